This is an optimization exercise on Yosys and OpenROAD, whose aim is small area and a short achievable clock period, not a production implementation. In this exercise RTL edits were held to simulation tests only and were not proved equivalent to the original. Runs are listed by start time; runs that overlapped did not see each other's results, and the first one shown may already differ from the original design. The series may have gaps, and a smaller design here may also do less where the tests do not look.

$ cat flow/constraint.sdc
create_clock -name core_clock -period 4.0 [get_ports {CLK}]
set_input_delay 0.8000 -clock core_clock [delete_from_list [all_inputs] [get_ports {CLK}]]
set_output_delay 0.8000 -clock core_clock [all_outputs]
set_load 0.01 [all_outputs]
$ cat flow/config.mk
export PLATFORM = sky130hd
export DESIGN_NAME = fft64_result_collector
export DESIGN_NICKNAME = fft64_result_collector
export VERILOG_FILES = /design/flow/design.v
export SDC_FILE = /design/flow/constraint.sdc
export NUM_CORES = 4
export LEC_CHECK = 0
export CAP_MARGIN = 20
export CORE_MARGIN = 2
export CORE_UTILIZATION = 40
export SLEW_MARGIN = 20
$ cat flow/run.sh
#!/bin/bash
# synth_recipe.tcl (not shown) runs the flow's synth.tcl, then flattens the netlist and writes it again
# the make line also repeats each setting of config.mk as NAME=value (left out here)
make -C /OpenROAD-flow-scripts/flow DESIGN_CONFIG=/design/flow/config.mk WORK_HOME=/design/flow/orfs CLKGATE_MAP_FILE= SYNTH_SCRIPT=/design/flow/synth_recipe.tcl finish
$ cat flow/design.v
package fft64_pkg;
    localparam int AW_DEF = 6;
    localparam int N_DEF  = 1 << AW_DEF;
    localparam int DW_DEF = 19;
    typedef enum logic [1:0] {
        ST_IDLE    = 2'd0,
        ST_CAPTURE = 2'd1,
        ST_DRAIN   = 2'd2
    } state_t;
    function automatic logic [15:0] bitrev(input logic [15:0] a, input int w);
        bitrev = '0;
        for (int i = 0; i < 16; i++) begin
            if (i < w) bitrev[i] = a[w - 1 - i];
        end
    endfunction
endpackage
module fft64_frame_ram #(
    parameter int DW = 19,
    parameter int AW = 6
) (
    input  logic              clk,
    input  logic              we,
    input  logic [AW-1:0]     waddr,
    input  logic [2*DW-1:0]   wdata,
    input  logic [AW-1:0]     raddr,
    output logic [2*DW-1:0]   rdata
);
    localparam int N = 1 << AW;
    logic [2*DW-1:0] mem [N];
    always_ff @(posedge clk) begin
        if (we) mem[waddr] <= wdata;
    end
    assign rdata = mem[raddr];
endmodule
module fft64_result_collector
#(
    parameter int DW     = fft64_pkg::DW_DEF,
    parameter int AW     = fft64_pkg::AW_DEF,
    parameter bit BITREV = 1'b0
) (
    input  logic          CLK,
    input  logic          RST,
    input  logic          ED,
    input  logic          RDY,
    input  logic [AW-1:0] ADDR,
    input  logic [DW-1:0] DOR,
    input  logic [DW-1:0] DOI,
    input  logic          OVF1,
    input  logic          OVF2,
    output logic          M_VALID,
    input  logic          M_READY,
    output logic [DW-1:0] M_DR,
    output logic [DW-1:0] M_DI,
    output logic [AW-1:0] M_IDX,
    output logic          M_LAST,
    output logic [1:0]    M_OVF,
    output logic          BUSY,
    output logic [7:0]    DROP_CNT
);
    fft64_pkg::state_t          state;
    logic [AW-1:0]   wr_cnt;
    logic [AW:0]     rd_ptr;      
    logic [1:0]      frame_ovf;
    logic [AW-1:0]   wr_addr;
    logic [2*DW-1:0] rd_data;
    logic            we;
    logic            drop;
    logic            load;
    logic            hs;
    assign wr_addr = BITREV ? AW'(fft64_pkg::bitrev(16'(ADDR), AW)) : ADDR;
    assign we      = ED && ((state == fft64_pkg::ST_IDLE) ? RDY : (state == fft64_pkg::ST_CAPTURE));
    assign drop    = ED && RDY && (state != fft64_pkg::ST_IDLE);
    assign load    = (state == fft64_pkg::ST_DRAIN) && (!M_VALID || M_READY) && !rd_ptr[AW];
    assign hs      = M_VALID && M_READY;
    assign BUSY    = (state != fft64_pkg::ST_IDLE);
    fft64_frame_ram #(.DW(DW), .AW(AW)) u_ram (
        .clk   (CLK),
        .we    (we),
        .waddr (wr_addr),
        .wdata ({DOR, DOI}),
        .raddr (rd_ptr[AW-1:0]),
        .rdata (rd_data)
    );
    always_ff @(posedge CLK or posedge RST) begin
        if (RST) begin
            state     <= fft64_pkg::ST_IDLE;
            wr_cnt    <= '0;
            rd_ptr    <= '0;
            frame_ovf <= '0;
            M_VALID   <= 1'b0;
            M_DR      <= '0;
            M_DI      <= '0;
            M_IDX     <= '0;
            M_LAST    <= 1'b0;
            M_OVF     <= '0;
            DROP_CNT  <= '0;
        end else begin
            if (drop && (DROP_CNT != 8'hFF)) DROP_CNT <= DROP_CNT + 8'd1;
            case (state)
                fft64_pkg::ST_IDLE: begin
                    if (ED && RDY) begin
                        wr_cnt    <= AW'(1);
                        frame_ovf <= {OVF2, OVF1};
                        state     <= fft64_pkg::ST_CAPTURE;
                    end
                end
                fft64_pkg::ST_CAPTURE: begin
                    if (ED) begin
                        if (RDY) begin
                            wr_cnt    <= AW'(1);
                            frame_ovf <= {OVF2, OVF1};
                        end else begin
                            wr_cnt    <= wr_cnt + 1'b1;
                            frame_ovf <= frame_ovf | {OVF2, OVF1};
                            if (wr_cnt == {AW{1'b1}}) begin
                                state  <= fft64_pkg::ST_DRAIN;
                                rd_ptr <= '0;
                            end
                        end
                    end
                end
                fft64_pkg::ST_DRAIN: begin
                    if (load) begin
                        M_DR    <= rd_data[2*DW-1:DW];
                        M_DI    <= rd_data[DW-1:0];
                        M_IDX   <= rd_ptr[AW-1:0];
                        M_LAST  <= (rd_ptr[AW-1:0] == {AW{1'b1}});
                        M_OVF   <= frame_ovf;
                        M_VALID <= 1'b1;
                        rd_ptr  <= rd_ptr + 1'b1;
                    end else if (hs) begin
                        M_VALID <= 1'b0;
                    end
                    if (hs && M_LAST) state <= fft64_pkg::ST_IDLE;
                end
                default: state <= fft64_pkg::ST_IDLE;
            endcase
        end
    end
endmodule
==> impl_metrics.json, run 1 <==
{
  "status": "finished clean",
  "timing_max_transition_violations_final": 0,
  "hpwl_um": 156000,
  "grt_start_max_net_pins": 65,
  "cts-root-buf": "clkbuf_16",
  "wl_met1_um": 106000,
  "wl_met3_um": 18900,
  "ff2ff_path_depth": 9,
  "ctsResizeCount": 0,
  "drt_iter0_markers": 5507,
  "synth.avg_cell_area_um2": 22.1,
  "insertion_delay_ps": 870,
  "wl_met2_um": 117000,
  "netlist_top_cells_area": "edfxtp_1, mux4_2, mux2i_1",
  "fin_skew_ps": 32.0,
  "vias": 47000,
  "rsz0062_at_grt": "no",
  "tightestPinTransition_ps": 1150,
  "seq_area_frac_synth_pct": 78.2,
  "whs_path_depth": 1,
  "synth_area_um2": 95700,
  "overflow": 0,
  "cts.sinks": 2505,
  "coreArea_um2": 238000,
  "drive_gt1_share_pct": 27.4,
  "timing.fmax_mhz": 279,
  "die_area_um2": 243000,
  "slew_headroom_pct": 23.1,
  "viasPerCell": 5.77,
  "top_layer_used": "met5",
  "grt_pass1_wl_um": 352000,
  "drtAntennaViolNets": 0,
  "critPathArrivalTime_ps": 4360,
  "setup_viol": 0,
  "initial_core_util_pct": 40.2,
  "critPathCaptureType": "register",
  "die_h_um": 493,
  "avgRoutedWirePerCell_um": 30.4,
  "synth_edf_count": 2432,
  "dr.pass1.iters": 18,
  "cp_max_fo": 35,
  "die_w_um": 493,
  "track_usage_pct": 20.2,
  "synth_seq_cells": 2505,
  "clockBufferDepth": 3,
  "post-synth-top-area-cell": "edfxtp_1",
  "synthArstFlopShare_pct": 2.91,
  "antenna_found_initial": 22,
  "finalNetCount": 4808,
  "synth.net_count": 4394,
  "finalSetupTns_ps": 0,
  "hold_class": "in2reg",
  "synth_cells": 4340,
  "wl_um": 247000,
  "htreeDepth": 4,
  "ios": 108,
  "cts_tree": "done",
  "yosysWarnings": 2,
  "synthFlopType": "edfxtp_1",
  "ys_types": 57,
  "drv_cap": 0,
  "drc": 0,
  "gp_routability_congestion": 0.819,
  "cts_buffers": 235,
  "synth_top_area_share_pct": 76.3,
  "cp.required_ps": 4770,
  "finalHoldViolations": 0,
  "post-route-util_pct": 46.5,
  "cts_hold_buf": 0,
  "worstSetupPathType": "reg2reg",
  "start_kind": "register",
  "num_rows": 179,
  "area_growth_pct": 15.6,
  "period_minus_slack_ps": 3590,
  "port_buffers": 107,
  "clk_pin_slew_ps": 60,
  "grt_pass1_vias": 46400,
  "cts_setup_buffers": 0,
  "period_share_pct": 89.7
}
-- Yosys cell counts (6+ instances only) --
cell,number
nand3b_1,10
nor3_1,29
o32a_1,8
buf_1,21
a211oi_1,36
mux4_2,545
o221ai_1,27
nand2_1,70
mux2i_1,200
edfxtp_1,2432
a21oi_1,54
nor2_1,149
clkbuf_1,101
xnor2_1,8
o22ai_1,75
and2_1,7
a41oi_1,6
nand3_1,31
buf_2,53
a2111oi_0,22
a31oi_1,15
buf_6,19
buf_4,48
a221oi_1,7
a21o_1,7
dfrtp_1,73
mux2_2,40
nor4_1,16
o21ai_0,28
nand2b_1,16
nor2b_1,39
a22oi_1,72
-- path summary, 6_finish.rpt --
path	slack (ps)	from	end
worst max-delay path	410	rd_ptr[0]	M_DI[17]
worst min-delay path	330	DOI[16]	u_ram.mem[14][16]
worst max register to register	410	rd_ptr[0]	M_DI[17]
worst min register to register	480	frame_ovf[0]	M_OVF[0]
max in group asynchronous	2750	RST	M_IDX[5]
min in group asynchronous	480	RST	DROP_CNT[5]
-- metal layers --
| layer | vias up | track usage, % |
|---|---|---|
| li1 | 19200 | - |
| met4 | 2 | 4.05 |
| met3 | 273 | 3.66 |
| met5 | - | 0 |
| met2 | 1966 | 31.6 |
| met1 | 25500 | 29.8 |
-- per-stage QoR --
stage / std cells / cell area [um2] / worst slack (ps) / hold slack (ps)
detailed placement: 7684 / 103000 / 205 / 475
CTS: 8127 / 111000 / 518 / 266
floorplan: 4340 / 95700 / 164 / 439
global route: 8130 / 111000 / 311 / 282
finish: 8132 / 111000 / 410 / 333
global placement: 7684 / 103000 / 195 / 461
-- sequential cells by signal (all words and copies together) (netlist names) --
register   flops
M_VALID        1
M_DI          19
state          2
rd_ptr         7
M_DR          19
M_IDX          6
DROP_CNT       8
M_LAST         1
M_OVF          2
wr_cnt         6
u_ram.mem   2432
frame_ovf      2
-- cells in the final DEF (no fill, tap or decap), types with 46 or more instances in the layout --
master	n
a21oi_1	54
a22oi_1	72
buf_12	72
buf_4	251
clkbuf_1	61
clkbuf_16	236
clkdlybuf4s50_1	69
clkinv_1	46
dfrtp_1	67
edfxtp_1	2432
mux2i_1	200
mux4_2	545
nand2_1	70
nor2_1	85
nor2_4	64
o22ai_1	75
-- worst max-delay path, cell delays in order, from the launching register on --
cell       delay (ps)
dfrtp_4           880
buf_12            270
buf_12            230
buf_12            270
buf_4             270
mux2i_1           120
a2111oi_0         920
buf_4             250
nor4_1             50
a21oi_1           150
-- logic make-up after synthesis --
group           count (synthesis)  synth area share (%)
compound gates                394                  2.92
xor+xnor                       13                 0.119
fa+ha+maj                       3                0.0392
buf+inv                       247                  1.38
flops                        2505                  78.2
mux                           785                  15.4
simple gates                  393                  1.95
-- layout make-up --
type,instances,area (um2)
Fill cell,19600,127000
Sequential cell,2505,74900
Multi-Input combinational cell,1588,20000
Clock buffer,308,6290
Timing Repair Buffer,419,4150
Tap cell,3167,3960
Clock inverter,135,1330
Inverter,5,21.3
Antenna cell,5,12.5
Power of run 1 is not shown: the default activity estimate is doubtful for this run.
==> inputs of run 2 (changes only) <==
==> flow/design.v (replaced) <==
module fft64_result_collector (
    input  logic        CLK,
    input  logic        RST,
    input  logic        ED,
    input  logic        RDY,
    input  logic [5:0]  ADDR,
    input  logic [18:0] DOR,
    input  logic [18:0] DOI,
    input  logic        OVF1,
    input  logic        OVF2,
    output logic        M_VALID,
    input  logic        M_READY,
    output logic [18:0] M_DR,
    output logic [18:0] M_DI,
    output logic [5:0]  M_IDX,
    output logic        M_LAST,
    output logic [1:0]  M_OVF,
    output logic        BUSY,
    output logic [7:0]  DROP_CNT
);
    logic        drain;       
    logic [5:0]  cnt;         
    logic [1:0]  frame_ovf;
    logic [37:0] mem [1:63];
    logic [63:0] rsel;        
    logic [5:0]  cnt_d;
    logic capture, we, drop, load, first, ld_rd;
    assign capture = BUSY && !drain;
    assign we      = ED && (BUSY ? !drain : RDY);
    assign drop    = ED && RDY && BUSY;
    assign first   = drain && !M_VALID;
    assign load    = drain && (!M_VALID || (M_READY && !M_LAST));
    assign ld_rd   = drain && M_VALID && M_READY && !M_LAST;
    assign M_OVF   = frame_ovf;
    always_ff @(posedge CLK or posedge RST) begin
        if (RST) begin
            BUSY     <= 1'b0;
            drain    <= 1'b0;
            M_VALID  <= 1'b0;
            DROP_CNT <= 8'd0;
        end else begin
            if (drop && (DROP_CNT != 8'hFF)) DROP_CNT <= DROP_CNT + 8'd1;
            if (!BUSY) begin
                if (ED && RDY) BUSY <= 1'b1;
            end else if (!drain) begin
                if (ED && !RDY && (cnt == 6'd63)) drain <= 1'b1;
            end else begin
                if (load) M_VALID <= 1'b1;
                else if (M_READY && M_LAST) begin
                    M_VALID <= 1'b0;
                    BUSY    <= 1'b0;
                    drain   <= 1'b0;
                end
            end
        end
    end
    always_comb begin
        cnt_d = cnt;
        if (ED && RDY && !(BUSY && drain)) cnt_d = 6'd1;
        else if ((capture && ED) || load)  cnt_d = cnt + 6'd1;
    end
    always_ff @(posedge CLK) begin
        cnt <= cnt_d;
        for (int k = 0; k < 64; k++) rsel[k] <= (cnt_d == 6'(k));
        if (ED && RDY && !(BUSY && drain)) frame_ovf <= {OVF2, OVF1};
        else if (capture && ED)            frame_ovf <= frame_ovf | {OVF2, OVF1};
    end
    always_ff @(posedge CLK) begin
        for (int k = 1; k < 64; k++)
            if (we && (ADDR == 6'(k))) mem[k] <= {DOR, DOI};
    end
    logic [37:0] rd;
    always_comb begin
        rd = '0;
        for (int k = 1; k < 64; k++)
            rd = rd | ({38{rsel[k]}} & mem[k]);
    end
    always_ff @(posedge CLK) begin
        if (we && (ADDR == 6'd0)) {M_DR, M_DI} <= {DOR, DOI};
        else if (ld_rd)           {M_DR, M_DI} <= rd;
        if (load) begin
            M_IDX  <= cnt;
            M_LAST <= (cnt == 6'd63);
        end
    end
endmodule
--- a/flow/config.mk
+++ b/flow/config.mk
@@ -8,4 +8,6 @@
 export CAP_MARGIN = 20
 export CORE_MARGIN = 2
 export CORE_UTILIZATION = 40
+export SETUP_SLACK_MARGIN = 2.0
 export SLEW_MARGIN = 20
+export TNS_END_PERCENT = 5
==> run 2 against run 1 <==
  * First-iteration DRC count grew to 2.7 times the previous value
  * Core utilization up 5.3 points
  * Synthesized cell count increased by 3.2%
  * Sequential share of layout area fell by 2.3 points
  * Count of clock-buffer cells in the layout down 7
  * Global-route usage increased by 18 points
  * Sequential cell count rose by 16
  * Design area rose by 4.0%
  * Die area decreased by 6.4%
  * Wire length increased by 82%
  * Critical endpoint is now M_DR[6]
  * Largest cell class unchanged
  * Highest routed layer unchanged
==> impl_metrics.json, run 2 <==
{
  "period_share_pct": 74.5,
  "track_usage_pct": 37.7,
  "synthSimpleGateAreaFrac_pct": 2.38,
  "htreeDepth": 4,
  "seq_area_frac_synth_pct": 83.7,
  "synth.avg_cell_area_um2": 20.0,
  "yosysWarnings": 2,
  "drive_gt1_share_pct": 31.9,
  "cts_tree": "done",
  "finalNetCount": 5418,
  "ff2ff_path_depth": 5,
  "synth.net_count": 4532,
  "insertion_delay_ps": 930,
  "critical_path_buf_inv_count": 1,
  "slew_headroom_pct": 23.9,
  "coreArea_um2": 222000,
  "status": "finished clean",
  "synth_area_um2": 89500,
  "cts.sinks": 2521,
  "period_minus_slack_ps": 2980,
  "cts_hold_buf": 0,
  "drv_cap": 0,
  "tightestPinTransition_ps": 1140,
  "ys_types": 51,
  "cpPeakStageDelay_ps": 660,
  "setup_viol": 0,
  "synth_compound_area_share_pct": 12.0,
  "grt_start_max_net_pins": 65,
  "path_depth": 5,
  "largest-register": "mem",
  "mostFrequentLayoutCell": "edfxtp_1",
  "worstSetupPathType": "reg2reg",
  "synthFlopType": "edfxtp_1",
  "cp_top_family": "simple AND/OR/NAND/NOR gates",
  "reg_top3": "mem: 2394 flops, rsel: 63 flops",
  "die_h_um": 477,
  "die_w_um": 477,
  "drtAntennaViolNets": 0,
  "gp_routability_congestion": 0.874,
  "final_cell_mix": "edfxtp_1, a22o_1, buf_4",
  "crit_chain": "buf_6, a221oi_4, nand4_1, or4_4, mux2_4",
  "hold_class": "in2async",
  "cts-root-buf": "clkbuf_16",
  "initial_core_util_pct": 40.3,
  "synth_common_cells": "edfxtp_1, a22o_1, a221oi_1, clkbuf_1, nand4_1",
  "cp_max_fo": 12,
  "post-route-util_pct": 51.8,
  "critPathCaptureType": "register",
  "synth_top_area_share_pct": 81.9,
  "drt_iter0_markers": 14700,
  "synth_edf_count": 2441,
  "clk_pin_slew_ps": 70,
  "dr.pass1.iters": 10,
  "post-synth-top-area-cell": "edfxtp_1",
  "synth_cells": 4479,
  "timing_max_transition_violations_final": 0,
  "pre_cts_slack_ps": 295,
  "synth_most_common_cell": "edfxtp_1",
  "cp.required_ps": 4680,
  "hpwl_um": 207000,
  "fin_ws_ps": 1020,
  "clockBufferDepth": 3,
  "synth_comb_area_leader": "compound AO/OA/AOI/OAI gates",
  "finalSetupTns_ps": 0,
  "grt_pass1_vias": 55800,
  "synth_xor_area_share_pct": 0.117,
  "synthMuxAreaShare_pct": 0.513,
  "synthArstFlopShare_pct": 0.436,
  "start_kind": "register",
  "port_buffers": 107,
  "die_area_um2": 228000,
  "area_growth_pct": 28.6,
  "wl_um": 449000,
  "antenna_found_initial": 51,
  "timing.fmax_mhz": 335,
  "fin_skew_ps": 65.5,
  "drc": 0,
  "synth_fa_ha_area_share_pct": 0.0280,
  "critPathArrivalTime_ps": 3660,
  "synth_seq_cells": 2521,
  "critical-path-slowest-cell": "or4_4",
  "cts_buffers": 236,
  "ios": 108,
  "avgRoutedWirePerCell_um": 52.3,
  "viasPerCell": 7.44,
  "vias": 63900,
  "num_rows": 173,
  "grt_pass1_wl_um": 561000,
  "rsz0062_at_grt": "yes",
  "finalHoldViolations": 0,
  "largest_register_ffs": 2394,
  "netlist_top_cells_area": "edfxtp_1, a22o_1, a221oi_1",
  "overflow": 0
}
## run 2: changes by cell type after synthesis, moves of 72 or more
cell | before | now
a22o_1 | 4 | 572
a221oi_1 | 7 | 571
mux4_2 | 545 | 0
mux2i_1 | 200 | 2
nand4_1 | 4 | 158
clkbuf_1 | 101 | 199
o22ai_1 | 75 | 1
a22oi_1 | 72 | 0
## run 2: worst reg2reg max path, delay by kind of cell (launching register included)
family          cells  cell delay (ps)
simple gates        2             1320
flops               1              450
compound gates      1              380
mux                 1              300
buf+inv             1              290
## run 2: final timing paths
path	from	endpoint	slack [ps]
worst max-delay path	rsel[60]	M_DR[6]	1020
worst min-delay path	RST	DROP_CNT[7]	160
worst max register to register	rsel[60]	M_DR[6]	1020
worst min register to register	DROP_CNT[7]	DROP_CNT[7]	510
max in group asynchronous	RST	drain	3510
min in group core_clock	DOI[5]	mem[38][5]	220
## run 2: final cells by class
cell class	count	area, um2
well taps	2975	3720
clock inverters	133	1170
fillers	17200	107000
flip-flops and latches	2521	75200
clock buffers	301	6250
diodes	55	138
inverters	6	25.0
repair buffers	920	11800
multi-input cells	1680	16900
## run 2: cells by family after synthesis
group,count (synthesis)
flops,2521
compound gates,1222
simple gates,401
buf+inv,280
mux,41
xor+xnor,12
fa+ha+maj,2
## run 2: what timing repair did
action,in CTS,in global routing
gates cloned,21,18
gates resized for setup,550,316
setup buffers,382,110
pin swaps,117,110
endpoints found under the setup margin,2590,2598
## run 2: stage by stage
stage / std cells / instance area (um2) / hold slack, ps
global route: 8544 / 115000 / 215
finish: 8591 / 115000 / 163
floorplan: 4479 / 90100 / 403
detailed placement: 7571 / 97000 / 496
global placement: 7571 / 97000 / 488
CTS: 8408 / 112000 / 155
## run 2: per-layer routing
layer / vias to the layer above / part of all wire (%) / global-route usage [%]
li1: 21400 / - / -
met1: 31900 / 31 / 45.6
met2: 8370 / 39 / 50.7
met3: 2185 / 20 / 20.0
met4: 56 / 10 / 27.5
met5: - / 0.24 / 0.588
Power of run 2 is not shown: the default activity estimate is doubtful for this run.
==> inputs of run 3 (changes only) <==
--- a/flow/design.v
+++ b/flow/design.v
@@ -24,7 +24,7 @@
     logic [37:0] mem [1:63];
     logic [63:0] rsel;        
     logic [5:0]  cnt_d;
-    logic capture, we, drop, load, first, ld_rd;
+    logic capture, we, drop, load, first, ld_rd, drain_d, we0;
     assign capture = BUSY && !drain;
     assign we      = ED && (BUSY ? !drain : RDY);
     assign drop    = ED && RDY && BUSY;
@@ -32,6 +32,9 @@
     assign load    = drain && (!M_VALID || (M_READY && !M_LAST));
     assign ld_rd   = drain && M_VALID && M_READY && !M_LAST;
     assign M_OVF   = frame_ovf;
+    assign we0     = we && (ADDR == 6'd0);
+    assign drain_d = (capture && ED && !RDY && (cnt == 6'd63)) ||
+                     (drain && !(M_VALID && M_READY && M_LAST));
     always_ff @(posedge CLK or posedge RST) begin
         if (RST) begin
             BUSY     <= 1'b0;
@@ -61,7 +64,7 @@
     end
     always_ff @(posedge CLK) begin
         cnt <= cnt_d;
-        for (int k = 0; k < 64; k++) rsel[k] <= (cnt_d == 6'(k));
+        for (int k = 0; k < 64; k++) rsel[k] <= drain_d && (cnt_d == 6'(k));
         if (ED && RDY && !(BUSY && drain)) frame_ovf <= {OVF2, OVF1};
         else if (capture && ED)            frame_ovf <= frame_ovf | {OVF2, OVF1};
     end
@@ -70,17 +73,76 @@
             if (we && (ADDR == 6'(k))) mem[k] <= {DOR, DOI};
     end
     logic [37:0] rd;
-    always_comb begin
-        rd = '0;
-        for (int k = 1; k < 64; k++)
-            rd = rd | ({38{rsel[k]}} & mem[k]);
-    end
+    genvar gb;
+    generate
+        for (gb = 0; gb < 38; gb++) begin : g_rd
+            logic [63:0] col;
+            assign col[0] = (gb < 19) ? DOI[gb % 19] : DOR[gb % 19];
+            for (genvar k = 1; k < 64; k++) begin : g_c
+                assign col[k] = mem[k][gb];
+            end
+            fft64_rdbit u_rd (.sel({rsel[63:1], we0}), .d(col), .q(rd[gb]));
+        end
+    endgenerate
     always_ff @(posedge CLK) begin
-        if (we && (ADDR == 6'd0)) {M_DR, M_DI} <= {DOR, DOI};
-        else if (ld_rd)           {M_DR, M_DI} <= rd;
+        if (we0 || ld_rd) {M_DR, M_DI} <= rd;
         if (load) begin
             M_IDX  <= cnt;
-            M_LAST <= (cnt == 6'd63);
+            M_LAST <= rsel[63];
         end
     end
 endmodule
+module fft64_rdbit (
+    input  logic [63:0] sel,
+    input  logic [63:0] d,
+    output logic        q
+);
+    logic [21:0] g_n;    
+    logic [5:0]  h;      
+    logic [2:0]  m_n;
+    for (genvar j = 0; j < 21; j++) begin : g_a
+        fft64_aoi222 u_a (.a(sel[3*j+2:3*j]), .b(d[3*j+2:3*j]), .y(g_n[j]));
+    end
+    fft64_nand2 u_a21 (.a(sel[63]), .b(d[63]), .y(g_n[21]));
+    for (genvar j = 0; j < 4; j++) begin : g_h
+        fft64_nand4 u_h (.a(g_n[4*j+3:4*j]), .y(h[j]));
+    end
+    fft64_nand3 u_h4 (.a(g_n[18:16]), .y(h[4]));
+    fft64_nand3 u_h5 (.a(g_n[21:19]), .y(h[5]));
+    for (genvar j = 0; j < 3; j++) begin : g_m
+        fft64_nor2 u_m (.a(h[2*j+1:2*j]), .y(m_n[j]));
+    end
+    fft64_nand3 u_q (.a(m_n), .y(q));
+endmodule
+module fft64_aoi222 (
+    input  logic [2:0] a,
+    input  logic [2:0] b,
+    output logic       y
+);
+    assign y = ~((a[0] & b[0]) | (a[1] & b[1]) | (a[2] & b[2]));
+endmodule
+module fft64_nand2 (
+    input  logic a,
+    input  logic b,
+    output logic y
+);
+    assign y = ~(a & b);
+endmodule
+module fft64_nand3 (
+    input  logic [2:0] a,
+    output logic       y
+);
+    assign y = ~&a;
+endmodule
+module fft64_nand4 (
+    input  logic [3:0] a,
+    output logic       y
+);
+    assign y = ~&a;
+endmodule
+module fft64_nor2 (
+    input  logic [1:0] a,
+    output logic       y
+);
+    assign y = ~|a;
+endmodule
==> flow/flow/run.sh (new file) <==
#!/bin/bash
set -euo pipefail
bash standard.sh MATCH_CELL_FOOTPRINT=0 "BUFFER_PORTS_ARGS=-buffer_cell sky130_fd_sc_hd__buf_2" finish > run_standard.log 2>&1
==> flow/standard.sh (new file) <==
#!/bin/bash
# synth_recipe.tcl (not shown) runs the flow's synth.tcl, then flattens the netlist and writes it again
# the make line also repeats each setting of config.mk as NAME=value (left out here)
make -C /OpenROAD-flow-scripts/flow DESIGN_CONFIG=/design/flow/config.mk WORK_HOME=/design/flow/orfs CLKGATE_MAP_FILE= SYNTH_SCRIPT=/design/flow/synth_recipe.tcl "${@:-finish}"
--- a/flow/config.mk
+++ b/flow/config.mk
@@ -8,6 +8,9 @@
 export CAP_MARGIN = 20
 export CORE_MARGIN = 2
 export CORE_UTILIZATION = 40
-export SETUP_SLACK_MARGIN = 2.0
+export CTS_CLUSTER_DIAMETER = 100
+export CTS_CLUSTER_SIZE = 25
+export SETUP_SLACK_MARGIN = 1.7
 export SLEW_MARGIN = 20
-export TNS_END_PERCENT = 5
+export SYNTH_HIERARCHICAL = 1
+export TNS_END_PERCENT = 100
removed: flow/run.sh
==> run 3 against run 2 <==
  * Clock skew decreased by 36 ps
  * Non-clock buffer count decreased by 587
  * Global-route usage shrank 15 points
  * Synthesized area shrank 3.1%
  * Core utilization is 6.6 points lower
==> impl_metrics.json, run 3 <==
{
  "avgRoutedWirePerCell_um": 35.4,
  "r2r-start": "rsel[32]",
  "cts.sinks": 2521,
  "path_depth": 1,
  "use_met1_pct": 31.9,
  "ios": 108,
  "crit_path_end": "M_DI[11]",
  "port_buffers": 107,
  "htreeDepth": 3,
  "num_rows": 170,
  "wl_um": 261000,
  "grt_start_max_net_pins": 64,
  "timing.fmax_mhz": 418,
  "largest_register_ffs": 2394,
  "period_minus_slack_ps": 2390,
  "start_kind": "register",
  "reg_top3": "mem: 2394 flops, rsel: 63 flops",
  "fin_skew_ps": 29.9,
  "cp_top_family": "flip-flops",
  "clk_pin_slew_ps": 100,
  "overflow": 0,
  "status": "finished clean",
  "cpPeakStageDelay_ps": 590,
  "clockBufferDepth": 3,
  "synth_area_um2": 86800,
  "critPathArrivalTime_ps": 1590,
  "synth_cells": 4041,
  "largest-register": "mem",
  "drtAntennaViolNets": 0,
  "die_w_um": 470,
  "cts_buffers": 110,
  "top_usage_layer": "met2",
  "finalHoldViolations": 0,
  "synthArstFlopShare_pct": 0.436,
  "post-synth-top-area-cell": "edfxtp_1",
  "r2r_end": "M_DI[6]",
  "seq_area_frac_synth_pct": 86.4,
  "yosysWarnings": 8,
  "critical-path-slowest-cell": "edfxtp_1",
  "placed_area_um2": 92800,
  "drive_gt1_share_pct": 14.8,
  "drt_iter0_markers": 10400,
  "coreArea_um2": 215000,
  "viasPerCell": 6.47,
  "cp_max_fo": 1,
  "netlist_top_cells_area": "edfxtp_1, a222oi_1, dfxtp_1",
  "drv_cap": 0,
  "critical_path_buf_inv_count": 1,
  "tightestPinTransition_ps": 1200,
  "period_share_pct": 59.8,
  "worstSetupPathType": "reg2out",
  "synth_most_common_cell": "edfxtp_1",
  "die_area_um2": 221000,
  "slew_headroom_pct": 19.7,
  "rsz0062_at_grt": "yes",
  "crit_chain": "buf_2",
  "synthFlopType": "edfxtp_1",
  "ff2ff_path_depth": 6,
  "mostFrequentLayoutCell": "edfxtp_1",
  "ys_types": 56,
  "synth_common_cells": "edfxtp_1, a222oi_1, nor2_1, nand4_1, nand3_1",
  "cp.required_ps": 3200,
  "whs_ps": 144,
  "grt_pass1_wl_um": 353000,
  "hpwl_um": 152000,
  "gp_routability_congestion": 0.858,
  "synth.avg_cell_area_um2": 21.5,
  "critPathCaptureType": "output port",
  "final_cell_mix": "edfxtp_1, a222oi_1, nand4_1",
  "fin_area_um2": 97200,
  "antenna_found_initial": 30,
  "cp-startpoint": "M_DI[11]",
  "die_h_um": 470,
  "timing_max_transition_violations_final": 0,
  "cts-root-buf": "clkbuf_16",
  "synth_top_area_share_pct": 84.5,
  "setup_viol": 0,
  "drc": 0,
  "finalSetupTns_ps": 0,
  "met3_usage_pct": 4.57,
  "synth_edf_count": 2441,
  "grt_pass1_vias": 43800,
  "dr.pass1.iters": 10,
  "synth_seq_cells": 2521,
  "finalNetCount": 4514,
  "hold_class": "in2async",
  "track_usage_pct": 22.6,
  "initial_core_util_pct": 40.3,
  "grt_use_met2_pct": 35.9,
  "vias": 47600,
  "insertion_delay_ps": 800,
  "area_growth_pct": 12.0,
  "r2r_setup_slack_ps": 1650,
  "synth.net_count": 4094,
  "cts_tree": "done"
}
[run 3: changes by cell type after synthesis, moves of 52 or more]
cell / previous run / this run
nand3_1: 11 / 129
clkbuf_1: 199 / 10
a22o_1: 572 / 0
nor2_1: 142 / 194
buf_1: 52 / 0
a221oi_1: 571 / 0
a222oi_1: 38 / 798
[run 3: worst min-delay path by stage]
stage	end	start	slack, ps
finish	M_VALID	RST	140
global placement	DROP_CNT[6]	DROP_CNT[6]	480
CTS	M_VALID	RST	120
detailed placement	DROP_CNT[6]	DROP_CNT[6]	480
floorplan	M_IDX[1]	cnt[1]	430
global route	M_VALID	RST	140
[run 3: final cells by class]
| class | count | area, um2 |
|---|---|---|
| timing repair buffer | 333 | 2850 |
| sequential | 2521 | 75100 |
| clock buffer | 160 | 2980 |
| antenna | 5 | 12.5 |
| clock inverter | 4 | 53.8 |
| fill | 18000 | 118000 |
| multi-input combinational | 1491 | 12500 |
| inverter | 4 | 18.8 |
| tap | 2838 | 3550 |
[run 3: stage by stage]
step,setup WS [ps],instances,util [%]
after floorplan,1050,4041,-
after global placement,975,7137,43.2
after detailed placement,913,7137,43.2
after CTS,1520,7325,44.9
after global routing,1570,7351,45.2
final,1610,7356,45.2
[run 3: per-layer routing]
metal	routed length, um	share of wire (%)	vias to the layer above
met1	100000	38	24900
li1	-	-	19300
met3	30300	12	296
met4	8090	3.1	2
met2	122000	47	3029
met5	11	0.0042	-
[run 3: cell families after synthesis]
kind of cell,synth area share (%)
fa+ha+maj,0.0288
xor+xnor,0.121
buf+inv,0.170
flops,86.4
mux,0.0361
compound gates,9.58
simple gates,3.68
[run 3: repair_timing]
item / in CTS / in global routing
setup buffers: 22 / 22
pin swaps: 29 / 73
hold buffers: 0 / 0
resized for setup: 144 / 74
setup endpoints to repair: 2561 / 953
gates cloned: 2 / 4
[run 3: Yosys stat by module, one instance, submodules excluded, a selection]
module                  cell area, um2  cells  flip-flops and latches  copies in the design
fft64_nand2                       3.75      1                       0                    38
fft64_result_collector           76700   2825                    2521                     1
fft64_aoi222                      10.0      1                       0                   798
fft64_nand4                       6.26      1                       0                   152
fft64_nand3                       5.00      1                       0                   114
fft64_nor2                        3.75      1                       0                   114
Power of run 3 is not shown: the default activity estimate is doubtful for this run.
==> inputs of run 4 (changes only) <==
--- a/flow/design.v
+++ b/flow/design.v
@@ -19,14 +19,17 @@
     output logic [7:0]  DROP_CNT
 );
     logic        drain;       
+    logic        capt;        
     logic [5:0]  cnt;         
     logic [1:0]  frame_ovf;
     logic [37:0] mem [1:63];
-    logic [63:0] rsel;        
+    logic [63:0] rsel_i;      
+    logic [63:0] rsel_r;      
     logic [5:0]  cnt_d;
-    logic capture, we, drop, load, first, ld_rd, drain_d, we0;
-    assign capture = BUSY && !drain;
-    assign we      = ED && (BUSY ? !drain : RDY);
+    logic capture, we, drop, load, first, ld_rd, drain_d, we0, start, ld_out;
+    assign capture = capt;
+    assign we      = ED && !drain;
+    assign start   = ED && RDY && !drain;
     assign drop    = ED && RDY && BUSY;
     assign first   = drain && !M_VALID;
     assign load    = drain && (!M_VALID || (M_READY && !M_LAST));
@@ -39,14 +42,21 @@
         if (RST) begin
             BUSY     <= 1'b0;
             drain    <= 1'b0;
+            capt     <= 1'b0;
             M_VALID  <= 1'b0;
             DROP_CNT <= 8'd0;
         end else begin
             if (drop && (DROP_CNT != 8'hFF)) DROP_CNT <= DROP_CNT + 8'd1;
             if (!BUSY) begin
-                if (ED && RDY) BUSY <= 1'b1;
+                if (ED && RDY) begin
+                    BUSY <= 1'b1;
+                    capt <= 1'b1;
+                end
             end else if (!drain) begin
-                if (ED && !RDY && (cnt == 6'd63)) drain <= 1'b1;
+                if (ED && !RDY && (cnt == 6'd63)) begin
+                    drain <= 1'b1;
+                    capt  <= 1'b0;
+                end
             end else begin
                 if (load) M_VALID <= 1'b1;
                 else if (M_READY && M_LAST) begin
@@ -59,14 +69,17 @@
     end
     always_comb begin
         cnt_d = cnt;
-        if (ED && RDY && !(BUSY && drain)) cnt_d = 6'd1;
+        if (start)                         cnt_d = 6'd1;
         else if ((capture && ED) || load)  cnt_d = cnt + 6'd1;
     end
     always_ff @(posedge CLK) begin
         cnt <= cnt_d;
-        for (int k = 0; k < 64; k++) rsel[k] <= drain_d && (cnt_d == 6'(k));
-        if (ED && RDY && !(BUSY && drain)) frame_ovf <= {OVF2, OVF1};
-        else if (capture && ED)            frame_ovf <= frame_ovf | {OVF2, OVF1};
+        for (int k = 0; k < 64; k++) begin
+            rsel_i[k] <= drain_d && (cnt_d == 6'(k));
+            rsel_r[k] <= drain_d && ((load || (capture && ED)) ? (cnt == 6'(k - 1)) : (cnt == 6'(k)));
+        end
+        frame_ovf <= ({2{start}} & {OVF2, OVF1}) |
+                     ({2{!start}} & (frame_ovf | ({2{capture && ED}} & {OVF2, OVF1})));
     end
     always_ff @(posedge CLK) begin
         for (int k = 1; k < 64; k++)
@@ -81,15 +94,23 @@
             for (genvar k = 1; k < 64; k++) begin : g_c
                 assign col[k] = mem[k][gb];
             end
-            fft64_rdbit u_rd (.sel({rsel[63:1], we0}), .d(col), .q(rd[gb]));
+            fft64_rdbit u_rd (.sel(gb < 19 ? {rsel_i[63:1], we0} : {rsel_r[63:1], we0}), .d(col), .q(rd[gb]));
+        end
+    endgenerate
+    assign ld_out = we0 || ld_rd;
+    logic [37:0] m_d;
+    logic [6:0]  i_d;
+    generate
+        for (gb = 0; gb < 38; gb++) begin : g_hm
+            fft64_mux2 u_h (.s(ld_out), .a(rd[gb]), .b(gb < 19 ? M_DI[gb % 19] : M_DR[gb % 19]), .y(m_d[gb]));
+        end
+        for (gb = 0; gb < 7; gb++) begin : g_hi
+            fft64_mux2 u_h (.s(load), .a(gb < 6 ? cnt[gb % 6] : rsel_i[63]), .b(gb < 6 ? M_IDX[gb % 6] : M_LAST), .y(i_d[gb]));
         end
     endgenerate
     always_ff @(posedge CLK) begin
-        if (we0 || ld_rd) {M_DR, M_DI} <= rd;
-        if (load) begin
-            M_IDX  <= cnt;
-            M_LAST <= rsel[63];
-        end
+        {M_DR, M_DI}    <= m_d;
+        {M_LAST, M_IDX} <= i_d;
     end
 endmodule
 module fft64_rdbit (
@@ -146,3 +167,11 @@
 );
     assign y = ~|a;
 endmodule
+module fft64_mux2 (
+    input  logic s,
+    input  logic a,
+    input  logic b,
+    output logic y
+);
+    assign y = s ? a : b;
+endmodule
--- a/flow/config.mk
+++ b/flow/config.mk
@@ -7,10 +7,11 @@
 export LEC_CHECK = 0
 export CAP_MARGIN = 20
 export CORE_MARGIN = 2
-export CORE_UTILIZATION = 40
+export CORE_UTILIZATION = 55
 export CTS_CLUSTER_DIAMETER = 100
 export CTS_CLUSTER_SIZE = 25
-export SETUP_SLACK_MARGIN = 1.7
+export PLACE_DENSITY = 0.68
+export SETUP_SLACK_MARGIN = 1.8
 export SLEW_MARGIN = 20
 export SYNTH_HIERARCHICAL = 1
 export TNS_END_PERCENT = 100
==> run 4 against run 3 <==
  * Fmax is 4.0% higher
  * Final cell count decreased by 6.6%
  * Clock skew increased by 5.5 ps
  * Non-clock buffer count is 32 lower
  * Count of clock-buffer cells in the layout rose by 10
  * Hold slack got worse by 58 ps
  * Synthesized area rose by 2.4%
  * Global-route usage grew 6.9 points
  * Register-to-register slack gained 60 ps
  * Sequential share of layout area rose by 0.064 points
  * Synthesized cell count is 5.4% higher
  * Sequential cell count rose by 64
==> impl_metrics.json, run 4 <==
{
  "synth_compound_area_share_pct": 9.34,
  "clk_pin_slew_ps": 100,
  "cp.required_ps": 3200,
  "insertion_delay_ps": 780,
  "wl_um": 246000,
  "viasPerCell": 7.11,
  "ys_types": 65,
  "status": "finished clean",
  "cts-root-buf": "clkbuf_16",
  "wl_met1_um": 89700,
  "synthSimpleGateAreaFrac_pct": 4.11,
  "register_area_um2": 76000,
  "drc": 0,
  "synth_xor_area_share_pct": 0.107,
  "vias": 48900,
  "start_kind": "register",
  "crit_chain": "buf_6",
  "grt_start_max_net_pins": 64,
  "synth_comb_area_leader": "compound AO/OA/AOI/OAI gates",
  "hpwl_um": 143000,
  "fin_skew_ps": 35.4,
  "wl_met2_um": 116000,
  "die_h_um": 406,
  "port_buffers": 107,
  "setup_viol": 0,
  "critPathArrivalTime_ps": 1500,
  "grt_pass1_vias": 45500,
  "reg_top3": "mem: 2394 flops, rsel_i: 63 flops, rsel_r: 63 flops",
  "tightestPinTransition_ps": 1180,
  "rsz0062_at_grt": "yes",
  "synth_top_area_share_pct": 80.9,
  "finalNetCount": 4697,
  "finalSetupTns_ps": 0,
  "critPathCaptureType": "output port",
  "cp_max_fo": 7,
  "area_growth_pct": 10.5,
  "timing_max_transition_violations_final": 0,
  "seq_area_frac_synth_pct": 85.3,
  "avgRoutedWirePerCell_um": 35.8,
  "synthArstFlopShare_pct": 0.464,
  "cts_buffers": 113,
  "cts.sinks": 2585,
  "period_share_pct": 57.5,
  "die_area_um2": 165000,
  "drtAntennaViolNets": 0,
  "largest_register_ffs": 2394,
  "cpPeakStageDelay_ps": 560,
  "drv_cap": 0,
  "synth.net_count": 4317,
  "coreArea_um2": 161000,
  "slew_headroom_pct": 21.0,
  "antenna_found_initial": 15,
  "critical-path-slowest-cell": "dfrtp_2",
  "cp_top_family": "flip-flops",
  "worstSetupPathType": "reg2out",
  "dr.pass1.iters": 9,
  "hold_class": "in2async",
  "synth_common_cells": "edfxtp_1, a222oi_1, nor2_1, dfxtp_1, nand4_1",
  "n_fill_cell": 11200,
  "htreeDepth": 3,
  "synthFlopType": "edfxtp_1",
  "synth_edf_count": 2394,
  "critical_path_buf_inv_count": 1,
  "synth_area_um2": 88800,
  "final_cell_mix": "edfxtp_1, a222oi_1, nand4_1",
  "placed_cells": 6644,
  "ios": 108,
  "yosysWarnings": 8,
  "num_rows": 147,
  "synth_seq_cells": 2585,
  "synthMuxAreaShare_pct": 0.845,
  "initial_core_util_pct": 55.3,
  "multi_input_area_um2": 13700,
  "synth_most_common_cell": "edfxtp_1",
  "whs_ps": 85.4,
  "finalHoldViolations": 0,
  "largest-register": "mem",
  "finalNonFillerCells": 6870,
  "wl_met3_um": 29900,
  "period_minus_slack_ps": 2300,
  "overflow": 0,
  "grt_pass1_wl_um": 342000,
  "synth.avg_cell_area_um2": 20.8,
  "timing.fmax_mhz": 435,
  "post-synth-top-area-cell": "edfxtp_1",
  "mostFrequentLayoutCell": "edfxtp_1",
  "synth_fa_ha_area_share_pct": 0.0704,
  "track_usage_pct": 29.5,
  "gp_routability_congestion": 0.920,
  "clockBufferDepth": 3,
  "die_w_um": 406,
  "cts_tree": "done",
  "drt_iter0_markers": 10500,
  "netlist_top_cells_area": "edfxtp_1, a222oi_1, dfxtp_1",
  "drive_gt1_share_pct": 15.8,
  "synth_cells": 4261,
  "top_layer_used": "met5"
}
==> run 4: cell count changes in the layout (fill, tap and decap cells not counted), moves of 8 or more <==
| cell | previous run | this run |
|---|---|---|
| nor2_1 | 88 | 123 |
| dfxtp_4 | 40 | 25 |
| nor3_1 | 38 | 73 |
| buf_6 | 44 | 31 |
| dfxtp_1 | 1 | 63 |
| clkbuf_1 | 48 | 57 |
| buf_12 | 19 | 29 |
| buf_4 | 147 | 133 |
| mux2_4 | 0 | 45 |
| nand4_1 | 158 | 166 |
| edfxtp_1 | 2441 | 2394 |
| dfxtp_2 | 28 | 91 |
| buf_8 | 11 | 3 |
==> run 4: final timing paths <==
kind	startpoint	end	slack, ps	cells past startpoint
setup / recovery	M_VALID	M_VALID	1700	1
hold / removal	RST	BUSY	90	2
setup reg to reg	rsel_i[60]	M_DI[3]	1710	5
hold reg to reg	M_IDX[5]	M_IDX[5]	500	1
max in group asynchronous	RST	DROP_CNT[3]	3470	2
min in group core_clock	OVF2	frame_ovf[1]	250	2
==> run 4: logic make-up (layout without fill, tap and decap cells) <==
group           after synthesis  after routing
xor+xnor                     10             10
other cells                   0              6
buf+inv                      45            488
flops                      2585           2585
compound gates              836            836
fa+ha+maj                     5              5
mux                          52             52
simple gates                728            728
==> run 4: layout make-up <==
cell class              instances  area share (%)
repair buffers                301            2.66
clock buffers                 170            3.10
clock inverters                 8           0.101
flip-flops and latches       2585            77.4
well taps                    2160            2.75
diodes                          6          0.0153
inverters                       9          0.0344
multi-input cells            1631            13.9
==> run 4: modules after synthesis (local to each module, per instance), a selection <==
module,flip-flops and latches,cells inside,cell area [um2]
fft64_aoi222,0,1,10.0
fft64_mux2,0,1,15.0
fft64_nand2,0,1,3.75
fft64_nand3,0,1,5.00
fft64_nand4,0,1,6.26
fft64_nor2,0,1,3.75
fft64_result_collector,2585,3000,78100
==> run 4: through the flow <==
step / cell area (um2) / worst slack (ps) / util, %
final: 98200 / 1700 / 61.1
after global routing: 98200 / 1700 / 61.1
after CTS: 97700 / 1710 / 60.8
after detailed placement: 93800 / 643 / 58.4
after global placement: 93800 / 765 / 58.4
after floorplan: 89200 / 1080 / -
==> run 4: what timing repair did <==
item | CTS | global route
pin swaps | 22 | 50
hold buffers | 0 | 0
setup buffers | 18 | 18
endpoints found under the setup margin | 2029 | 536
gates cloned | 2 | 4
resized for setup | 221 | 84
hold endpoints to repair | 0 | 0
==> run 4: routing by layer <==
| layer | GRT usage [%] | up-vias |
|---|---|---|
| li1 | - | 20000 |
| met1 | 41.8 | 25100 |
| met2 | 46.7 | 3455 |
| met3 | 5.06 | 352 |
| met4 | 10.7 | 10 |
| met5 | 0 | - |
Power of run 4 is not shown: the default activity estimate is doubtful for this run.
==> inputs of run 5 (changes only) <==
--- a/flow/design.v
+++ b/flow/design.v
@@ -20,32 +20,39 @@
 );
     logic        drain;       
     logic        capt;        
+    logic        drain_w;     
+    logic        vld;         
     logic [5:0]  cnt;         
     logic [1:0]  frame_ovf;
     logic [37:0] mem [1:63];
     logic [63:0] rsel_i;      
     logic [63:0] rsel_r;      
     logic [5:0]  cnt_d;
-    logic capture, we, drop, load, first, ld_rd, drain_d, we0, start, ld_out;
+    logic capture, we, drop, load, first, ld_rd, drain_d, we0, start, ld_out, last63;
     assign capture = capt;
-    assign we      = ED && !drain;
+    assign we      = ED && !drain_w;
     assign start   = ED && RDY && !drain;
     assign drop    = ED && RDY && BUSY;
-    assign first   = drain && !M_VALID;
-    assign load    = drain && (!M_VALID || (M_READY && !M_LAST));
-    assign ld_rd   = drain && M_VALID && M_READY && !M_LAST;
+    assign first   = drain && !vld;
+    assign load    = drain && (!vld || (M_READY && !M_LAST));
+    assign ld_rd   = drain && vld && M_READY && !M_LAST;
     assign M_OVF   = frame_ovf;
     assign we0     = we && (ADDR == 6'd0);
-    assign drain_d = (capture && ED && !RDY && (cnt == 6'd63)) ||
-                     (drain && !(M_VALID && M_READY && M_LAST));
+    assign last63  = capture && ED && !RDY && (cnt == 6'd63);
+    assign drain_d = last63 || (drain && !(vld && M_READY && M_LAST));
     always_ff @(posedge CLK or posedge RST) begin
         if (RST) begin
             BUSY     <= 1'b0;
             drain    <= 1'b0;
             capt     <= 1'b0;
             M_VALID  <= 1'b0;
+            vld      <= 1'b0;
+            drain_w  <= 1'b0;
             DROP_CNT <= 8'd0;
         end else begin
+            vld     <= drain && !(vld && M_READY && M_LAST);
+            M_VALID <= drain && !(M_VALID && M_READY && M_LAST);
+            drain_w <= last63 || (drain_w && !(vld && M_READY && M_LAST));
             if (drop && (DROP_CNT != 8'hFF)) DROP_CNT <= DROP_CNT + 8'd1;
             if (!BUSY) begin
                 if (ED && RDY) begin
@@ -58,9 +65,7 @@
                     capt  <= 1'b0;
                 end
             end else begin
-                if (load) M_VALID <= 1'b1;
-                else if (M_READY && M_LAST) begin
-                    M_VALID <= 1'b0;
+                if (!load && M_READY && M_LAST) begin
                     BUSY    <= 1'b0;
                     drain   <= 1'b0;
                 end
--- a/flow/config.mk
+++ b/flow/config.mk
@@ -11,7 +11,7 @@
 export CTS_CLUSTER_DIAMETER = 100
 export CTS_CLUSTER_SIZE = 25
 export PLACE_DENSITY = 0.68
-export SETUP_SLACK_MARGIN = 1.8
+export SETUP_SLACK_MARGIN = 1.85
 export SLEW_MARGIN = 20
 export SYNTH_HIERARCHICAL = 1
 export TNS_END_PERCENT = 100
==> run 5 against run 4 <==
  * Core utilization is 0.43 points higher
  * Global-route usage down 0.24 points
  * Sequential share of layout area decreased by 0.41 points
  * Synthesized cell count about the same
  * Count of clock-buffer cells in the layout up 39
  * Worst setup slack improved by 14 ps
  * Non-clock buffer count up 26
  * Wire length decreased by 0.14%
  * Hold slack better by 33 ps
  * First-iteration DRC count grew 9.7%
  * Clock skew shrank 5.3 ps
  * Sequential cell count up 2
  * Largest cell class unchanged
==> impl_metrics.json, run 5 <==
{
  "status": "finished clean",
  "critPathCaptureType": "register",
  "wl_um": 246000,
  "port_buffers": 107,
  "register_area_um2": 76000,
  "synth_most_common_cell": "edfxtp_1",
  "initial_core_util_pct": 55.4,
  "synth_cells": 4259,
  "track_usage_pct": 29.3,
  "synth_seq_cells": 2587,
  "post-route-util_pct": 61.6,
  "timing.fmax_mhz": 438,
  "finalNonFillerCells": 6922,
  "hpwl_um": 143000,
  "grt_pass1_wl_um": 340000,
  "cp.required_ps": 4710,
  "n_fill_cell": 11100,
  "drc": 0,
  "fin_skew_ps": 30.1,
  "drv_cap": 0,
  "synth_top_area_share_pct": 80.9,
  "ys_types": 59,
  "placed_area_um2": 93800,
  "placed_cells": 6643,
  "finalSetupTns_ps": 0,
  "coreArea_um2": 160000,
  "clk_pin_slew_ps": 100,
  "synth_common_cells": "edfxtp_1, a222oi_1, nor2_1, dfxtp_1, nand4_1",
  "synth_area_um2": 88800,
  "die_w_um": 406,
  "drt_iter0_markers": 11500,
  "cp_max_fo": 9,
  "grt_start_max_net_pins": 64,
  "synthArstFlopShare_pct": 0.541,
  "viasPerCell": 7.09,
  "clockBufferDepth": 3,
  "antenna_found_initial": 20,
  "seq_area_frac_synth_pct": 85.4,
  "finalHoldViolations": 0,
  "mostFrequentLayoutCell": "edfxtp_1",
  "ios": 108,
  "largest_register_ffs": 2394,
  "vias": 49100,
  "cts-root-buf": "clkbuf_16",
  "avgRoutedWirePerCell_um": 35.5,
  "gp_routability_congestion": 0.882,
  "largest-register": "mem",
  "setup_viol": 0,
  "die_area_um2": 165000,
  "cts.sinks": 2587,
  "drtAntennaViolNets": 0,
  "insertion_delay_ps": 770,
  "post-synth-top-area-cell": "edfxtp_1",
  "reg_top3": "mem: 2394 flops, rsel_i: 63 flops, rsel_r: 63 flops",
  "die_h_um": 406,
  "overflow": 0,
  "cts_buffers": 113,
  "area_growth_pct": 11.2,
  "yosysWarnings": 8,
  "synth.net_count": 4315,
  "netlist_top_cells_area": "edfxtp_1, a222oi_1, dfxtp_1",
  "htreeDepth": 3,
  "fin_area_um2": 98700,
  "slew_headroom_pct": 17.7,
  "synth_edf_count": 2394,
  "worstSetupPathType": "reg2reg",
  "rsz0062_at_grt": "yes",
  "multi_input_area_um2": 13800,
  "finalNetCount": 4718,
  "synth.avg_cell_area_um2": 20.9,
  "period_share_pct": 57.1,
  "period_minus_slack_ps": 2290,
  "cts_tree": "done",
  "tightestPinTransition_ps": 1230,
  "grt_pass1_vias": 45700,
  "final_cell_mix": "edfxtp_1, a222oi_1, nand4_1",
  "timing_max_transition_violations_final": 0,
  "dr.pass1.iters": 10,
  "critPathArrivalTime_ps": 3000,
  "num_rows": 147,
  "start_kind": "register",
  "cts_hold_buf": 0,
  "synthFlopType": "edfxtp_1",
  "drive_gt1_share_pct": 16.5,
  "hold_class": "in2async"
}
run 5: cell types whose count changed after synthesis, sizes merged, moves of 3 or more:
cell	previous run	this run
buf	11	14
nand3	134	129
nand3b	5	2
nand4	166	156
nor3	78	91
nor4	14	11
o21ai	5	1
o2bb2ai	0	3
o31ai	4	0
run 5: cell type report:
| type | instances | area share (%) |
|---|---|---|
| Sequential cell | 2587 | 77.0 |
| Multi-Input combinational cell | 1623 | 13.9 |
| Clock buffer | 209 | 3.33 |
| Timing Repair Buffer | 327 | 2.93 |
| Tap cell | 2160 | 2.74 |
| Inverter | 10 | 0.0418 |
| Clock inverter | 3 | 0.0291 |
| Antenna cell | 3 | 0.00760 |
run 5: final timing paths:
path	startpoint	to	slack [ps]	cells past startpoint
setup reg to reg	drain_w	M_DI[9]	1710	9
hold reg to reg	frame_ovf[0]	frame_ovf[0]	490	1
min in group core_clock	OVF1	frame_ovf[0]	260	2
setup / recovery	drain_w	M_DI[9]	1710	9
hold / removal	RST	DROP_CNT[2]	120	2
max in group asynchronous	RST	drain	3390	2
run 5: logic make-up after synthesis:
| family | after synthesis | share of synthesized area (%) |
|---|---|---|
| mux | 53 | 0.855 |
| fa+ha+maj | 5 | 0.0704 |
| simple gates | 716 | 4.00 |
| compound gates | 834 | 9.29 |
| xor+xnor | 13 | 0.128 |
| flops | 2587 | 85.4 |
| buf+inv | 51 | 0.279 |
run 5: per-module statistics from Yosys (local to each module, per instance), excerpt:
module,copies in the design,cells inside,flip-flops and latches
fft64_nand3,114,1,0
fft64_nand2,38,1,0
fft64_aoi222,798,1,0
fft64_result_collector,1,2998,2587
fft64_mux2,45,1,0
fft64_nor2,114,1,0
fft64_nand4,152,1,0
run 5: through the flow:
stage | setup WS [ps] | hold slack (ps)
finish | 1710 | 118
global placement | 637 | 461
floorplan | 1040 | 459
detailed placement | 540 | 466
CTS | 1780 | 90.8
global route | 1640 | 156
run 5: timing repair:
| action | in CTS | in global routing |
|---|---|---|
| gates cloned | 1 | 4 |
| setup buffers | 37 | 22 |
| setup endpoints to repair | 1254 | 1118 |
| resized for setup | 278 | 86 |
| pin swaps | 22 | 31 |
run 5: routing by layer:
metal / global-route usage [%] / up-vias / wire, um
met3: 6.72 / 340 / 36600
met1: 43.4 / 25000 / 91100
met2: 44.1 / 3716 / 111000
met4: 8.20 / 6 / 7300
met5: 0 / - / 34
li1: - / 20000 / -
run 5: critical path: stages, from the launching register on:
cell,delay [ps]
dfrtp_1,410
nand2b_4,160
or3_4,450
nor2_4,320
buf_6,310
a222oi_1,150
nand4_1,150
nor2_1,50
nand3_1,90
mux2_4,130
Power of run 5 is not shown: the default activity estimate is doubtful for this run.
==> inputs of run 6 (changes only) <==
--- a/flow/design.v
+++ b/flow/design.v
@@ -90,7 +90,8 @@
         for (int k = 1; k < 64; k++)
             if (we && (ADDR == 6'(k))) mem[k] <= {DOR, DOI};
     end
-    logic [37:0] rd;
+    logic [37:0] m_d;
+    assign ld_out = we0 || ld_rd;
     genvar gb;
     generate
         for (gb = 0; gb < 38; gb++) begin : g_rd
@@ -99,16 +100,12 @@
             for (genvar k = 1; k < 64; k++) begin : g_c
                 assign col[k] = mem[k][gb];
             end
-            fft64_rdbit u_rd (.sel(gb < 19 ? {rsel_i[63:1], we0} : {rsel_r[63:1], we0}), .d(col), .q(rd[gb]));
+            fft64_rdbit u_rd (.sel(gb < 19 ? {rsel_i[63:1], we0} : {rsel_r[63:1], we0}), .d(col),
+                              .ld(ld_out), .qh(gb < 19 ? M_DI[gb % 19] : M_DR[gb % 19]), .q(m_d[gb]));
         end
     endgenerate
-    assign ld_out = we0 || ld_rd;
-    logic [37:0] m_d;
     logic [6:0]  i_d;
     generate
-        for (gb = 0; gb < 38; gb++) begin : g_hm
-            fft64_mux2 u_h (.s(ld_out), .a(rd[gb]), .b(gb < 19 ? M_DI[gb % 19] : M_DR[gb % 19]), .y(m_d[gb]));
-        end
         for (gb = 0; gb < 7; gb++) begin : g_hi
             fft64_mux2 u_h (.s(load), .a(gb < 6 ? cnt[gb % 6] : rsel_i[63]), .b(gb < 6 ? M_IDX[gb % 6] : M_LAST), .y(i_d[gb]));
         end
@@ -121,11 +118,14 @@
 module fft64_rdbit (
     input  logic [63:0] sel,
     input  logic [63:0] d,
+    input  logic        ld,
+    input  logic        qh,
     output logic        q
 );
     logic [21:0] g_n;    
     logic [5:0]  h;      
     logic [2:0]  m_n;
+    logic        hold_n;
     for (genvar j = 0; j < 21; j++) begin : g_a
         fft64_aoi222 u_a (.a(sel[3*j+2:3*j]), .b(d[3*j+2:3*j]), .y(g_n[j]));
     end
@@ -138,7 +138,15 @@
     for (genvar j = 0; j < 3; j++) begin : g_m
         fft64_nor2 u_m (.a(h[2*j+1:2*j]), .y(m_n[j]));
     end
-    fft64_nand3 u_q (.a(m_n), .y(q));
+    fft64_nor2 u_hn (.a({ld, qh}), .y(hold_n));
+    fft64_aoi41 u_q (.a({ld, m_n}), .b(hold_n), .y(q));
+endmodule
+module fft64_aoi41 (
+    input  logic [3:0] a,
+    input  logic       b,
+    output logic       y
+);
+    assign y = ~(&a | b);
 endmodule
 module fft64_aoi222 (
     input  logic [2:0] a,
==> run 6 against run 5 <==
  * Critical path depth is 1 lower
  * Fmax fell by 2.5%
  * Hold slack improved by 6.1 ps
  * First-iteration DRC count shrank 7.2%
  * Die area unchanged
  * Sequential cell count stayed put
  * Wire length increased by 2.9%
  * Via count grew 1.2%
  * Register-to-register slack got worse by 60 ps
  * Synthesized cell count stayed put
  * Clock skew increased by 11 ps
  * Global-route usage grew 0.40 points
  * Critical path type unchanged
  * Critical endpoint is now M_DR[6]
==> impl_metrics.json, run 6 <==
{
  "status": "finished clean",
  "timing.fmax_mhz": 427,
  "grt_pass1_wl_um": 343000,
  "wl_met2_um": 115000,
  "drv_cap": 0,
  "post-synth-top-area-cell": "edfxtp_1",
  "wl_met1_um": 93300,
  "drtAntennaViolNets": 0,
  "coreArea_um2": 160000,
  "synth_seq_cells": 2587,
  "timing_max_transition_violations_final": 0,
  "critPathCaptureType": "register",
  "yosysWarnings": 8,
  "worstSetupPathType": "reg2reg",
  "synthFlopType": "edfxtp_1",
  "synth.avg_cell_area_um2": 20.9,
  "cp-startpoint": "drain_w",
  "overflow": 0,
  "track_usage_pct": 29.7,
  "antenna_found_initial": 15,
  "cts.sinks": 2587,
  "synth_edf_count": 2394,
  "synthArstFlopShare_pct": 0.541,
  "synth_common_cells": "edfxtp_1, a222oi_1, nor2_1, dfxtp_1, nand4_1",
  "synth.net_count": 4315,
  "drive_gt1_share_pct": 17.0,
  "ff2ff_path_depth": 8,
  "slew_headroom_pct": 19.0,
  "placed_cells": 6638,
  "cts-root-buf": "clkbuf_16",
  "avgRoutedWirePerCell_um": 36.3,
  "finalHoldViolations": 0,
  "post-route-util_pct": 62.4,
  "clockBufferDepth": 3,
  "drc": 0,
  "tightestPinTransition_ps": 1210,
  "ys_types": 60,
  "finalSetupTns_ps": 0,
  "period_share_pct": 58.6,
  "wl_met3_um": 36800,
  "viasPerCell": 7.13,
  "rsz0062_at_grt": "yes",
  "largest-register": "mem",
  "drt_iter0_markers": 10700,
  "r2r-start": "drain_w",
  "synth_top_area_share_pct": 80.9,
  "finalNetCount": 4761,
  "num_rows": 147,
  "r2r_end": "M_DR[6]",
  "cts_tree": "done",
  "cp_max_fo": 6,
  "vias": 49700,
  "wl_um": 253000,
  "largest_register_ffs": 2394,
  "die_w_um": 406,
  "setup_viol": 0,
  "synth_most_common_cell": "edfxtp_1",
  "r2r_setup_slack_ps": 1660,
  "area_growth_pct": 12.6,
  "gp_routability_congestion": 0.921,
  "reg_top3": "mem: 2394 flops, rsel_i: 63 flops, rsel_r: 63 flops",
  "port_buffers": 107,
  "ios": 108,
  "die_h_um": 406,
  "htreeDepth": 3,
  "cts_hold_buf": 0,
  "grt_start_max_net_pins": 64,
  "hpwl_um": 142000,
  "crit_path_end": "M_DR[6]",
  "clk_pin_slew_ps": 110,
  "initial_core_util_pct": 55.4,
  "hold_class": "in2async",
  "cts_buffers": 113,
  "critPathArrivalTime_ps": 2970,
  "synth_cells": 4259,
  "grt_pass1_vias": 45400,
  "start_kind": "register",
  "seq_area_frac_synth_pct": 85.4,
  "synth_area_um2": 88800,
  "mostFrequentLayoutCell": "edfxtp_1",
  "insertion_delay_ps": 800,
  "top_layer_used": "met5",
  "fin_skew_ps": 41.2,
  "dr.pass1.iters": 10,
  "finalNonFillerCells": 6964,
  "cp.required_ps": 4630,
  "period_minus_slack_ps": 2340,
  "netlist_top_cells_area": "edfxtp_1, a222oi_1, dfxtp_1",
  "final_cell_mix": "edfxtp_1, a222oi_1, nand4_1",
  "die_area_um2": 165000
}
==> run 6: how the worst min path moves through the flow <==
stage | depth (start not counted) | to | slack (ps) | startpoint
6_report | 2 | M_VALID | 120 | RST
5_1_grt | 2 | drain_w | 140 | RST
4_1_cts | 2 | drain_w | 90 | RST
3_5_place_dp | 1 | frame_ovf[1] | 470 | frame_ovf[1]
3_3_place_gp | 1 | frame_ovf[1] | 460 | frame_ovf[1]
2_1_floorplan | 1 | M_IDX[4] | 460 | cnt[4]
==> run 6: routing by layer <==
layer	global-route usage, %	up-vias
met2	44.5	3788
met4	7.96	8
met1	43.7	25400
li1	-	20200
met3	7.56	346
met5	0	-
==> run 6: per-stage QoR <==
step                      instance area (um2)  setup slack [ps]  hold WS [ps]
after floorplan                         89100               879           459
after global placement                  93800               832           460
after detailed placement                93800               783           468
after CTS                               98800              1720          89.1
after global routing                   100000              1620           144
final                                  100000              1660           124
==> run 6: what timing repair did <==
action | in CTS | in global routing
setup buffers | 32 | 33
cloned | 25 | 22
pin swaps | 20 | 39
gates resized for setup | 327 | 143
setup endpoints to repair | 1807 | 1225
==> run 6: final cells by class <==
type	count	area, um2
fillers	11000	60400
diodes	2	5.00
inverters	10	41.3
clock inverters	4	50.0
repair buffers	357	3940
clock buffers	208	3210
well taps	2160	2700
multi-input cells	1636	14100
flip-flops and latches	2587	76000
==> run 6: critical path, cell delays in order (launching register included) <==
cell       delay, ps
dfrtp_1          430
nand2b_4         180
or3_4            380
buf_6            150
buf_12           130
o22ai_4          310
clkbuf_16        270
clkbuf_16        210
a41oi_2          100
==> run 6: cells by family (layout without fill, tap and decap cells) <==
logic type / Yosys count / count (layout) / share of synthesized area, %
mux: 15 / 15 / 0.213
other cells: 0 / 2 / 0
xor+xnor: 13 / 13 / 0.128
compound gates: 872 / 872 / 9.99
buf+inv: 51 / 579 / 0.279
flops: 2587 / 2587 / 85.4
simple gates: 716 / 731 / 3.95
fa+ha+maj: 5 / 5 / 0.0704
==> run 6: per-module statistics from Yosys, one instance, submodules excluded, excerpt <==
module,flip-flops and latches,cells inside
fft64_aoi222,0,1
fft64_mux2,0,1
fft64_nand2,0,1
fft64_nand3,0,1
fft64_nand4,0,1
fft64_nor2,0,1
Power of run 6 is not shown: the default activity estimate is doubtful for this run.
==> inputs of run 7 (changes only) <==
==> flow/design.v (replaced) <==
module fft64_result_collector (
    input  logic        CLK,
    input  logic        RST,
    input  logic        ED,
    input  logic        RDY,
    input  logic [5:0]  ADDR,
    input  logic [18:0] DOR,
    input  logic [18:0] DOI,
    input  logic        OVF1,
    input  logic        OVF2,
    output logic        M_VALID,
    input  logic        M_READY,
    output logic [18:0] M_DR,
    output logic [18:0] M_DI,
    output logic [5:0]  M_IDX,
    output logic        M_LAST,
    output logic [1:0]  M_OVF,
    output logic        BUSY,
    output logic [7:0]  DROP_CNT
);
    logic        drain;       
    logic        capt;        
    logic        drain_w;     
    logic        vld;         
    logic        last_i;      
    logic [5:0]  cnt;         
    logic [1:0]  frame_ovf;
    logic [37:0] mem [1:63];
    logic [63:0] rsel_i;      
    logic [63:0] rsel_r;      
    logic [5:0]  cnt_d;
    logic capture, we, drop, load, first, ld_rd, drain_d, we0, start, last63, inc;
    assign capture = capt;
    assign we      = ED && !drain_w;
    assign start   = ED && RDY && !drain;
    assign drop    = ED && RDY && BUSY;
    assign first   = drain && !vld;
    assign load    = drain && (!vld || (M_READY && !last_i));
    assign ld_rd   = drain && vld && M_READY && !last_i;
    assign M_OVF   = frame_ovf;
    assign we0     = we && (ADDR == 6'd0);
    assign last63  = capture && ED && !RDY && (cnt == 6'd63);
    assign drain_d = last63 || (drain && !(vld && M_READY && last_i));
    assign inc     = load || (capture && ED);
    always_ff @(posedge CLK or posedge RST) begin
        if (RST) begin
            BUSY     <= 1'b0;
            drain    <= 1'b0;
            capt     <= 1'b0;
            M_VALID  <= 1'b0;
            vld      <= 1'b0;
            drain_w  <= 1'b0;
            DROP_CNT <= 8'd0;
        end else begin
            vld     <= drain && !(vld && M_READY && last_i);
            M_VALID <= drain && !(M_VALID && M_READY && last_i);
            drain_w <= last63 || (drain_w && !(vld && M_READY && last_i));
            if (drop && (DROP_CNT != 8'hFF)) DROP_CNT <= DROP_CNT + 8'd1;
            if (!BUSY) begin
                if (ED && RDY) begin
                    BUSY <= 1'b1;
                    capt <= 1'b1;
                end
            end else if (!drain) begin
                if (ED && !RDY && (cnt == 6'd63)) begin
                    drain <= 1'b1;
                    capt  <= 1'b0;
                end
            end else begin
                if (!load && M_READY && last_i) begin
                    BUSY    <= 1'b0;
                    drain   <= 1'b0;
                end
            end
        end
    end
    always_comb begin
        cnt_d = cnt;
        if (start)                         cnt_d = 6'd1;
        else if (inc)                      cnt_d = cnt + 6'd1;
    end
    always_ff @(posedge CLK) begin
        cnt <= cnt_d;
        rsel_i[0] <= drain_d && (inc ? (rsel_i[63] || !drain) : rsel_i[0]);
        for (int k = 1; k < 64; k++)
            rsel_i[k] <= drain_d && (inc ? rsel_i[k-1] : rsel_i[k]);
        for (int k = 0; k < 64; k++)
            rsel_r[k] <= drain_d && (inc ? (cnt == 6'(k - 1)) : (cnt == 6'(k)));
        frame_ovf <= ({2{start}} & {OVF2, OVF1}) |
                     ({2{!start}} & (frame_ovf | ({2{capture && ED}} & {OVF2, OVF1})));
    end
    always_ff @(posedge CLK) begin
        for (int k = 1; k < 64; k++)
            if (we && (ADDR == 6'(k))) mem[k] <= {DOR, DOI};
    end
    logic [37:0] rd;
    genvar gb;
    generate
        for (gb = 0; gb < 38; gb++) begin : g_rd
            logic [62:0] col;
            for (genvar k = 1; k < 64; k++) begin : g_c
                assign col[k-1] = mem[k][gb];
            end
            fft64_rdbit u_rd (.sel(gb < 19 ? rsel_i[63:1] : rsel_r[63:1]), .d(col), .q(rd[gb]));
        end
    endgenerate
    logic [37:0] w_d, m_d;
    logic [7:0]  i_d;
    generate
        for (gb = 0; gb < 38; gb++) begin : g_hm
            fft64_mux2 u_w (.s(we0), .a(gb < 19 ? DOI[gb % 19] : DOR[gb % 19]),
                            .b(gb < 19 ? M_DI[gb % 19] : M_DR[gb % 19]), .y(w_d[gb]));
            fft64_mux2 u_h (.s(ld_rd), .a(rd[gb]), .b(w_d[gb]), .y(m_d[gb]));
        end
        for (gb = 0; gb < 8; gb++) begin : g_hi
            fft64_mux2 u_h (.s(load), .a(gb < 6 ? cnt[gb % 6] : (gb == 6 ? rsel_i[63] : rsel_r[63])),
                            .b(gb < 6 ? M_IDX[gb % 6] : (gb == 6 ? M_LAST : last_i)), .y(i_d[gb]));
        end
    endgenerate
    always_ff @(posedge CLK) begin
        {M_DR, M_DI}            <= m_d;
        {last_i, M_LAST, M_IDX} <= i_d;
    end
endmodule
module fft64_rdbit (
    input  logic [62:0] sel,
    input  logic [62:0] d,
    output logic        q
);
    logic [20:0] g_n;    
    logic [5:0]  h;      
    logic [2:0]  m_n;
    for (genvar j = 0; j < 21; j++) begin : g_a
        fft64_aoi222 u_a (.a(sel[3*j+2:3*j]), .b(d[3*j+2:3*j]), .y(g_n[j]));
    end
    for (genvar j = 0; j < 4; j++) begin : g_h
        fft64_nand4 u_h (.a(g_n[4*j+3:4*j]), .y(h[j]));
    end
    fft64_nand3 u_h4 (.a(g_n[18:16]), .y(h[4]));
    fft64_nand2 u_h5 (.a(g_n[19]), .b(g_n[20]), .y(h[5]));
    for (genvar j = 0; j < 3; j++) begin : g_m
        fft64_nor2 u_m (.a(h[2*j+1:2*j]), .y(m_n[j]));
    end
    fft64_nand3 u_q (.a(m_n), .y(q));
endmodule
module fft64_aoi222 (
    input  logic [2:0] a,
    input  logic [2:0] b,
    output logic       y
);
    assign y = ~((a[0] & b[0]) | (a[1] & b[1]) | (a[2] & b[2]));
endmodule
module fft64_nand2 (
    input  logic a,
    input  logic b,
    output logic y
);
    assign y = ~(a & b);
endmodule
module fft64_nand3 (
    input  logic [2:0] a,
    output logic       y
);
    assign y = ~&a;
endmodule
module fft64_nand4 (
    input  logic [3:0] a,
    output logic       y
);
    assign y = ~&a;
endmodule
module fft64_nor2 (
    input  logic [1:0] a,
    output logic       y
);
    assign y = ~|a;
endmodule
module fft64_mux2 (
    input  logic s,
    input  logic a,
    input  logic b,
    output logic y
);
    assign y = s ? a : b;
endmodule
--- a/flow/config.mk
+++ b/flow/config.mk
@@ -11,7 +11,7 @@
 export CTS_CLUSTER_DIAMETER = 100
 export CTS_CLUSTER_SIZE = 25
 export PLACE_DENSITY = 0.68
-export SETUP_SLACK_MARGIN = 1.85
+export SETUP_SLACK_MARGIN = 1.9
 export SLEW_MARGIN = 20
 export SYNTH_HIERARCHICAL = 1
 export TNS_END_PERCENT = 100
==> run 7 against run 6 <==
  * Synthesized area increased by 1.1%
  * Non-clock buffer count rose by 81
  * Synthesized cell count rose by 3.1%
  * Still clean on timing, DRC and antenna
  * Clock skew fell by 10 ps
  * First-iteration DRC count rose by 11%
  * Wire length fell by 0.25%
  * Die area rose by 1.1%
  * Via count is 2.9% higher
  * Largest cell class unchanged
  * Count of clock-buffer cells in the layout fell by 1
  * Design area grew 1.4%
==> impl_metrics.json, run 7 <==
{
  "status": "finished clean",
  "gp_routability_congestion": 0.915,
  "track_usage_pct": 29.4,
  "finalNetCount": 4948,
  "ys_types": 48,
  "synth_most_common_cell": "edfxtp_1",
  "period_minus_slack_ps": 2400,
  "hold_class": "in2async",
  "synth_edf_count": 2394,
  "fin_skew_ps": 31.2,
  "vias": 51100,
  "num_rows": 148,
  "start_kind": "register",
  "htreeDepth": 3,
  "post-synth-top-area-cell": "edfxtp_1",
  "clk_pin_slew_ps": 100,
  "slew_headroom_pct": 23.1,
  "avgRoutedWirePerCell_um": 35.2,
  "viasPerCell": 7.13,
  "timing_max_transition_violations_final": 0,
  "largest_register_ffs": 2394,
  "hpwl_um": 150000,
  "synth_compound_area_share_pct": 10.2,
  "rsz0062_at_grt": "yes",
  "final_cell_mix": "edfxtp_1, a222oi_1, buf_4",
  "finalSetupTns_ps": 0,
  "ff2ff_path_depth": 7,
  "worstSetupPathType": "reg2reg",
  "cp.required_ps": 4690,
  "antenna_found_initial": 14,
  "synthFlopType": "edfxtp_1",
  "synth_seq_cells": 2589,
  "mostFrequentLayoutCell": "edfxtp_1",
  "port_buffers": 107,
  "drc": 0,
  "timing.fmax_mhz": 416,
  "r2r_end": "M_DI[13]",
  "area_growth_pct": 12.9,
  "netlist_top_cells_area": "edfxtp_1, a222oi_1, dfxtp_1",
  "r2r_setup_slack_ps": 1600,
  "tightestPinTransition_ps": 1150,
  "n_fill_cell": 11200,
  "cp_max_fo": 10,
  "largest-register": "mem",
  "grt_pass1_wl_um": 350000,
  "synth.avg_cell_area_um2": 20.5,
  "finalHoldViolations": 0,
  "r2r-start": "rsel_i[25]",
  "insertion_delay_ps": 790,
  "synth_fa_ha_area_share_pct": 0.0697,
  "dr.pass1.iters": 11,
  "cts_buffers": 113,
  "yosysWarnings": 8,
  "grt_start_max_net_pins": 74,
  "reg_top3": "mem: 2394 flops, rsel_i: 64 flops, rsel_r: 63 flops",
  "period_share_pct": 60.1,
  "ios": 108,
  "seq_area_frac_synth_pct": 84.5,
  "setup_viol": 0,
  "synthArstFlopShare_pct": 0.541,
  "drt_iter0_markers": 11800,
  "initial_core_util_pct": 55.3,
  "synth.net_count": 4445,
  "die_area_um2": 167000,
  "fin_area_um2": 101000,
  "synth_common_cells": "edfxtp_1, a222oi_1, nor2_1, dfxtp_1, nand4_1",
  "cts-root-buf": "clkbuf_16",
  "critPathArrivalTime_ps": 3090,
  "synth_xor_area_share_pct": 0.0683,
  "drtAntennaViolNets": 0,
  "clockBufferDepth": 3,
  "placed_area_um2": 95000,
  "synth_cells": 4389,
  "die_h_um": 408,
  "cts_tree": "done",
  "cts.sinks": 2589,
  "drive_gt1_share_pct": 19.7,
  "overflow": 0,
  "die_w_um": 408,
  "critPathCaptureType": "register",
  "synth_top_area_share_pct": 80.1,
  "synth_area_um2": 89800,
  "grt_pass1_vias": 47600,
  "synth_comb_area_leader": "compound AO/OA/AOI/OAI gates",
  "drv_cap": 0,
  "synthMuxAreaShare_pct": 1.46,
  "wl_um": 252000,
  "synthSimpleGateAreaFrac_pct": 3.34,
  "coreArea_um2": 162000
}
==> run 7: changes by cell type after synthesis, sizes merged, moves of 10 or more <==
cell / previous run / this run
nor4: 11 / 0
a21oi: 8 / 120
nor3: 91 / 1
nand3: 91 / 155
nand2: 68 / 78
a41oi: 38 / 0
a211oi: 0 / 12
nor2: 266 / 187
o21ai: 1 / 74
buf: 14 / 34
mux2: 10 / 85
==> run 7: cells by family after synthesis <==
family	Yosys count
AOI/OAI and AO/OA	1020
xor gates and xnor gates	7
adders and majority gates	5
buffers and inverters	67
DFF	2589
muxes	89
and+or+nand+nor	612
==> run 7: through the flow <==
step | hold WS [ps] | util (%) | cells | worst slack (ps)
2_1_floorplan | 439 | - | 4389 | 763
3_3_place_gp | 454 | 58.5 | 6808 | 875
3_5_place_dp | 463 | 58.5 | 6808 | 833
4_1_cts | 93.1 | 61.9 | 7119 | 1720
5_1_grt | 139 | 62.4 | 7167 | 1600
6_report | 133 | 62.4 | 7169 | 1600
==> run 7: area by class of cell <==
cell class | instances | area, um2 | share of cell area, %
Antenna cell | 2 | 5.00 | 0.00494
Clock buffer | 207 | 3200 | 3.16
Clock inverter | 8 | 114 | 0.112
Inverter | 8 | 36.3 | 0.0358
Multi-Input combinational cell | 1742 | 14800 | 14.6
Sequential cell | 2589 | 76200 | 75.2
Tap cell | 2175 | 2720 | 2.68
Timing Repair Buffer | 438 | 4320 | 4.26
==> run 7: worst max path at each step <==
stage / from / endpoint / depth (start not counted)
6_report: rsel_i[25] / M_DI[13] / 7
3_3_place_gp: ED / M_DR[14] / 7
4_1_cts: rsel_r[12] / M_DR[2] / 6
5_1_grt: rsel_i[25] / M_DI[0] / 6
2_1_floorplan: ED / M_DI[0] / 8
3_5_place_dp: ED / rsel_r[44] / 5
==> run 7: critical path: stages (launching register included) <==
cell	delay (ps)
dfxtp_4	360
buf_12	130
buf_4	130
a222oi_1	720
nand4_1	320
nor2_4	300
nand3_2	80
mux2_4	260
==> run 7: routing by layer <==
| layer | share of wire, % | routed length, um | global-route usage [%] |
|---|---|---|---|
| met1 | 37 | 92700 | 42.4 |
| met2 | 46 | 117000 | 45.0 |
| met3 | 14 | 35400 | 7.58 |
| met4 | 2.9 | 7390 | 7.93 |
| met5 | 0.018 | 46 | 0 |
==> run 7: modules after synthesis, one instance, submodules excluded, excerpt <==
module                  times used  cell area [um2]  cells inside
fft64_result_collector           1            78700          3127
fft64_aoi222                   798             10.0             1
fft64_nand2                     38             3.75             1
fft64_mux2                      84             15.0             1
fft64_nand4                    152             6.26             1
fft64_nand3                     76             5.00             1
fft64_nor2                     114             3.75             1
==> run 7: repair_timing <==
action                                  CTS  global route
cloned                                   18             1
hold buffers                              0             0
setup buffers                            78            47
resized for setup                       453           122
setup endpoints to repair              2126          1303
endpoints found under the hold margin     0             0
pin swaps                               183           106
Power of run 7 is not shown: the default activity estimate is doubtful for this run.
==> inputs of run 8 (changes only) <==
==> flow/design.v: back to that of run 4 <==
--- a/flow/config.mk
+++ b/flow/config.mk
@@ -7,11 +7,11 @@
 export LEC_CHECK = 0
 export CAP_MARGIN = 20
 export CORE_MARGIN = 2
-export CORE_UTILIZATION = 55
+export CORE_UTILIZATION = 65
 export CTS_CLUSTER_DIAMETER = 100
 export CTS_CLUSTER_SIZE = 25
-export PLACE_DENSITY = 0.68
-export SETUP_SLACK_MARGIN = 1.9
+export PLACE_DENSITY = 0.76
+export SETUP_SLACK_MARGIN = 1.8
 export SLEW_MARGIN = 20
 export SYNTH_HIERARCHICAL = 1
 export TNS_END_PERCENT = 100
==> run 8 against run 7 <==
  * Highest routed layer unchanged
  * First-iteration DRC count shrank 5.4%
  * Clock skew rose by 16 ps
  * Synthesized area decreased by 1.1%
  * Count of clock-buffer cells in the layout fell by 20
  * Fmax rose by 1.7%
  * Critical path depth fell by 2
  * Design area decreased by 3.0%
  * Core utilization is 10 points higher
  * Worst setup slack improved by 40 ps
  * Via count down 2.3%
==> impl_metrics.json, run 8 <==
{
  "synthFlopType": "edfxtp_1",
  "synth_most_common_cell": "edfxtp_1",
  "synth_area_um2": 88800,
  "period_share_pct": 59.1,
  "reg_top3": "mem: 2394 flops, rsel_i: 63 flops, rsel_r: 63 flops",
  "track_usage_pct": 34.1,
  "synth.net_count": 4317,
  "synth_comb_area_leader": "compound AO/OA/AOI/OAI gates",
  "rsz0062_at_grt": "yes",
  "synth_compound_area_share_pct": 9.34,
  "synth.avg_cell_area_um2": 20.8,
  "seq_area_frac_synth_pct": 85.3,
  "synthArstFlopShare_pct": 0.464,
  "hold_class": "in2async",
  "wl_um": 244000,
  "antenna_found_initial": 8,
  "netlist_top_cells_area": "edfxtp_1, a222oi_1, dfxtp_1",
  "grt_start_max_net_pins": 64,
  "grt_pass1_wl_um": 338000,
  "area_growth_pct": 10.7,
  "finalNonFillerCells": 6539,
  "drt_iter0_markers": 11200,
  "placed_cells": 6245,
  "cts_buffers": 113,
  "largest_register_ffs": 2394,
  "r2r_setup_slack_ps": 1660,
  "fin_ws_ps": 1640,
  "tightestPinTransition_ps": 1320,
  "clockBufferDepth": 3,
  "cts.sinks": 2585,
  "synth_top_area_share_pct": 80.9,
  "avgRoutedWirePerCell_um": 37.3,
  "synth_xor_area_share_pct": 0.107,
  "finalHoldViolations": 0,
  "synth_common_cells": "edfxtp_1, a222oi_1, nor2_1, dfxtp_1, nand4_1",
  "gp_routability_congestion": 0.967,
  "n_fill_cell": 7638,
  "synth_seq_cells": 2585,
  "die_w_um": 374,
  "overflow": 0,
  "finalNetCount": 4735,
  "coreArea_um2": 136000,
  "synth_cells": 4261,
  "viasPerCell": 7.64,
  "num_rows": 135,
  "drtAntennaViolNets": 0,
  "die_area_um2": 140000,
  "drc": 0,
  "initial_core_util_pct": 65.5,
  "synthMuxAreaShare_pct": 0.845,
  "port_buffers": 107,
  "ios": 108,
  "yosysWarnings": 8,
  "pre_cts_slack_ps": 656,
  "grt_pass1_vias": 46700,
  "dr.pass1.iters": 10,
  "cts-root-buf": "clkbuf_16",
  "start_kind": "input pin",
  "synth_fa_ha_area_share_pct": 0.0704,
  "r2r-start": "cnt[4]",
  "cp_max_fo": 38,
  "clk_pin_slew_ps": 100,
  "insertion_delay_ps": 780,
  "drive_gt1_share_pct": 17.2,
  "cp.required_ps": 4390,
  "status": "finished clean",
  "critPathCaptureType": "register",
  "setup_viol": 0,
  "htreeDepth": 3,
  "mostFrequentLayoutCell": "edfxtp_1",
  "timing_max_transition_violations_final": 0,
  "period_minus_slack_ps": 2360,
  "fin_skew_ps": 47.1,
  "timing.fmax_mhz": 423,
  "drv_cap": 0,
  "r2r_end": "rsel_i[58]",
  "die_h_um": 374,
  "vias": 50000,
  "hpwl_um": 139000,
  "finalSetupTns_ps": 0,
  "synth_edf_count": 2394,
  "whs_ps": 70.5,
  "ys_types": 65,
  "cts_tree": "done",
  "critPathArrivalTime_ps": 2750,
  "ff2ff_path_depth": 5,
  "worstSetupPathType": "in2reg",
  "largest-register": "mem",
  "post-synth-top-area-cell": "edfxtp_1",
  "slew_headroom_pct": 12.2,
  "synthSimpleGateAreaFrac_pct": 4.11,
  "final_cell_mix": "edfxtp_1, a222oi_1, nand4_1"
}
-- run 8: cell types whose count changed in the layout (fill, tap and decap cells not counted), sizes merged, moves of 12 or more --
cell    previous run  this run
a211oi            12         0
a21oi            120         7
buf              425       333
nor4               0        14
nand3            155       134
nor3               1        78
nor2             196       231
clkbuf           220       189
mux2              85        46
o21ai             74         5
-- run 8: worst max-delay path by stage --
stage / cells after the start / to / slack (ps) / from
3_5_place_dp: 6 / mem[63][21] / 660 / ED
4_1_cts: 6 / rsel_i[47] / 1730 / cnt[3]
2_1_floorplan: 6 / M_DI[0] / 1080 / ED
3_3_place_gp: 6 / mem[63][21] / 700 / ED
6_report: 5 / mem[49][20] / 1640 / ADDR[2]
5_1_grt: 5 / mem[49][19] / 1570 / ADDR[3]
-- run 8: metrics by stage --
step	cell area [um2]	utilization [%]
after floorplan	89200	-
after CTS	97300	71.7
after global routing	98300	72.5
final	98300	72.5
after global placement	93100	68.7
after detailed placement	93100	68.7
-- run 8: layout make-up --
type                       count  area, um2  area share (%)
timing repair buffer         335       2870            2.92
clock buffer                 187       3190            3.24
sequential                  2585      76000            77.3
antenna                        4       10.0          0.0102
multi-input combinational   1635      14000            14.2
inverter                       9       42.5          0.0433
clock inverter                 3       33.8          0.0344
tap                         1781       2230            2.27
-- run 8: critical path, cell delays in order --
cell	delay, ps
buf_2	150
nor2_1	380
nand2_1	590
nor2_4	230
buf_4	570
-- run 8: modules after synthesis (local to each module, per instance), a selection --
| module | cells | flops+latches | area [um2] | copies in the design |
|---|---|---|---|---|
| fft64_aoi222 | 1 | 0 | 10.0 | 798 |
| fft64_nand2 | 1 | 0 | 3.75 | 38 |
| fft64_nor2 | 1 | 0 | 3.75 | 114 |
| fft64_nand3 | 1 | 0 | 5.00 | 114 |
| fft64_mux2 | 1 | 0 | 15.0 | 45 |
| fft64_nand4 | 1 | 0 | 6.26 | 152 |
| fft64_result_collector | 3000 | 2585 | 78100 | 1 |
-- run 8: logic make-up after synthesis --
family / count (synthesis)
mux: 52
buf+inv: 45
fa+ha+maj: 5
compound gates: 836
flops: 2585
simple gates: 728
xor+xnor: 10
-- run 8: metal layers --
| layer | share of wire, % | routed length, um | vias to the layer above | GRT usage, % |
|---|---|---|---|---|
| li1 | - | - | 20100 | - |
| met5 | 0.026 | 63 | - | 0.172 |
| met1 | 33 | 80700 | 24900 | 46.6 |
| met4 | 6.3 | 15400 | 10 | 17.7 |
| met3 | 14 | 34200 | 598 | 7.04 |
| met2 | 47 | 114000 | 4347 | 53.0 |
-- run 8: timing repair --
item,in CTS,in global routing
hold buffers,0,0
setup buffers,38,51
pin swaps,31,64
cloned,5,6
setup endpoints to repair,2536,821
resized for setup,207,145
Power of run 8 is not shown: the default activity estimate is doubtful for this run.

[port drivers added, routing unchanged]
In the flow no input, the clock included, has a driving cell. The finished layouts below were timed again as built, in two steps. Step 1, drivers: a clkbuf_16 drives CLK and a buf_2 each remaining input, both assumed. Step 2 times the ports against the registers' clock, not the clock port: input delays grow and output delays shrink by t, the midpoint of the rising clock arrivals with the driver on. Three values: ideal, step 1, step 2; two values: the first two.
| run | t, ns | setup WS [ns] | worst data-port slew with drivers (ns) |
|---|---|---|---|
| run 1 | 0.942 | 0.410 / 0.410 / 0.092 | 0.15 |
| run 2 | 0.996 | 1.019 / 1.019 / 0.308 | 0.34 |
| run 3 | 0.870 | 1.610 / 1.521 / 1.050 | 0.18 |
| run 4 | 0.854 | 1.701 / 1.616 / 0.906 | 0.14 |
| run 5 | 0.853 | 1.714 / 1.686 / 0.834 | 0.17 |
| run 6 | 0.854 | 1.656 / 1.648 / 0.794 | 0.20 |
| run 7 | 0.858 | 1.598 / 1.598 / 0.822 | 0.20 |
| run 8 | 0.851 | 1.638 / 1.632 / 0.805 | 0.11 |
After both steps every run listed still meets setup and hold. The setup slack of run 5, which loses most, moves by -0.028 ns with the drivers and by -0.880 ns with both steps.
